This is an optimization exercise on Yosys and OpenROAD, whose aim is small area, not a production implementation. The RTL was checked by simulation tests, not by an equivalence proof against the original design. Order is by start time. A run may have started before the one above it ended, and the first run may already hold edits. Some runs may be left out. An edit can pass the tests and still lose a function that they never use. Power figures rest on the tool's default switching activity, not on a simulated workload.

$ cat design/flow/run.sh
#!/bin/bash
# synth_recipe.tcl (not shown) runs the flow's synth.tcl, then flattens the netlist and writes it again
# the make line also repeats each setting of config.mk as NAME=value (left out here)
make -C /OpenROAD-flow-scripts/flow DESIGN_CONFIG=/design/flow/config.mk WORK_HOME=/design/flow/orfs CLKGATE_MAP_FILE= SYNTH_SCRIPT=/design/flow/synth_recipe.tcl finish
$ cat design/flow/config.mk
export PLATFORM = sky130hd
export DESIGN_NAME = tomasulo_core
export DESIGN_NICKNAME = tomasulo_core
export VERILOG_FILES = /design/flow/design.v
export SDC_FILE = /design/flow/constraint.sdc
export NUM_CORES = 8
export LEC_CHECK = 0
export CAP_MARGIN = 20
export CORE_MARGIN = 2
export CORE_UTILIZATION = 25
export PLACE_DENSITY = 0.35
export SLEW_MARGIN = 20
export SYNTH_HIERARCHICAL = 1
export SYNTH_MINIMUM_KEEP_SIZE = 0
$ cat design/flow/constraint.sdc
create_clock -name core_clock -period 12.0 [get_ports {clk}]
set_input_delay 2.4000 -clock core_clock [delete_from_list [all_inputs] [get_ports {clk}]]
set_output_delay 2.4000 -clock core_clock [all_outputs]
set_load 0.01 [all_outputs]
$ cat design/flow/design.v
`default_nettype none
package rs_pkg;
  parameter int WORD_W  = 32;
  parameter int REG_NUM = 64;
  parameter int REG_W   = 6;
  parameter int SLOT_W  = 6;    
  parameter int TAG_W   = 2 + SLOT_W;
  parameter int OPND_W  = 1 + WORD_W;
  parameter int CDB_W   = 1 + TAG_W + WORD_W;
  parameter logic [1:0] UNIT_ADD = 2'd0;
  parameter logic [1:0] UNIT_MUL = 2'd1;
  parameter logic [1:0] UNIT_MV  = 2'd2;
  parameter logic [1:0] KIND_NONE = 2'd0;
  parameter logic [1:0] KIND_ADD  = 2'd1;
  parameter logic [1:0] KIND_MUL  = 2'd2;
  parameter logic [TAG_W-1:0] TAG_NONE = '0;
endpackage
`default_nettype wire
`default_nettype none
module mul32lo (input wire [31:0] x, input wire [31:0] y, output wire [31:0] p);
  wire [31:0] xn = ~x;
  wire pp1;
  wire pp2;
  wire pp3;
  wire pp4;
  wire pp5;
  wire pp6;
  wire pp7;
  wire pp8;
  wire pp9;
  wire pp10;
  wire pp11;
  wire pp12;
  wire pp13;
  wire pp14;
  wire pp15;
  wire pp16;
  wire pp17;
  wire pp18;
  wire pp19;
  wire pp20;
  wire pp21;
  wire pp22;
  wire pp23;
  wire pp24;
  wire pp25;
  wire pp26;
  wire pp27;
  wire pp28;
  wire pp29;
  wire pp30;
  wire pp31;
  wire pp32;
  wire pp33;
  wire pp34;
  wire pp35;
  wire pp36;
  wire pp37;
  wire pp38;
  wire pp39;
  wire pp40;
  wire pp41;
  wire pp42;
  wire pp43;
  wire pp44;
  wire pp45;
  wire pp46;
  wire pp47;
  wire pp48;
  wire pp49;
  wire pp50;
  wire pp51;
  wire pp52;
  wire pp53;
  wire pp54;
  wire pp55;
  wire pp56;
  wire pp57;
  wire pp58;
  wire pp59;
  wire pp60;
  wire pp61;
  wire pp62;
  wire pp63;
  wire pp64;
  wire pp65;
  wire pp66;
  wire pp67;
  wire pp68;
  wire pp69;
  wire pp70;
  wire pp71;
  wire pp72;
  wire pp73;
  wire pp74;
  wire pp75;
  wire pp76;
  wire pp77;
  wire pp78;
  wire pp79;
  wire pp80;
  wire pp81;
  wire pp82;
  wire pp83;
  wire pp84;
  wire pp85;
  wire pp86;
  wire pp87;
  wire pp88;
  wire pp89;
  wire pp90;
  wire pp91;
  wire pp92;
  wire pp93;
  wire pp94;
  wire pp95;
  wire pp96;
  wire pp97;
  wire pp98;
  wire pp99;
  wire pp100;
  wire pp101;
  wire pp102;
  wire pp103;
  wire pp104;
  wire pp105;
  wire pp106;
  wire pp107;
  wire pp108;
  wire pp109;
  wire pp110;
  wire pp111;
  wire pp112;
  wire pp113;
  wire pp114;
  wire pp115;
  wire pp116;
  wire pp117;
  wire pp118;
  wire pp119;
  wire pp120;
  wire pp121;
  wire pp122;
  wire pp123;
  wire pp124;
  wire pp125;
  wire pp126;
  wire pp127;
  wire pp128;
  wire pp129;
  wire pp130;
  wire pp131;
  wire pp132;
  wire pp133;
  wire pp134;
  wire pp135;
  wire pp136;
  wire pp137;
  wire pp138;
  wire pp139;
  wire pp140;
  wire pp141;
  wire pp142;
  wire pp143;
  wire pp144;
  wire pp145;
  wire pp146;
  wire pp147;
  wire pp148;
  wire pp149;
  wire pp150;
  wire pp151;
  wire pp152;
  wire pp153;
  wire pp154;
  wire pp155;
  wire pp156;
  wire pp157;
  wire pp158;
  wire pp159;
  wire pp160;
  wire pp161;
  wire pp162;
  wire pp163;
  wire pp164;
  wire pp165;
  wire pp166;
  wire pp167;
  wire pp168;
  wire pp169;
  wire pp170;
  wire pp171;
  wire pp172;
  wire pp173;
  wire pp174;
  wire pp175;
  wire pp176;
  wire pp177;
  wire pp178;
  wire pp179;
  wire pp180;
  wire pp181;
  wire pp182;
  wire pp183;
  wire pp184;
  wire pp185;
  wire pp186;
  wire pp187;
  wire pp188;
  wire pp189;
  wire pp190;
  wire pp191;
  wire pp192;
  wire pp193;
  wire pp194;
  wire pp195;
  wire pp196;
  wire pp197;
  wire pp198;
  wire pp199;
  wire pp200;
  wire pp201;
  wire pp202;
  wire pp203;
  wire pp204;
  wire pp205;
  wire pp206;
  wire pp207;
  wire pp208;
  wire pp209;
  wire pp210;
  wire pp211;
  wire pp212;
  wire pp213;
  wire pp214;
  wire pp215;
  wire pp216;
  wire pp217;
  wire pp218;
  wire pp219;
  wire pp220;
  wire pp221;
  wire pp222;
  wire pp223;
  wire pp224;
  wire pp225;
  wire pp226;
  wire pp227;
  wire pp228;
  wire pp229;
  wire pp230;
  wire pp231;
  wire pp232;
  wire pp233;
  wire pp234;
  wire pp235;
  wire pp236;
  wire pp237;
  wire pp238;
  wire pp239;
  wire pp240;
  wire pp241;
  wire pp242;
  wire pp243;
  wire pp244;
  wire pp245;
  wire pp246;
  wire pp247;
  wire pp248;
  wire pp249;
  wire pp250;
  wire pp251;
  wire pp252;
  wire pp253;
  wire pp254;
  wire pp255;
  wire pp256;
  wire pp257;
  wire pp258;
  wire pp259;
  wire pp260;
  wire pp261;
  wire pp262;
  wire pp263;
  wire pp264;
  wire pp265;
  wire pp266;
  wire pp267;
  wire pp268;
  wire pp269;
  wire pp270;
  wire pp271;
  wire pp272;
  wire s273;
  wire c274;
  wire s275;
  wire c276;
  wire s277;
  wire c278;
  wire s279;
  wire c280;
  wire s281;
  wire c282;
  wire s283;
  wire c284;
  wire s285;
  wire c286;
  wire s287;
  wire c288;
  wire s289;
  wire c290;
  wire s291;
  wire c292;
  wire s293;
  wire c294;
  wire s295;
  wire c296;
  wire s297;
  wire c298;
  wire s299;
  wire c300;
  wire s301;
  wire c302;
  wire s303;
  wire c304;
  wire s305;
  wire c306;
  wire s307;
  wire c308;
  wire s309;
  wire c310;
  wire s311;
  wire c312;
  wire s313;
  wire c314;
  wire s315;
  wire c316;
  wire s317;
  wire c318;
  wire s319;
  wire c320;
  wire s321;
  wire c322;
  wire s323;
  wire c324;
  wire s325;
  wire c326;
  wire s327;
  wire c328;
  wire s329;
  wire c330;
  wire s331;
  wire c332;
  wire s333;
  wire c334;
  wire s335;
  wire c336;
  wire s337;
  wire c338;
  wire s339;
  wire c340;
  wire s341;
  wire c342;
  wire s343;
  wire c344;
  wire s345;
  wire c346;
  wire s347;
  wire c348;
  wire s349;
  wire c350;
  wire s351;
  wire c352;
  wire s353;
  wire c354;
  wire s355;
  wire c356;
  wire s357;
  wire c358;
  wire s359;
  wire c360;
  wire s361;
  wire c362;
  wire s363;
  wire c364;
  wire s365;
  wire c366;
  wire s367;
  wire c368;
  wire s369;
  wire c370;
  wire s371;
  wire c372;
  wire s373;
  wire c374;
  wire s375;
  wire c376;
  wire s377;
  wire c378;
  wire s379;
  wire c380;
  wire s381;
  wire c382;
  wire s383;
  wire c384;
  wire s385;
  wire c386;
  wire s387;
  wire c388;
  wire s389;
  wire c390;
  wire s391;
  wire c392;
  wire s393;
  wire c394;
  wire s395;
  wire c396;
  wire s397;
  wire c398;
  wire s399;
  wire c400;
  wire s401;
  wire c402;
  wire s403;
  wire c404;
  wire s405;
  wire c406;
  wire s407;
  wire c408;
  wire s409;
  wire c410;
  wire s411;
  wire c412;
  wire s413;
  wire c414;
  wire s415;
  wire c416;
  wire s417;
  wire c418;
  wire s419;
  wire c420;
  wire s421;
  wire c422;
  wire s423;
  wire c424;
  wire s425;
  wire c426;
  wire s427;
  wire c428;
  wire s429;
  wire c430;
  wire s431;
  wire c432;
  wire s433;
  wire c434;
  wire s435;
  wire c436;
  wire s437;
  wire c438;
  wire s439;
  wire c440;
  wire s441;
  wire c442;
  wire s443;
  wire c444;
  wire s445;
  wire c446;
  wire s447;
  wire c448;
  wire s449;
  wire c450;
  wire s451;
  wire c452;
  wire s453;
  wire c454;
  wire s455;
  wire c456;
  wire s457;
  wire c458;
  wire s459;
  wire c460;
  wire s461;
  wire c462;
  wire s463;
  wire c464;
  wire s465;
  wire c466;
  wire s467;
  wire c468;
  wire s469;
  wire c470;
  wire s471;
  wire c472;
  wire s473;
  wire c474;
  wire s475;
  wire c476;
  wire s477;
  wire c478;
  wire s479;
  wire c480;
  wire s481;
  wire c482;
  wire s483;
  wire c484;
  wire s485;
  wire c486;
  wire s487;
  wire c488;
  wire s489;
  wire c490;
  wire s491;
  wire c492;
  wire s493;
  wire c494;
  wire s495;
  wire c496;
  wire s497;
  wire c498;
  wire s499;
  wire c500;
  wire s501;
  wire c502;
  wire s503;
  wire c504;
  wire s505;
  wire c506;
  wire s507;
  wire c508;
  wire s509;
  wire c510;
  wire s511;
  wire c512;
  wire s513;
  wire c514;
  wire s515;
  wire c516;
  wire s517;
  wire c518;
  wire s519;
  wire c520;
  wire s521;
  wire c522;
  wire s523;
  wire c524;
  wire s525;
  wire c526;
  wire s527;
  wire c528;
  wire s529;
  wire c530;
  wire s531;
  wire c532;
  wire s533;
  wire c534;
  wire s535;
  wire c536;
  wire s537;
  wire c538;
  wire s539;
  wire c540;
  wire s541;
  wire c542;
  wire s543;
  wire c544;
  wire s545;
  wire c546;
  wire s547;
  wire c548;
  wire s549;
  wire c550;
  wire s551;
  wire c552;
  wire s553;
  wire c554;
  wire s555;
  wire c556;
  wire s557;
  wire c558;
  wire s559;
  wire c560;
  wire s561;
  wire c562;
  wire s563;
  wire c564;
  wire s565;
  wire c566;
  wire s567;
  wire c568;
  wire s569;
  wire c570;
  wire s571;
  wire c572;
  wire s573;
  wire c574;
  wire s575;
  wire c576;
  wire s577;
  wire c578;
  wire s579;
  wire c580;
  wire s581;
  wire c582;
  wire s583;
  wire c584;
  wire s585;
  wire c586;
  wire s587;
  wire c588;
  wire s589;
  wire c590;
  wire s591;
  wire c592;
  wire s593;
  wire c594;
  wire s595;
  wire c596;
  wire s597;
  wire c598;
  wire s599;
  wire c600;
  wire s601;
  wire c602;
  wire s603;
  wire c604;
  wire s605;
  wire c606;
  wire s607;
  wire c608;
  wire s609;
  wire c610;
  wire s611;
  wire c612;
  wire s613;
  wire c614;
  wire s615;
  wire c616;
  wire s617;
  wire c618;
  wire s619;
  wire c620;
  wire s621;
  wire c622;
  wire s623;
  wire c624;
  wire s625;
  wire c626;
  wire s627;
  wire c628;
  wire s629;
  wire c630;
  wire s631;
  wire c632;
  wire s633;
  wire c634;
  wire s635;
  wire c636;
  wire s637;
  wire c638;
  wire s639;
  wire c640;
  wire s641;
  wire c642;
  wire s643;
  wire c644;
  wire s645;
  wire c646;
  wire s647;
  wire c648;
  wire s649;
  wire c650;
  wire s651;
  wire c652;
  wire s653;
  wire c654;
  wire s655;
  wire c656;
  wire s657;
  wire c658;
  wire s659;
  wire c660;
  wire s661;
  wire c662;
  wire s663;
  wire c664;
  wire s665;
  wire c666;
  wire s667;
  wire c668;
  wire s669;
  wire c670;
  wire s671;
  wire c672;
  wire s673;
  wire c674;
  wire s675;
  wire c676;
  wire s677;
  wire c678;
  wire s679;
  wire c680;
  wire s681;
  wire c682;
  wire s683;
  wire c684;
  wire s685;
  wire c686;
  wire s687;
  wire c688;
  wire s689;
  wire c690;
  wire s691;
  wire c692;
  wire s693;
  wire c694;
  wire s695;
  wire c696;
  wire s697;
  wire c698;
  wire s699;
  wire c700;
  wire s701;
  wire c702;
  wire s703;
  wire c704;
  wire s705;
  wire c706;
  wire s707;
  wire c708;
  wire s709;
  wire c710;
  wire s711;
  wire c712;
  wire s713;
  wire c714;
  wire s715;
  wire c716;
  wire s717;
  wire c718;
  wire s719;
  wire c720;
  wire s721;
  wire c722;
  wire s723;
  wire c724;
  wire s725;
  wire c726;
  wire s727;
  wire c728;
  wire s729;
  wire c730;
  wire s731;
  wire c732;
  wire s733;
  wire c734;
  wire s735;
  wire c736;
  wire s737;
  wire c738;
  wire s739;
  wire c740;
  wire s741;
  wire c742;
  wire s743;
  wire c744;
  wire s745;
  wire c746;
  wire s747;
  wire c748;
  wire s749;
  wire c750;
  wire s751;
  wire c752;
  wire one0, two0, neg0;
  assign one0 = y[0];
  assign two0 = y[1] & !y[0];
  assign neg0 = y[1];
  wire onen0 = !one0;
  wire twon0 = !two0;
  assign pp1 = (one0 & x[0]) ^ neg0;
  lc_bpp u_pp2 (.onen(onen0), .twon(twon0), .neg(neg0), .xin(xn[1]), .xmn(xn[0]), .p(pp2));
  lc_bpp u_pp3 (.onen(onen0), .twon(twon0), .neg(neg0), .xin(xn[2]), .xmn(xn[1]), .p(pp3));
  lc_bpp u_pp4 (.onen(onen0), .twon(twon0), .neg(neg0), .xin(xn[3]), .xmn(xn[2]), .p(pp4));
  lc_bpp u_pp5 (.onen(onen0), .twon(twon0), .neg(neg0), .xin(xn[4]), .xmn(xn[3]), .p(pp5));
  lc_bpp u_pp6 (.onen(onen0), .twon(twon0), .neg(neg0), .xin(xn[5]), .xmn(xn[4]), .p(pp6));
  lc_bpp u_pp7 (.onen(onen0), .twon(twon0), .neg(neg0), .xin(xn[6]), .xmn(xn[5]), .p(pp7));
  lc_bpp u_pp8 (.onen(onen0), .twon(twon0), .neg(neg0), .xin(xn[7]), .xmn(xn[6]), .p(pp8));
  lc_bpp u_pp9 (.onen(onen0), .twon(twon0), .neg(neg0), .xin(xn[8]), .xmn(xn[7]), .p(pp9));
  lc_bpp u_pp10 (.onen(onen0), .twon(twon0), .neg(neg0), .xin(xn[9]), .xmn(xn[8]), .p(pp10));
  lc_bpp u_pp11 (.onen(onen0), .twon(twon0), .neg(neg0), .xin(xn[10]), .xmn(xn[9]), .p(pp11));
  lc_bpp u_pp12 (.onen(onen0), .twon(twon0), .neg(neg0), .xin(xn[11]), .xmn(xn[10]), .p(pp12));
  lc_bpp u_pp13 (.onen(onen0), .twon(twon0), .neg(neg0), .xin(xn[12]), .xmn(xn[11]), .p(pp13));
  lc_bpp u_pp14 (.onen(onen0), .twon(twon0), .neg(neg0), .xin(xn[13]), .xmn(xn[12]), .p(pp14));
  lc_bpp u_pp15 (.onen(onen0), .twon(twon0), .neg(neg0), .xin(xn[14]), .xmn(xn[13]), .p(pp15));
  lc_bpp u_pp16 (.onen(onen0), .twon(twon0), .neg(neg0), .xin(xn[15]), .xmn(xn[14]), .p(pp16));
  lc_bpp u_pp17 (.onen(onen0), .twon(twon0), .neg(neg0), .xin(xn[16]), .xmn(xn[15]), .p(pp17));
  lc_bpp u_pp18 (.onen(onen0), .twon(twon0), .neg(neg0), .xin(xn[17]), .xmn(xn[16]), .p(pp18));
  lc_bpp u_pp19 (.onen(onen0), .twon(twon0), .neg(neg0), .xin(xn[18]), .xmn(xn[17]), .p(pp19));
  lc_bpp u_pp20 (.onen(onen0), .twon(twon0), .neg(neg0), .xin(xn[19]), .xmn(xn[18]), .p(pp20));
  lc_bpp u_pp21 (.onen(onen0), .twon(twon0), .neg(neg0), .xin(xn[20]), .xmn(xn[19]), .p(pp21));
  lc_bpp u_pp22 (.onen(onen0), .twon(twon0), .neg(neg0), .xin(xn[21]), .xmn(xn[20]), .p(pp22));
  lc_bpp u_pp23 (.onen(onen0), .twon(twon0), .neg(neg0), .xin(xn[22]), .xmn(xn[21]), .p(pp23));
  lc_bpp u_pp24 (.onen(onen0), .twon(twon0), .neg(neg0), .xin(xn[23]), .xmn(xn[22]), .p(pp24));
  lc_bpp u_pp25 (.onen(onen0), .twon(twon0), .neg(neg0), .xin(xn[24]), .xmn(xn[23]), .p(pp25));
  lc_bpp u_pp26 (.onen(onen0), .twon(twon0), .neg(neg0), .xin(xn[25]), .xmn(xn[24]), .p(pp26));
  lc_bpp u_pp27 (.onen(onen0), .twon(twon0), .neg(neg0), .xin(xn[26]), .xmn(xn[25]), .p(pp27));
  lc_bpp u_pp28 (.onen(onen0), .twon(twon0), .neg(neg0), .xin(xn[27]), .xmn(xn[26]), .p(pp28));
  lc_bpp u_pp29 (.onen(onen0), .twon(twon0), .neg(neg0), .xin(xn[28]), .xmn(xn[27]), .p(pp29));
  lc_bpp u_pp30 (.onen(onen0), .twon(twon0), .neg(neg0), .xin(xn[29]), .xmn(xn[28]), .p(pp30));
  lc_bpp u_pp31 (.onen(onen0), .twon(twon0), .neg(neg0), .xin(xn[30]), .xmn(xn[29]), .p(pp31));
  lc_bpp u_pp32 (.onen(onen0), .twon(twon0), .neg(neg0), .xin(xn[31]), .xmn(xn[30]), .p(pp32));
  wire one1, two1, neg1;
  assign one1 = y[2] ^ y[1];
  assign two1 = (y[3] & !y[2] & !y[1]) | (!y[3] & y[2] & y[1]);
  assign neg1 = y[3];
  wire onen1 = !one1;
  wire twon1 = !two1;
  assign pp33 = (one1 & x[0]) ^ neg1;
  lc_bpp u_pp34 (.onen(onen1), .twon(twon1), .neg(neg1), .xin(xn[1]), .xmn(xn[0]), .p(pp34));
  lc_bpp u_pp35 (.onen(onen1), .twon(twon1), .neg(neg1), .xin(xn[2]), .xmn(xn[1]), .p(pp35));
  lc_bpp u_pp36 (.onen(onen1), .twon(twon1), .neg(neg1), .xin(xn[3]), .xmn(xn[2]), .p(pp36));
  lc_bpp u_pp37 (.onen(onen1), .twon(twon1), .neg(neg1), .xin(xn[4]), .xmn(xn[3]), .p(pp37));
  lc_bpp u_pp38 (.onen(onen1), .twon(twon1), .neg(neg1), .xin(xn[5]), .xmn(xn[4]), .p(pp38));
  lc_bpp u_pp39 (.onen(onen1), .twon(twon1), .neg(neg1), .xin(xn[6]), .xmn(xn[5]), .p(pp39));
  lc_bpp u_pp40 (.onen(onen1), .twon(twon1), .neg(neg1), .xin(xn[7]), .xmn(xn[6]), .p(pp40));
  lc_bpp u_pp41 (.onen(onen1), .twon(twon1), .neg(neg1), .xin(xn[8]), .xmn(xn[7]), .p(pp41));
  lc_bpp u_pp42 (.onen(onen1), .twon(twon1), .neg(neg1), .xin(xn[9]), .xmn(xn[8]), .p(pp42));
  lc_bpp u_pp43 (.onen(onen1), .twon(twon1), .neg(neg1), .xin(xn[10]), .xmn(xn[9]), .p(pp43));
  lc_bpp u_pp44 (.onen(onen1), .twon(twon1), .neg(neg1), .xin(xn[11]), .xmn(xn[10]), .p(pp44));
  lc_bpp u_pp45 (.onen(onen1), .twon(twon1), .neg(neg1), .xin(xn[12]), .xmn(xn[11]), .p(pp45));
  lc_bpp u_pp46 (.onen(onen1), .twon(twon1), .neg(neg1), .xin(xn[13]), .xmn(xn[12]), .p(pp46));
  lc_bpp u_pp47 (.onen(onen1), .twon(twon1), .neg(neg1), .xin(xn[14]), .xmn(xn[13]), .p(pp47));
  lc_bpp u_pp48 (.onen(onen1), .twon(twon1), .neg(neg1), .xin(xn[15]), .xmn(xn[14]), .p(pp48));
  lc_bpp u_pp49 (.onen(onen1), .twon(twon1), .neg(neg1), .xin(xn[16]), .xmn(xn[15]), .p(pp49));
  lc_bpp u_pp50 (.onen(onen1), .twon(twon1), .neg(neg1), .xin(xn[17]), .xmn(xn[16]), .p(pp50));
  lc_bpp u_pp51 (.onen(onen1), .twon(twon1), .neg(neg1), .xin(xn[18]), .xmn(xn[17]), .p(pp51));
  lc_bpp u_pp52 (.onen(onen1), .twon(twon1), .neg(neg1), .xin(xn[19]), .xmn(xn[18]), .p(pp52));
  lc_bpp u_pp53 (.onen(onen1), .twon(twon1), .neg(neg1), .xin(xn[20]), .xmn(xn[19]), .p(pp53));
  lc_bpp u_pp54 (.onen(onen1), .twon(twon1), .neg(neg1), .xin(xn[21]), .xmn(xn[20]), .p(pp54));
  lc_bpp u_pp55 (.onen(onen1), .twon(twon1), .neg(neg1), .xin(xn[22]), .xmn(xn[21]), .p(pp55));
  lc_bpp u_pp56 (.onen(onen1), .twon(twon1), .neg(neg1), .xin(xn[23]), .xmn(xn[22]), .p(pp56));
  lc_bpp u_pp57 (.onen(onen1), .twon(twon1), .neg(neg1), .xin(xn[24]), .xmn(xn[23]), .p(pp57));
  lc_bpp u_pp58 (.onen(onen1), .twon(twon1), .neg(neg1), .xin(xn[25]), .xmn(xn[24]), .p(pp58));
  lc_bpp u_pp59 (.onen(onen1), .twon(twon1), .neg(neg1), .xin(xn[26]), .xmn(xn[25]), .p(pp59));
  lc_bpp u_pp60 (.onen(onen1), .twon(twon1), .neg(neg1), .xin(xn[27]), .xmn(xn[26]), .p(pp60));
  lc_bpp u_pp61 (.onen(onen1), .twon(twon1), .neg(neg1), .xin(xn[28]), .xmn(xn[27]), .p(pp61));
  lc_bpp u_pp62 (.onen(onen1), .twon(twon1), .neg(neg1), .xin(xn[29]), .xmn(xn[28]), .p(pp62));
  wire one2, two2, neg2;
  assign one2 = y[4] ^ y[3];
  assign two2 = (y[5] & !y[4] & !y[3]) | (!y[5] & y[4] & y[3]);
  assign neg2 = y[5];
  wire onen2 = !one2;
  wire twon2 = !two2;
  assign pp63 = (one2 & x[0]) ^ neg2;
  lc_bpp u_pp64 (.onen(onen2), .twon(twon2), .neg(neg2), .xin(xn[1]), .xmn(xn[0]), .p(pp64));
  lc_bpp u_pp65 (.onen(onen2), .twon(twon2), .neg(neg2), .xin(xn[2]), .xmn(xn[1]), .p(pp65));
  lc_bpp u_pp66 (.onen(onen2), .twon(twon2), .neg(neg2), .xin(xn[3]), .xmn(xn[2]), .p(pp66));
  lc_bpp u_pp67 (.onen(onen2), .twon(twon2), .neg(neg2), .xin(xn[4]), .xmn(xn[3]), .p(pp67));
  lc_bpp u_pp68 (.onen(onen2), .twon(twon2), .neg(neg2), .xin(xn[5]), .xmn(xn[4]), .p(pp68));
  lc_bpp u_pp69 (.onen(onen2), .twon(twon2), .neg(neg2), .xin(xn[6]), .xmn(xn[5]), .p(pp69));
  lc_bpp u_pp70 (.onen(onen2), .twon(twon2), .neg(neg2), .xin(xn[7]), .xmn(xn[6]), .p(pp70));
  lc_bpp u_pp71 (.onen(onen2), .twon(twon2), .neg(neg2), .xin(xn[8]), .xmn(xn[7]), .p(pp71));
  lc_bpp u_pp72 (.onen(onen2), .twon(twon2), .neg(neg2), .xin(xn[9]), .xmn(xn[8]), .p(pp72));
  lc_bpp u_pp73 (.onen(onen2), .twon(twon2), .neg(neg2), .xin(xn[10]), .xmn(xn[9]), .p(pp73));
  lc_bpp u_pp74 (.onen(onen2), .twon(twon2), .neg(neg2), .xin(xn[11]), .xmn(xn[10]), .p(pp74));
  lc_bpp u_pp75 (.onen(onen2), .twon(twon2), .neg(neg2), .xin(xn[12]), .xmn(xn[11]), .p(pp75));
  lc_bpp u_pp76 (.onen(onen2), .twon(twon2), .neg(neg2), .xin(xn[13]), .xmn(xn[12]), .p(pp76));
  lc_bpp u_pp77 (.onen(onen2), .twon(twon2), .neg(neg2), .xin(xn[14]), .xmn(xn[13]), .p(pp77));
  lc_bpp u_pp78 (.onen(onen2), .twon(twon2), .neg(neg2), .xin(xn[15]), .xmn(xn[14]), .p(pp78));
  lc_bpp u_pp79 (.onen(onen2), .twon(twon2), .neg(neg2), .xin(xn[16]), .xmn(xn[15]), .p(pp79));
  lc_bpp u_pp80 (.onen(onen2), .twon(twon2), .neg(neg2), .xin(xn[17]), .xmn(xn[16]), .p(pp80));
  lc_bpp u_pp81 (.onen(onen2), .twon(twon2), .neg(neg2), .xin(xn[18]), .xmn(xn[17]), .p(pp81));
  lc_bpp u_pp82 (.onen(onen2), .twon(twon2), .neg(neg2), .xin(xn[19]), .xmn(xn[18]), .p(pp82));
  lc_bpp u_pp83 (.onen(onen2), .twon(twon2), .neg(neg2), .xin(xn[20]), .xmn(xn[19]), .p(pp83));
  lc_bpp u_pp84 (.onen(onen2), .twon(twon2), .neg(neg2), .xin(xn[21]), .xmn(xn[20]), .p(pp84));
  lc_bpp u_pp85 (.onen(onen2), .twon(twon2), .neg(neg2), .xin(xn[22]), .xmn(xn[21]), .p(pp85));
  lc_bpp u_pp86 (.onen(onen2), .twon(twon2), .neg(neg2), .xin(xn[23]), .xmn(xn[22]), .p(pp86));
  lc_bpp u_pp87 (.onen(onen2), .twon(twon2), .neg(neg2), .xin(xn[24]), .xmn(xn[23]), .p(pp87));
  lc_bpp u_pp88 (.onen(onen2), .twon(twon2), .neg(neg2), .xin(xn[25]), .xmn(xn[24]), .p(pp88));
  lc_bpp u_pp89 (.onen(onen2), .twon(twon2), .neg(neg2), .xin(xn[26]), .xmn(xn[25]), .p(pp89));
  lc_bpp u_pp90 (.onen(onen2), .twon(twon2), .neg(neg2), .xin(xn[27]), .xmn(xn[26]), .p(pp90));
  wire one3, two3, neg3;
  assign one3 = y[6] ^ y[5];
  assign two3 = (y[7] & !y[6] & !y[5]) | (!y[7] & y[6] & y[5]);
  assign neg3 = y[7];
  wire onen3 = !one3;
  wire twon3 = !two3;
  assign pp91 = (one3 & x[0]) ^ neg3;
  lc_bpp u_pp92 (.onen(onen3), .twon(twon3), .neg(neg3), .xin(xn[1]), .xmn(xn[0]), .p(pp92));
  lc_bpp u_pp93 (.onen(onen3), .twon(twon3), .neg(neg3), .xin(xn[2]), .xmn(xn[1]), .p(pp93));
  lc_bpp u_pp94 (.onen(onen3), .twon(twon3), .neg(neg3), .xin(xn[3]), .xmn(xn[2]), .p(pp94));
  lc_bpp u_pp95 (.onen(onen3), .twon(twon3), .neg(neg3), .xin(xn[4]), .xmn(xn[3]), .p(pp95));
  lc_bpp u_pp96 (.onen(onen3), .twon(twon3), .neg(neg3), .xin(xn[5]), .xmn(xn[4]), .p(pp96));
  lc_bpp u_pp97 (.onen(onen3), .twon(twon3), .neg(neg3), .xin(xn[6]), .xmn(xn[5]), .p(pp97));
  lc_bpp u_pp98 (.onen(onen3), .twon(twon3), .neg(neg3), .xin(xn[7]), .xmn(xn[6]), .p(pp98));
  lc_bpp u_pp99 (.onen(onen3), .twon(twon3), .neg(neg3), .xin(xn[8]), .xmn(xn[7]), .p(pp99));
  lc_bpp u_pp100 (.onen(onen3), .twon(twon3), .neg(neg3), .xin(xn[9]), .xmn(xn[8]), .p(pp100));
  lc_bpp u_pp101 (.onen(onen3), .twon(twon3), .neg(neg3), .xin(xn[10]), .xmn(xn[9]), .p(pp101));
  lc_bpp u_pp102 (.onen(onen3), .twon(twon3), .neg(neg3), .xin(xn[11]), .xmn(xn[10]), .p(pp102));
  lc_bpp u_pp103 (.onen(onen3), .twon(twon3), .neg(neg3), .xin(xn[12]), .xmn(xn[11]), .p(pp103));
  lc_bpp u_pp104 (.onen(onen3), .twon(twon3), .neg(neg3), .xin(xn[13]), .xmn(xn[12]), .p(pp104));
  lc_bpp u_pp105 (.onen(onen3), .twon(twon3), .neg(neg3), .xin(xn[14]), .xmn(xn[13]), .p(pp105));
  lc_bpp u_pp106 (.onen(onen3), .twon(twon3), .neg(neg3), .xin(xn[15]), .xmn(xn[14]), .p(pp106));
  lc_bpp u_pp107 (.onen(onen3), .twon(twon3), .neg(neg3), .xin(xn[16]), .xmn(xn[15]), .p(pp107));
  lc_bpp u_pp108 (.onen(onen3), .twon(twon3), .neg(neg3), .xin(xn[17]), .xmn(xn[16]), .p(pp108));
  lc_bpp u_pp109 (.onen(onen3), .twon(twon3), .neg(neg3), .xin(xn[18]), .xmn(xn[17]), .p(pp109));
  lc_bpp u_pp110 (.onen(onen3), .twon(twon3), .neg(neg3), .xin(xn[19]), .xmn(xn[18]), .p(pp110));
  lc_bpp u_pp111 (.onen(onen3), .twon(twon3), .neg(neg3), .xin(xn[20]), .xmn(xn[19]), .p(pp111));
  lc_bpp u_pp112 (.onen(onen3), .twon(twon3), .neg(neg3), .xin(xn[21]), .xmn(xn[20]), .p(pp112));
  lc_bpp u_pp113 (.onen(onen3), .twon(twon3), .neg(neg3), .xin(xn[22]), .xmn(xn[21]), .p(pp113));
  lc_bpp u_pp114 (.onen(onen3), .twon(twon3), .neg(neg3), .xin(xn[23]), .xmn(xn[22]), .p(pp114));
  lc_bpp u_pp115 (.onen(onen3), .twon(twon3), .neg(neg3), .xin(xn[24]), .xmn(xn[23]), .p(pp115));
  lc_bpp u_pp116 (.onen(onen3), .twon(twon3), .neg(neg3), .xin(xn[25]), .xmn(xn[24]), .p(pp116));
  wire one4, two4, neg4;
  assign one4 = y[8] ^ y[7];
  assign two4 = (y[9] & !y[8] & !y[7]) | (!y[9] & y[8] & y[7]);
  assign neg4 = y[9];
  wire onen4 = !one4;
  wire twon4 = !two4;
  assign pp117 = (one4 & x[0]) ^ neg4;
  lc_bpp u_pp118 (.onen(onen4), .twon(twon4), .neg(neg4), .xin(xn[1]), .xmn(xn[0]), .p(pp118));
  lc_bpp u_pp119 (.onen(onen4), .twon(twon4), .neg(neg4), .xin(xn[2]), .xmn(xn[1]), .p(pp119));
  lc_bpp u_pp120 (.onen(onen4), .twon(twon4), .neg(neg4), .xin(xn[3]), .xmn(xn[2]), .p(pp120));
  lc_bpp u_pp121 (.onen(onen4), .twon(twon4), .neg(neg4), .xin(xn[4]), .xmn(xn[3]), .p(pp121));
  lc_bpp u_pp122 (.onen(onen4), .twon(twon4), .neg(neg4), .xin(xn[5]), .xmn(xn[4]), .p(pp122));
  lc_bpp u_pp123 (.onen(onen4), .twon(twon4), .neg(neg4), .xin(xn[6]), .xmn(xn[5]), .p(pp123));
  lc_bpp u_pp124 (.onen(onen4), .twon(twon4), .neg(neg4), .xin(xn[7]), .xmn(xn[6]), .p(pp124));
  lc_bpp u_pp125 (.onen(onen4), .twon(twon4), .neg(neg4), .xin(xn[8]), .xmn(xn[7]), .p(pp125));
  lc_bpp u_pp126 (.onen(onen4), .twon(twon4), .neg(neg4), .xin(xn[9]), .xmn(xn[8]), .p(pp126));
  lc_bpp u_pp127 (.onen(onen4), .twon(twon4), .neg(neg4), .xin(xn[10]), .xmn(xn[9]), .p(pp127));
  lc_bpp u_pp128 (.onen(onen4), .twon(twon4), .neg(neg4), .xin(xn[11]), .xmn(xn[10]), .p(pp128));
  lc_bpp u_pp129 (.onen(onen4), .twon(twon4), .neg(neg4), .xin(xn[12]), .xmn(xn[11]), .p(pp129));
  lc_bpp u_pp130 (.onen(onen4), .twon(twon4), .neg(neg4), .xin(xn[13]), .xmn(xn[12]), .p(pp130));
  lc_bpp u_pp131 (.onen(onen4), .twon(twon4), .neg(neg4), .xin(xn[14]), .xmn(xn[13]), .p(pp131));
  lc_bpp u_pp132 (.onen(onen4), .twon(twon4), .neg(neg4), .xin(xn[15]), .xmn(xn[14]), .p(pp132));
  lc_bpp u_pp133 (.onen(onen4), .twon(twon4), .neg(neg4), .xin(xn[16]), .xmn(xn[15]), .p(pp133));
  lc_bpp u_pp134 (.onen(onen4), .twon(twon4), .neg(neg4), .xin(xn[17]), .xmn(xn[16]), .p(pp134));
  lc_bpp u_pp135 (.onen(onen4), .twon(twon4), .neg(neg4), .xin(xn[18]), .xmn(xn[17]), .p(pp135));
  lc_bpp u_pp136 (.onen(onen4), .twon(twon4), .neg(neg4), .xin(xn[19]), .xmn(xn[18]), .p(pp136));
  lc_bpp u_pp137 (.onen(onen4), .twon(twon4), .neg(neg4), .xin(xn[20]), .xmn(xn[19]), .p(pp137));
  lc_bpp u_pp138 (.onen(onen4), .twon(twon4), .neg(neg4), .xin(xn[21]), .xmn(xn[20]), .p(pp138));
  lc_bpp u_pp139 (.onen(onen4), .twon(twon4), .neg(neg4), .xin(xn[22]), .xmn(xn[21]), .p(pp139));
  lc_bpp u_pp140 (.onen(onen4), .twon(twon4), .neg(neg4), .xin(xn[23]), .xmn(xn[22]), .p(pp140));
  wire one5, two5, neg5;
  assign one5 = y[10] ^ y[9];
  assign two5 = (y[11] & !y[10] & !y[9]) | (!y[11] & y[10] & y[9]);
  assign neg5 = y[11];
  wire onen5 = !one5;
  wire twon5 = !two5;
  assign pp141 = (one5 & x[0]) ^ neg5;
  lc_bpp u_pp142 (.onen(onen5), .twon(twon5), .neg(neg5), .xin(xn[1]), .xmn(xn[0]), .p(pp142));
  lc_bpp u_pp143 (.onen(onen5), .twon(twon5), .neg(neg5), .xin(xn[2]), .xmn(xn[1]), .p(pp143));
  lc_bpp u_pp144 (.onen(onen5), .twon(twon5), .neg(neg5), .xin(xn[3]), .xmn(xn[2]), .p(pp144));
  lc_bpp u_pp145 (.onen(onen5), .twon(twon5), .neg(neg5), .xin(xn[4]), .xmn(xn[3]), .p(pp145));
  lc_bpp u_pp146 (.onen(onen5), .twon(twon5), .neg(neg5), .xin(xn[5]), .xmn(xn[4]), .p(pp146));
  lc_bpp u_pp147 (.onen(onen5), .twon(twon5), .neg(neg5), .xin(xn[6]), .xmn(xn[5]), .p(pp147));
  lc_bpp u_pp148 (.onen(onen5), .twon(twon5), .neg(neg5), .xin(xn[7]), .xmn(xn[6]), .p(pp148));
  lc_bpp u_pp149 (.onen(onen5), .twon(twon5), .neg(neg5), .xin(xn[8]), .xmn(xn[7]), .p(pp149));
  lc_bpp u_pp150 (.onen(onen5), .twon(twon5), .neg(neg5), .xin(xn[9]), .xmn(xn[8]), .p(pp150));
  lc_bpp u_pp151 (.onen(onen5), .twon(twon5), .neg(neg5), .xin(xn[10]), .xmn(xn[9]), .p(pp151));
  lc_bpp u_pp152 (.onen(onen5), .twon(twon5), .neg(neg5), .xin(xn[11]), .xmn(xn[10]), .p(pp152));
  lc_bpp u_pp153 (.onen(onen5), .twon(twon5), .neg(neg5), .xin(xn[12]), .xmn(xn[11]), .p(pp153));
  lc_bpp u_pp154 (.onen(onen5), .twon(twon5), .neg(neg5), .xin(xn[13]), .xmn(xn[12]), .p(pp154));
  lc_bpp u_pp155 (.onen(onen5), .twon(twon5), .neg(neg5), .xin(xn[14]), .xmn(xn[13]), .p(pp155));
  lc_bpp u_pp156 (.onen(onen5), .twon(twon5), .neg(neg5), .xin(xn[15]), .xmn(xn[14]), .p(pp156));
  lc_bpp u_pp157 (.onen(onen5), .twon(twon5), .neg(neg5), .xin(xn[16]), .xmn(xn[15]), .p(pp157));
  lc_bpp u_pp158 (.onen(onen5), .twon(twon5), .neg(neg5), .xin(xn[17]), .xmn(xn[16]), .p(pp158));
  lc_bpp u_pp159 (.onen(onen5), .twon(twon5), .neg(neg5), .xin(xn[18]), .xmn(xn[17]), .p(pp159));
  lc_bpp u_pp160 (.onen(onen5), .twon(twon5), .neg(neg5), .xin(xn[19]), .xmn(xn[18]), .p(pp160));
  lc_bpp u_pp161 (.onen(onen5), .twon(twon5), .neg(neg5), .xin(xn[20]), .xmn(xn[19]), .p(pp161));
  lc_bpp u_pp162 (.onen(onen5), .twon(twon5), .neg(neg5), .xin(xn[21]), .xmn(xn[20]), .p(pp162));
  wire one6, two6, neg6;
  assign one6 = y[12] ^ y[11];
  assign two6 = (y[13] & !y[12] & !y[11]) | (!y[13] & y[12] & y[11]);
  assign neg6 = y[13];
  wire onen6 = !one6;
  wire twon6 = !two6;
  assign pp163 = (one6 & x[0]) ^ neg6;
  lc_bpp u_pp164 (.onen(onen6), .twon(twon6), .neg(neg6), .xin(xn[1]), .xmn(xn[0]), .p(pp164));
  lc_bpp u_pp165 (.onen(onen6), .twon(twon6), .neg(neg6), .xin(xn[2]), .xmn(xn[1]), .p(pp165));
  lc_bpp u_pp166 (.onen(onen6), .twon(twon6), .neg(neg6), .xin(xn[3]), .xmn(xn[2]), .p(pp166));
  lc_bpp u_pp167 (.onen(onen6), .twon(twon6), .neg(neg6), .xin(xn[4]), .xmn(xn[3]), .p(pp167));
  lc_bpp u_pp168 (.onen(onen6), .twon(twon6), .neg(neg6), .xin(xn[5]), .xmn(xn[4]), .p(pp168));
  lc_bpp u_pp169 (.onen(onen6), .twon(twon6), .neg(neg6), .xin(xn[6]), .xmn(xn[5]), .p(pp169));
  lc_bpp u_pp170 (.onen(onen6), .twon(twon6), .neg(neg6), .xin(xn[7]), .xmn(xn[6]), .p(pp170));
  lc_bpp u_pp171 (.onen(onen6), .twon(twon6), .neg(neg6), .xin(xn[8]), .xmn(xn[7]), .p(pp171));
  lc_bpp u_pp172 (.onen(onen6), .twon(twon6), .neg(neg6), .xin(xn[9]), .xmn(xn[8]), .p(pp172));
  lc_bpp u_pp173 (.onen(onen6), .twon(twon6), .neg(neg6), .xin(xn[10]), .xmn(xn[9]), .p(pp173));
  lc_bpp u_pp174 (.onen(onen6), .twon(twon6), .neg(neg6), .xin(xn[11]), .xmn(xn[10]), .p(pp174));
  lc_bpp u_pp175 (.onen(onen6), .twon(twon6), .neg(neg6), .xin(xn[12]), .xmn(xn[11]), .p(pp175));
  lc_bpp u_pp176 (.onen(onen6), .twon(twon6), .neg(neg6), .xin(xn[13]), .xmn(xn[12]), .p(pp176));
  lc_bpp u_pp177 (.onen(onen6), .twon(twon6), .neg(neg6), .xin(xn[14]), .xmn(xn[13]), .p(pp177));
  lc_bpp u_pp178 (.onen(onen6), .twon(twon6), .neg(neg6), .xin(xn[15]), .xmn(xn[14]), .p(pp178));
  lc_bpp u_pp179 (.onen(onen6), .twon(twon6), .neg(neg6), .xin(xn[16]), .xmn(xn[15]), .p(pp179));
  lc_bpp u_pp180 (.onen(onen6), .twon(twon6), .neg(neg6), .xin(xn[17]), .xmn(xn[16]), .p(pp180));
  lc_bpp u_pp181 (.onen(onen6), .twon(twon6), .neg(neg6), .xin(xn[18]), .xmn(xn[17]), .p(pp181));
  lc_bpp u_pp182 (.onen(onen6), .twon(twon6), .neg(neg6), .xin(xn[19]), .xmn(xn[18]), .p(pp182));
  wire one7, two7, neg7;
  assign one7 = y[14] ^ y[13];
  assign two7 = (y[15] & !y[14] & !y[13]) | (!y[15] & y[14] & y[13]);
  assign neg7 = y[15];
  wire onen7 = !one7;
  wire twon7 = !two7;
  assign pp183 = (one7 & x[0]) ^ neg7;
  lc_bpp u_pp184 (.onen(onen7), .twon(twon7), .neg(neg7), .xin(xn[1]), .xmn(xn[0]), .p(pp184));
  lc_bpp u_pp185 (.onen(onen7), .twon(twon7), .neg(neg7), .xin(xn[2]), .xmn(xn[1]), .p(pp185));
  lc_bpp u_pp186 (.onen(onen7), .twon(twon7), .neg(neg7), .xin(xn[3]), .xmn(xn[2]), .p(pp186));
  lc_bpp u_pp187 (.onen(onen7), .twon(twon7), .neg(neg7), .xin(xn[4]), .xmn(xn[3]), .p(pp187));
  lc_bpp u_pp188 (.onen(onen7), .twon(twon7), .neg(neg7), .xin(xn[5]), .xmn(xn[4]), .p(pp188));
  lc_bpp u_pp189 (.onen(onen7), .twon(twon7), .neg(neg7), .xin(xn[6]), .xmn(xn[5]), .p(pp189));
  lc_bpp u_pp190 (.onen(onen7), .twon(twon7), .neg(neg7), .xin(xn[7]), .xmn(xn[6]), .p(pp190));
  lc_bpp u_pp191 (.onen(onen7), .twon(twon7), .neg(neg7), .xin(xn[8]), .xmn(xn[7]), .p(pp191));
  lc_bpp u_pp192 (.onen(onen7), .twon(twon7), .neg(neg7), .xin(xn[9]), .xmn(xn[8]), .p(pp192));
  lc_bpp u_pp193 (.onen(onen7), .twon(twon7), .neg(neg7), .xin(xn[10]), .xmn(xn[9]), .p(pp193));
  lc_bpp u_pp194 (.onen(onen7), .twon(twon7), .neg(neg7), .xin(xn[11]), .xmn(xn[10]), .p(pp194));
  lc_bpp u_pp195 (.onen(onen7), .twon(twon7), .neg(neg7), .xin(xn[12]), .xmn(xn[11]), .p(pp195));
  lc_bpp u_pp196 (.onen(onen7), .twon(twon7), .neg(neg7), .xin(xn[13]), .xmn(xn[12]), .p(pp196));
  lc_bpp u_pp197 (.onen(onen7), .twon(twon7), .neg(neg7), .xin(xn[14]), .xmn(xn[13]), .p(pp197));
  lc_bpp u_pp198 (.onen(onen7), .twon(twon7), .neg(neg7), .xin(xn[15]), .xmn(xn[14]), .p(pp198));
  lc_bpp u_pp199 (.onen(onen7), .twon(twon7), .neg(neg7), .xin(xn[16]), .xmn(xn[15]), .p(pp199));
  lc_bpp u_pp200 (.onen(onen7), .twon(twon7), .neg(neg7), .xin(xn[17]), .xmn(xn[16]), .p(pp200));
  wire one8, two8, neg8;
  assign one8 = y[16] ^ y[15];
  assign two8 = (y[17] & !y[16] & !y[15]) | (!y[17] & y[16] & y[15]);
  assign neg8 = y[17];
  wire onen8 = !one8;
  wire twon8 = !two8;
  assign pp201 = (one8 & x[0]) ^ neg8;
  lc_bpp u_pp202 (.onen(onen8), .twon(twon8), .neg(neg8), .xin(xn[1]), .xmn(xn[0]), .p(pp202));
  lc_bpp u_pp203 (.onen(onen8), .twon(twon8), .neg(neg8), .xin(xn[2]), .xmn(xn[1]), .p(pp203));
  lc_bpp u_pp204 (.onen(onen8), .twon(twon8), .neg(neg8), .xin(xn[3]), .xmn(xn[2]), .p(pp204));
  lc_bpp u_pp205 (.onen(onen8), .twon(twon8), .neg(neg8), .xin(xn[4]), .xmn(xn[3]), .p(pp205));
  lc_bpp u_pp206 (.onen(onen8), .twon(twon8), .neg(neg8), .xin(xn[5]), .xmn(xn[4]), .p(pp206));
  lc_bpp u_pp207 (.onen(onen8), .twon(twon8), .neg(neg8), .xin(xn[6]), .xmn(xn[5]), .p(pp207));
  lc_bpp u_pp208 (.onen(onen8), .twon(twon8), .neg(neg8), .xin(xn[7]), .xmn(xn[6]), .p(pp208));
  lc_bpp u_pp209 (.onen(onen8), .twon(twon8), .neg(neg8), .xin(xn[8]), .xmn(xn[7]), .p(pp209));
  lc_bpp u_pp210 (.onen(onen8), .twon(twon8), .neg(neg8), .xin(xn[9]), .xmn(xn[8]), .p(pp210));
  lc_bpp u_pp211 (.onen(onen8), .twon(twon8), .neg(neg8), .xin(xn[10]), .xmn(xn[9]), .p(pp211));
  lc_bpp u_pp212 (.onen(onen8), .twon(twon8), .neg(neg8), .xin(xn[11]), .xmn(xn[10]), .p(pp212));
  lc_bpp u_pp213 (.onen(onen8), .twon(twon8), .neg(neg8), .xin(xn[12]), .xmn(xn[11]), .p(pp213));
  lc_bpp u_pp214 (.onen(onen8), .twon(twon8), .neg(neg8), .xin(xn[13]), .xmn(xn[12]), .p(pp214));
  lc_bpp u_pp215 (.onen(onen8), .twon(twon8), .neg(neg8), .xin(xn[14]), .xmn(xn[13]), .p(pp215));
  lc_bpp u_pp216 (.onen(onen8), .twon(twon8), .neg(neg8), .xin(xn[15]), .xmn(xn[14]), .p(pp216));
  wire one9, two9, neg9;
  assign one9 = y[18] ^ y[17];
  assign two9 = (y[19] & !y[18] & !y[17]) | (!y[19] & y[18] & y[17]);
  assign neg9 = y[19];
  wire onen9 = !one9;
  wire twon9 = !two9;
  assign pp217 = (one9 & x[0]) ^ neg9;
  lc_bpp u_pp218 (.onen(onen9), .twon(twon9), .neg(neg9), .xin(xn[1]), .xmn(xn[0]), .p(pp218));
  lc_bpp u_pp219 (.onen(onen9), .twon(twon9), .neg(neg9), .xin(xn[2]), .xmn(xn[1]), .p(pp219));
  lc_bpp u_pp220 (.onen(onen9), .twon(twon9), .neg(neg9), .xin(xn[3]), .xmn(xn[2]), .p(pp220));
  lc_bpp u_pp221 (.onen(onen9), .twon(twon9), .neg(neg9), .xin(xn[4]), .xmn(xn[3]), .p(pp221));
  lc_bpp u_pp222 (.onen(onen9), .twon(twon9), .neg(neg9), .xin(xn[5]), .xmn(xn[4]), .p(pp222));
  lc_bpp u_pp223 (.onen(onen9), .twon(twon9), .neg(neg9), .xin(xn[6]), .xmn(xn[5]), .p(pp223));
  lc_bpp u_pp224 (.onen(onen9), .twon(twon9), .neg(neg9), .xin(xn[7]), .xmn(xn[6]), .p(pp224));
  lc_bpp u_pp225 (.onen(onen9), .twon(twon9), .neg(neg9), .xin(xn[8]), .xmn(xn[7]), .p(pp225));
  lc_bpp u_pp226 (.onen(onen9), .twon(twon9), .neg(neg9), .xin(xn[9]), .xmn(xn[8]), .p(pp226));
  lc_bpp u_pp227 (.onen(onen9), .twon(twon9), .neg(neg9), .xin(xn[10]), .xmn(xn[9]), .p(pp227));
  lc_bpp u_pp228 (.onen(onen9), .twon(twon9), .neg(neg9), .xin(xn[11]), .xmn(xn[10]), .p(pp228));
  lc_bpp u_pp229 (.onen(onen9), .twon(twon9), .neg(neg9), .xin(xn[12]), .xmn(xn[11]), .p(pp229));
  lc_bpp u_pp230 (.onen(onen9), .twon(twon9), .neg(neg9), .xin(xn[13]), .xmn(xn[12]), .p(pp230));
  wire one10, two10, neg10;
  assign one10 = y[20] ^ y[19];
  assign two10 = (y[21] & !y[20] & !y[19]) | (!y[21] & y[20] & y[19]);
  assign neg10 = y[21];
  wire onen10 = !one10;
  wire twon10 = !two10;
  assign pp231 = (one10 & x[0]) ^ neg10;
  lc_bpp u_pp232 (.onen(onen10), .twon(twon10), .neg(neg10), .xin(xn[1]), .xmn(xn[0]), .p(pp232));
  lc_bpp u_pp233 (.onen(onen10), .twon(twon10), .neg(neg10), .xin(xn[2]), .xmn(xn[1]), .p(pp233));
  lc_bpp u_pp234 (.onen(onen10), .twon(twon10), .neg(neg10), .xin(xn[3]), .xmn(xn[2]), .p(pp234));
  lc_bpp u_pp235 (.onen(onen10), .twon(twon10), .neg(neg10), .xin(xn[4]), .xmn(xn[3]), .p(pp235));
  lc_bpp u_pp236 (.onen(onen10), .twon(twon10), .neg(neg10), .xin(xn[5]), .xmn(xn[4]), .p(pp236));
  lc_bpp u_pp237 (.onen(onen10), .twon(twon10), .neg(neg10), .xin(xn[6]), .xmn(xn[5]), .p(pp237));
  lc_bpp u_pp238 (.onen(onen10), .twon(twon10), .neg(neg10), .xin(xn[7]), .xmn(xn[6]), .p(pp238));
  lc_bpp u_pp239 (.onen(onen10), .twon(twon10), .neg(neg10), .xin(xn[8]), .xmn(xn[7]), .p(pp239));
  lc_bpp u_pp240 (.onen(onen10), .twon(twon10), .neg(neg10), .xin(xn[9]), .xmn(xn[8]), .p(pp240));
  lc_bpp u_pp241 (.onen(onen10), .twon(twon10), .neg(neg10), .xin(xn[10]), .xmn(xn[9]), .p(pp241));
  lc_bpp u_pp242 (.onen(onen10), .twon(twon10), .neg(neg10), .xin(xn[11]), .xmn(xn[10]), .p(pp242));
  wire one11, two11, neg11;
  assign one11 = y[22] ^ y[21];
  assign two11 = (y[23] & !y[22] & !y[21]) | (!y[23] & y[22] & y[21]);
  assign neg11 = y[23];
  wire onen11 = !one11;
  wire twon11 = !two11;
  assign pp243 = (one11 & x[0]) ^ neg11;
  lc_bpp u_pp244 (.onen(onen11), .twon(twon11), .neg(neg11), .xin(xn[1]), .xmn(xn[0]), .p(pp244));
  lc_bpp u_pp245 (.onen(onen11), .twon(twon11), .neg(neg11), .xin(xn[2]), .xmn(xn[1]), .p(pp245));
  lc_bpp u_pp246 (.onen(onen11), .twon(twon11), .neg(neg11), .xin(xn[3]), .xmn(xn[2]), .p(pp246));
  lc_bpp u_pp247 (.onen(onen11), .twon(twon11), .neg(neg11), .xin(xn[4]), .xmn(xn[3]), .p(pp247));
  lc_bpp u_pp248 (.onen(onen11), .twon(twon11), .neg(neg11), .xin(xn[5]), .xmn(xn[4]), .p(pp248));
  lc_bpp u_pp249 (.onen(onen11), .twon(twon11), .neg(neg11), .xin(xn[6]), .xmn(xn[5]), .p(pp249));
  lc_bpp u_pp250 (.onen(onen11), .twon(twon11), .neg(neg11), .xin(xn[7]), .xmn(xn[6]), .p(pp250));
  lc_bpp u_pp251 (.onen(onen11), .twon(twon11), .neg(neg11), .xin(xn[8]), .xmn(xn[7]), .p(pp251));
  lc_bpp u_pp252 (.onen(onen11), .twon(twon11), .neg(neg11), .xin(xn[9]), .xmn(xn[8]), .p(pp252));
  wire one12, two12, neg12;
  assign one12 = y[24] ^ y[23];
  assign two12 = (y[25] & !y[24] & !y[23]) | (!y[25] & y[24] & y[23]);
  assign neg12 = y[25];
  wire onen12 = !one12;
  wire twon12 = !two12;
  assign pp253 = (one12 & x[0]) ^ neg12;
  lc_bpp u_pp254 (.onen(onen12), .twon(twon12), .neg(neg12), .xin(xn[1]), .xmn(xn[0]), .p(pp254));
  lc_bpp u_pp255 (.onen(onen12), .twon(twon12), .neg(neg12), .xin(xn[2]), .xmn(xn[1]), .p(pp255));
  lc_bpp u_pp256 (.onen(onen12), .twon(twon12), .neg(neg12), .xin(xn[3]), .xmn(xn[2]), .p(pp256));
  lc_bpp u_pp257 (.onen(onen12), .twon(twon12), .neg(neg12), .xin(xn[4]), .xmn(xn[3]), .p(pp257));
  lc_bpp u_pp258 (.onen(onen12), .twon(twon12), .neg(neg12), .xin(xn[5]), .xmn(xn[4]), .p(pp258));
  lc_bpp u_pp259 (.onen(onen12), .twon(twon12), .neg(neg12), .xin(xn[6]), .xmn(xn[5]), .p(pp259));
  lc_bpp u_pp260 (.onen(onen12), .twon(twon12), .neg(neg12), .xin(xn[7]), .xmn(xn[6]), .p(pp260));
  wire one13, two13, neg13;
  assign one13 = y[26] ^ y[25];
  assign two13 = (y[27] & !y[26] & !y[25]) | (!y[27] & y[26] & y[25]);
  assign neg13 = y[27];
  wire onen13 = !one13;
  wire twon13 = !two13;
  assign pp261 = (one13 & x[0]) ^ neg13;
  lc_bpp u_pp262 (.onen(onen13), .twon(twon13), .neg(neg13), .xin(xn[1]), .xmn(xn[0]), .p(pp262));
  lc_bpp u_pp263 (.onen(onen13), .twon(twon13), .neg(neg13), .xin(xn[2]), .xmn(xn[1]), .p(pp263));
  lc_bpp u_pp264 (.onen(onen13), .twon(twon13), .neg(neg13), .xin(xn[3]), .xmn(xn[2]), .p(pp264));
  lc_bpp u_pp265 (.onen(onen13), .twon(twon13), .neg(neg13), .xin(xn[4]), .xmn(xn[3]), .p(pp265));
  lc_bpp u_pp266 (.onen(onen13), .twon(twon13), .neg(neg13), .xin(xn[5]), .xmn(xn[4]), .p(pp266));
  wire one14, two14, neg14;
  assign one14 = y[28] ^ y[27];
  assign two14 = (y[29] & !y[28] & !y[27]) | (!y[29] & y[28] & y[27]);
  assign neg14 = y[29];
  wire onen14 = !one14;
  wire twon14 = !two14;
  assign pp267 = (one14 & x[0]) ^ neg14;
  lc_bpp u_pp268 (.onen(onen14), .twon(twon14), .neg(neg14), .xin(xn[1]), .xmn(xn[0]), .p(pp268));
  lc_bpp u_pp269 (.onen(onen14), .twon(twon14), .neg(neg14), .xin(xn[2]), .xmn(xn[1]), .p(pp269));
  lc_bpp u_pp270 (.onen(onen14), .twon(twon14), .neg(neg14), .xin(xn[3]), .xmn(xn[2]), .p(pp270));
  wire one15, two15, neg15;
  assign one15 = y[30] ^ y[29];
  assign two15 = (y[31] & !y[30] & !y[29]) | (!y[31] & y[30] & y[29]);
  assign neg15 = y[31];
  wire onen15 = !one15;
  wire twon15 = !two15;
  assign pp271 = (one15 & x[0]) ^ neg15;
  lc_bpp u_pp272 (.onen(onen15), .twon(twon15), .neg(neg15), .xin(xn[1]), .xmn(xn[0]), .p(pp272));
  lc_ha u_s273 (.a(pp25), .b(pp55), .s(s273), .co(c274));
  lc_ha u_s275 (.a(pp26), .b(pp56), .s(s275), .co(c276));
  lc_fa u_s277 (.a(pp27), .b(pp57), .c(pp85), .s(s277), .co(c278));
  lc_ha u_s279 (.a(pp111), .b(pp135), .s(s279), .co(c280));
  lc_fa u_s281 (.a(pp28), .b(pp58), .c(pp86), .s(s281), .co(c282));
  lc_ha u_s283 (.a(pp112), .b(pp136), .s(s283), .co(c284));
  lc_fa u_s285 (.a(pp29), .b(pp59), .c(pp87), .s(s285), .co(c286));
  lc_fa u_s287 (.a(pp113), .b(pp137), .c(pp159), .s(s287), .co(c288));
  lc_ha u_s289 (.a(pp179), .b(pp197), .s(s289), .co(c290));
  lc_fa u_s291 (.a(pp30), .b(pp60), .c(pp88), .s(s291), .co(c292));
  lc_fa u_s293 (.a(pp114), .b(pp138), .c(pp160), .s(s293), .co(c294));
  lc_ha u_s295 (.a(pp180), .b(pp198), .s(s295), .co(c296));
  lc_fa u_s297 (.a(pp31), .b(pp61), .c(pp89), .s(s297), .co(c298));
  lc_fa u_s299 (.a(pp115), .b(pp139), .c(pp161), .s(s299), .co(c300));
  lc_fa u_s301 (.a(pp181), .b(pp199), .c(pp215), .s(s301), .co(c302));
  lc_ha u_s303 (.a(pp229), .b(pp241), .s(s303), .co(c304));
  lc_fa u_s305 (.a(pp32), .b(pp62), .c(pp90), .s(s305), .co(c306));
  lc_fa u_s307 (.a(pp116), .b(pp140), .c(pp162), .s(s307), .co(c308));
  lc_fa u_s309 (.a(pp182), .b(pp200), .c(pp216), .s(s309), .co(c310));
  lc_ha u_s311 (.a(pp230), .b(pp242), .s(s311), .co(c312));
  lc_ha u_s313 (.a(pp17), .b(pp47), .s(s313), .co(c314));
  lc_ha u_s315 (.a(pp18), .b(pp48), .s(s315), .co(c316));
  lc_fa u_s317 (.a(pp19), .b(pp49), .c(pp77), .s(s317), .co(c318));
  lc_ha u_s319 (.a(pp103), .b(pp127), .s(s319), .co(c320));
  lc_fa u_s321 (.a(pp20), .b(pp50), .c(pp78), .s(s321), .co(c322));
  lc_ha u_s323 (.a(pp104), .b(pp128), .s(s323), .co(c324));
  lc_fa u_s325 (.a(pp21), .b(pp51), .c(pp79), .s(s325), .co(c326));
  lc_fa u_s327 (.a(pp105), .b(pp129), .c(pp151), .s(s327), .co(c328));
  lc_ha u_s329 (.a(pp171), .b(pp189), .s(s329), .co(c330));
  lc_fa u_s331 (.a(pp22), .b(pp52), .c(pp80), .s(s331), .co(c332));
  lc_fa u_s333 (.a(pp106), .b(pp130), .c(pp152), .s(s333), .co(c334));
  lc_ha u_s335 (.a(pp172), .b(pp190), .s(s335), .co(c336));
  lc_fa u_s337 (.a(pp23), .b(pp53), .c(pp81), .s(s337), .co(c338));
  lc_fa u_s339 (.a(pp107), .b(pp131), .c(pp153), .s(s339), .co(c340));
  lc_fa u_s341 (.a(pp173), .b(pp191), .c(pp207), .s(s341), .co(c342));
  lc_ha u_s343 (.a(pp221), .b(pp233), .s(s343), .co(c344));
  lc_fa u_s345 (.a(pp24), .b(pp54), .c(pp82), .s(s345), .co(c346));
  lc_fa u_s347 (.a(pp108), .b(pp132), .c(pp154), .s(s347), .co(c348));
  lc_fa u_s349 (.a(pp174), .b(pp192), .c(pp208), .s(s349), .co(c350));
  lc_ha u_s351 (.a(pp222), .b(pp234), .s(s351), .co(c352));
  lc_fa u_s353 (.a(pp83), .b(pp109), .c(pp133), .s(s353), .co(c354));
  lc_fa u_s355 (.a(pp155), .b(pp175), .c(pp193), .s(s355), .co(c356));
  lc_fa u_s357 (.a(pp209), .b(pp223), .c(pp235), .s(s357), .co(c358));
  lc_fa u_s359 (.a(pp245), .b(pp253), .c(neg12), .s(s359), .co(c360));
  lc_fa u_s361 (.a(pp84), .b(pp110), .c(pp134), .s(s361), .co(c362));
  lc_fa u_s363 (.a(pp156), .b(pp176), .c(pp194), .s(s363), .co(c364));
  lc_fa u_s365 (.a(pp210), .b(pp224), .c(pp236), .s(s365), .co(c366));
  lc_fa u_s367 (.a(pp246), .b(pp254), .c(s275), .s(s367), .co(c368));
  lc_fa u_s369 (.a(pp157), .b(pp177), .c(pp195), .s(s369), .co(c370));
  lc_fa u_s371 (.a(pp211), .b(pp225), .c(pp237), .s(s371), .co(c372));
  lc_fa u_s373 (.a(pp247), .b(pp255), .c(pp261), .s(s373), .co(c374));
  lc_fa u_s375 (.a(neg13), .b(s277), .c(s279), .s(s375), .co(c376));
  lc_fa u_s377 (.a(pp158), .b(pp178), .c(pp196), .s(s377), .co(c378));
  lc_fa u_s379 (.a(pp212), .b(pp226), .c(pp238), .s(s379), .co(c380));
  lc_fa u_s381 (.a(pp248), .b(pp256), .c(pp262), .s(s381), .co(c382));
  lc_fa u_s383 (.a(s281), .b(s283), .c(c278), .s(s383), .co(c384));
  lc_fa u_s385 (.a(pp213), .b(pp227), .c(pp239), .s(s385), .co(c386));
  lc_fa u_s387 (.a(pp249), .b(pp257), .c(pp263), .s(s387), .co(c388));
  lc_fa u_s389 (.a(pp267), .b(neg14), .c(s285), .s(s389), .co(c390));
  lc_fa u_s391 (.a(s287), .b(s289), .c(c282), .s(s391), .co(c392));
  lc_fa u_s393 (.a(pp214), .b(pp228), .c(pp240), .s(s393), .co(c394));
  lc_fa u_s395 (.a(pp250), .b(pp258), .c(pp264), .s(s395), .co(c396));
  lc_fa u_s397 (.a(pp268), .b(s291), .c(s293), .s(s397), .co(c398));
  lc_fa u_s399 (.a(s295), .b(c286), .c(c288), .s(s399), .co(c400));
  lc_fa u_s401 (.a(pp251), .b(pp259), .c(pp265), .s(s401), .co(c402));
  lc_fa u_s403 (.a(pp269), .b(pp271), .c(neg15), .s(s403), .co(c404));
  lc_fa u_s405 (.a(s297), .b(s299), .c(s301), .s(s405), .co(c406));
  lc_fa u_s407 (.a(s303), .b(c292), .c(c294), .s(s407), .co(c408));
  lc_fa u_s409 (.a(pp252), .b(pp260), .c(pp266), .s(s409), .co(c410));
  lc_fa u_s411 (.a(pp270), .b(pp272), .c(s305), .s(s411), .co(c412));
  lc_fa u_s413 (.a(s307), .b(s309), .c(s311), .s(s413), .co(c414));
  lc_fa u_s415 (.a(c298), .b(c300), .c(c302), .s(s415), .co(c416));
  lc_ha u_s417 (.a(pp11), .b(pp41), .s(s417), .co(c418));
  lc_ha u_s419 (.a(pp12), .b(pp42), .s(s419), .co(c420));
  lc_fa u_s421 (.a(pp13), .b(pp43), .c(pp71), .s(s421), .co(c422));
  lc_ha u_s423 (.a(pp97), .b(pp121), .s(s423), .co(c424));
  lc_fa u_s425 (.a(pp14), .b(pp44), .c(pp72), .s(s425), .co(c426));
  lc_ha u_s427 (.a(pp98), .b(pp122), .s(s427), .co(c428));
  lc_fa u_s429 (.a(pp15), .b(pp45), .c(pp73), .s(s429), .co(c430));
  lc_fa u_s431 (.a(pp99), .b(pp123), .c(pp145), .s(s431), .co(c432));
  lc_ha u_s433 (.a(pp165), .b(pp183), .s(s433), .co(c434));
  lc_fa u_s435 (.a(pp16), .b(pp46), .c(pp74), .s(s435), .co(c436));
  lc_fa u_s437 (.a(pp100), .b(pp124), .c(pp146), .s(s437), .co(c438));
  lc_ha u_s439 (.a(pp166), .b(pp184), .s(s439), .co(c440));
  lc_fa u_s441 (.a(pp75), .b(pp101), .c(pp125), .s(s441), .co(c442));
  lc_fa u_s443 (.a(pp147), .b(pp167), .c(pp185), .s(s443), .co(c444));
  lc_fa u_s445 (.a(pp201), .b(neg8), .c(s313), .s(s445), .co(c446));
  lc_fa u_s447 (.a(pp76), .b(pp102), .c(pp126), .s(s447), .co(c448));
  lc_fa u_s449 (.a(pp148), .b(pp168), .c(pp186), .s(s449), .co(c450));
  lc_fa u_s451 (.a(pp202), .b(s315), .c(c314), .s(s451), .co(c452));
  lc_fa u_s453 (.a(pp149), .b(pp169), .c(pp187), .s(s453), .co(c454));
  lc_fa u_s455 (.a(pp203), .b(pp217), .c(neg9), .s(s455), .co(c456));
  lc_fa u_s457 (.a(s317), .b(s319), .c(c316), .s(s457), .co(c458));
  lc_fa u_s459 (.a(pp150), .b(pp170), .c(pp188), .s(s459), .co(c460));
  lc_fa u_s461 (.a(pp204), .b(pp218), .c(s321), .s(s461), .co(c462));
  lc_fa u_s463 (.a(s323), .b(c318), .c(c320), .s(s463), .co(c464));
  lc_fa u_s465 (.a(pp205), .b(pp219), .c(pp231), .s(s465), .co(c466));
  lc_fa u_s467 (.a(neg10), .b(s325), .c(s327), .s(s467), .co(c468));
  lc_fa u_s469 (.a(s329), .b(c322), .c(c324), .s(s469), .co(c470));
  lc_fa u_s471 (.a(pp206), .b(pp220), .c(pp232), .s(s471), .co(c472));
  lc_fa u_s473 (.a(s331), .b(s333), .c(s335), .s(s473), .co(c474));
  lc_fa u_s475 (.a(c326), .b(c328), .c(c330), .s(s475), .co(c476));
  lc_fa u_s477 (.a(pp243), .b(neg11), .c(s337), .s(s477), .co(c478));
  lc_fa u_s479 (.a(s339), .b(s341), .c(s343), .s(s479), .co(c480));
  lc_fa u_s481 (.a(c332), .b(c334), .c(c336), .s(s481), .co(c482));
  lc_fa u_s483 (.a(pp244), .b(s345), .c(s347), .s(s483), .co(c484));
  lc_fa u_s485 (.a(s349), .b(s351), .c(c338), .s(s485), .co(c486));
  lc_fa u_s487 (.a(c340), .b(c342), .c(c344), .s(s487), .co(c488));
  lc_fa u_s489 (.a(s273), .b(s353), .c(s355), .s(s489), .co(c490));
  lc_fa u_s491 (.a(s357), .b(s359), .c(c346), .s(s491), .co(c492));
  lc_fa u_s493 (.a(c348), .b(c350), .c(c352), .s(s493), .co(c494));
  lc_fa u_s495 (.a(c274), .b(s361), .c(s363), .s(s495), .co(c496));
  lc_fa u_s497 (.a(s365), .b(s367), .c(c354), .s(s497), .co(c498));
  lc_fa u_s499 (.a(c356), .b(c358), .c(c360), .s(s499), .co(c500));
  lc_fa u_s501 (.a(c276), .b(s369), .c(s371), .s(s501), .co(c502));
  lc_fa u_s503 (.a(s373), .b(s375), .c(c362), .s(s503), .co(c504));
  lc_fa u_s505 (.a(c364), .b(c366), .c(c368), .s(s505), .co(c506));
  lc_fa u_s507 (.a(c280), .b(s377), .c(s379), .s(s507), .co(c508));
  lc_fa u_s509 (.a(s381), .b(s383), .c(c370), .s(s509), .co(c510));
  lc_fa u_s511 (.a(c372), .b(c374), .c(c376), .s(s511), .co(c512));
  lc_fa u_s513 (.a(c284), .b(s385), .c(s387), .s(s513), .co(c514));
  lc_fa u_s515 (.a(s389), .b(s391), .c(c378), .s(s515), .co(c516));
  lc_fa u_s517 (.a(c380), .b(c382), .c(c384), .s(s517), .co(c518));
  lc_fa u_s519 (.a(c290), .b(s393), .c(s395), .s(s519), .co(c520));
  lc_fa u_s521 (.a(s397), .b(s399), .c(c386), .s(s521), .co(c522));
  lc_fa u_s523 (.a(c388), .b(c390), .c(c392), .s(s523), .co(c524));
  lc_fa u_s525 (.a(c296), .b(s401), .c(s403), .s(s525), .co(c526));
  lc_fa u_s527 (.a(s405), .b(s407), .c(c394), .s(s527), .co(c528));
  lc_fa u_s529 (.a(c396), .b(c398), .c(c400), .s(s529), .co(c530));
  lc_fa u_s531 (.a(c304), .b(s409), .c(s411), .s(s531), .co(c532));
  lc_fa u_s533 (.a(s413), .b(s415), .c(c402), .s(s533), .co(c534));
  lc_fa u_s535 (.a(c404), .b(c406), .c(c408), .s(s535), .co(c536));
  lc_ha u_s537 (.a(pp7), .b(pp37), .s(s537), .co(c538));
  lc_ha u_s539 (.a(pp8), .b(pp38), .s(s539), .co(c540));
  lc_fa u_s541 (.a(pp9), .b(pp39), .c(pp67), .s(s541), .co(c542));
  lc_ha u_s543 (.a(pp93), .b(pp117), .s(s543), .co(c544));
  lc_fa u_s545 (.a(pp10), .b(pp40), .c(pp68), .s(s545), .co(c546));
  lc_ha u_s547 (.a(pp94), .b(pp118), .s(s547), .co(c548));
  lc_fa u_s549 (.a(pp69), .b(pp95), .c(pp119), .s(s549), .co(c550));
  lc_fa u_s551 (.a(pp141), .b(neg5), .c(s417), .s(s551), .co(c552));
  lc_fa u_s553 (.a(pp70), .b(pp96), .c(pp120), .s(s553), .co(c554));
  lc_fa u_s555 (.a(pp142), .b(s419), .c(c418), .s(s555), .co(c556));
  lc_fa u_s557 (.a(pp143), .b(pp163), .c(neg6), .s(s557), .co(c558));
  lc_fa u_s559 (.a(s421), .b(s423), .c(c420), .s(s559), .co(c560));
  lc_fa u_s561 (.a(pp144), .b(pp164), .c(s425), .s(s561), .co(c562));
  lc_fa u_s563 (.a(s427), .b(c422), .c(c424), .s(s563), .co(c564));
  lc_fa u_s565 (.a(neg7), .b(s429), .c(s431), .s(s565), .co(c566));
  lc_fa u_s567 (.a(s433), .b(c426), .c(c428), .s(s567), .co(c568));
  lc_fa u_s569 (.a(s435), .b(s437), .c(s439), .s(s569), .co(c570));
  lc_fa u_s571 (.a(c430), .b(c432), .c(c434), .s(s571), .co(c572));
  lc_fa u_s573 (.a(s441), .b(s443), .c(s445), .s(s573), .co(c574));
  lc_fa u_s575 (.a(c436), .b(c438), .c(c440), .s(s575), .co(c576));
  lc_fa u_s577 (.a(s447), .b(s449), .c(s451), .s(s577), .co(c578));
  lc_fa u_s579 (.a(c442), .b(c444), .c(c446), .s(s579), .co(c580));
  lc_fa u_s581 (.a(s453), .b(s455), .c(s457), .s(s581), .co(c582));
  lc_fa u_s583 (.a(c448), .b(c450), .c(c452), .s(s583), .co(c584));
  lc_fa u_s585 (.a(s459), .b(s461), .c(s463), .s(s585), .co(c586));
  lc_fa u_s587 (.a(c454), .b(c456), .c(c458), .s(s587), .co(c588));
  lc_fa u_s589 (.a(s465), .b(s467), .c(s469), .s(s589), .co(c590));
  lc_fa u_s591 (.a(c460), .b(c462), .c(c464), .s(s591), .co(c592));
  lc_fa u_s593 (.a(s471), .b(s473), .c(s475), .s(s593), .co(c594));
  lc_fa u_s595 (.a(c466), .b(c468), .c(c470), .s(s595), .co(c596));
  lc_fa u_s597 (.a(s477), .b(s479), .c(s481), .s(s597), .co(c598));
  lc_fa u_s599 (.a(c472), .b(c474), .c(c476), .s(s599), .co(c600));
  lc_fa u_s601 (.a(s483), .b(s485), .c(s487), .s(s601), .co(c602));
  lc_fa u_s603 (.a(c478), .b(c480), .c(c482), .s(s603), .co(c604));
  lc_fa u_s605 (.a(s489), .b(s491), .c(s493), .s(s605), .co(c606));
  lc_fa u_s607 (.a(c484), .b(c486), .c(c488), .s(s607), .co(c608));
  lc_fa u_s609 (.a(s495), .b(s497), .c(s499), .s(s609), .co(c610));
  lc_fa u_s611 (.a(c490), .b(c492), .c(c494), .s(s611), .co(c612));
  lc_fa u_s613 (.a(s501), .b(s503), .c(s505), .s(s613), .co(c614));
  lc_fa u_s615 (.a(c496), .b(c498), .c(c500), .s(s615), .co(c616));
  lc_fa u_s617 (.a(s507), .b(s509), .c(s511), .s(s617), .co(c618));
  lc_fa u_s619 (.a(c502), .b(c504), .c(c506), .s(s619), .co(c620));
  lc_fa u_s621 (.a(s513), .b(s515), .c(s517), .s(s621), .co(c622));
  lc_fa u_s623 (.a(c508), .b(c510), .c(c512), .s(s623), .co(c624));
  lc_fa u_s625 (.a(s519), .b(s521), .c(s523), .s(s625), .co(c626));
  lc_fa u_s627 (.a(c514), .b(c516), .c(c518), .s(s627), .co(c628));
  lc_fa u_s629 (.a(s525), .b(s527), .c(s529), .s(s629), .co(c630));
  lc_fa u_s631 (.a(c520), .b(c522), .c(c524), .s(s631), .co(c632));
  lc_fa u_s633 (.a(s531), .b(s533), .c(s535), .s(s633), .co(c634));
  lc_fa u_s635 (.a(c526), .b(c528), .c(c530), .s(s635), .co(c636));
  lc_ha u_s637 (.a(pp5), .b(pp35), .s(s637), .co(c638));
  lc_ha u_s639 (.a(pp6), .b(pp36), .s(s639), .co(c640));
  lc_fa u_s641 (.a(pp65), .b(pp91), .c(neg3), .s(s641), .co(c642));
  lc_fa u_s643 (.a(pp66), .b(pp92), .c(s539), .s(s643), .co(c644));
  lc_fa u_s645 (.a(neg4), .b(s541), .c(s543), .s(s645), .co(c646));
  lc_fa u_s647 (.a(s545), .b(s547), .c(c542), .s(s647), .co(c648));
  lc_fa u_s649 (.a(s549), .b(s551), .c(c546), .s(s649), .co(c650));
  lc_fa u_s651 (.a(s553), .b(s555), .c(c550), .s(s651), .co(c652));
  lc_fa u_s653 (.a(s557), .b(s559), .c(c554), .s(s653), .co(c654));
  lc_fa u_s655 (.a(s561), .b(s563), .c(c558), .s(s655), .co(c656));
  lc_fa u_s657 (.a(s565), .b(s567), .c(c562), .s(s657), .co(c658));
  lc_fa u_s659 (.a(s569), .b(s571), .c(c566), .s(s659), .co(c660));
  lc_fa u_s661 (.a(s573), .b(s575), .c(c570), .s(s661), .co(c662));
  lc_fa u_s663 (.a(s577), .b(s579), .c(c574), .s(s663), .co(c664));
  lc_fa u_s665 (.a(s581), .b(s583), .c(c578), .s(s665), .co(c666));
  lc_fa u_s667 (.a(s585), .b(s587), .c(c582), .s(s667), .co(c668));
  lc_fa u_s669 (.a(s589), .b(s591), .c(c586), .s(s669), .co(c670));
  lc_fa u_s671 (.a(s593), .b(s595), .c(c590), .s(s671), .co(c672));
  lc_fa u_s673 (.a(s597), .b(s599), .c(c594), .s(s673), .co(c674));
  lc_fa u_s675 (.a(s601), .b(s603), .c(c598), .s(s675), .co(c676));
  lc_fa u_s677 (.a(s605), .b(s607), .c(c602), .s(s677), .co(c678));
  lc_fa u_s679 (.a(s609), .b(s611), .c(c606), .s(s679), .co(c680));
  lc_fa u_s681 (.a(s613), .b(s615), .c(c610), .s(s681), .co(c682));
  lc_fa u_s683 (.a(s617), .b(s619), .c(c614), .s(s683), .co(c684));
  lc_fa u_s685 (.a(s621), .b(s623), .c(c618), .s(s685), .co(c686));
  lc_fa u_s687 (.a(s625), .b(s627), .c(c622), .s(s687), .co(c688));
  lc_fa u_s689 (.a(s629), .b(s631), .c(c626), .s(s689), .co(c690));
  lc_fa u_s691 (.a(s633), .b(s635), .c(c630), .s(s691), .co(c692));
  lc_ha u_s693 (.a(pp3), .b(pp33), .s(s693), .co(c694));
  lc_ha u_s695 (.a(pp4), .b(pp34), .s(s695), .co(c696));
  lc_fa u_s697 (.a(pp63), .b(neg2), .c(s637), .s(s697), .co(c698));
  lc_fa u_s699 (.a(pp64), .b(s639), .c(c638), .s(s699), .co(c700));
  lc_fa u_s701 (.a(s537), .b(s641), .c(c640), .s(s701), .co(c702));
  lc_fa u_s703 (.a(c538), .b(s643), .c(c642), .s(s703), .co(c704));
  lc_fa u_s705 (.a(c540), .b(s645), .c(c644), .s(s705), .co(c706));
  lc_fa u_s707 (.a(c544), .b(s647), .c(c646), .s(s707), .co(c708));
  lc_fa u_s709 (.a(c548), .b(s649), .c(c648), .s(s709), .co(c710));
  lc_fa u_s711 (.a(c552), .b(s651), .c(c650), .s(s711), .co(c712));
  lc_fa u_s713 (.a(c556), .b(s653), .c(c652), .s(s713), .co(c714));
  lc_fa u_s715 (.a(c560), .b(s655), .c(c654), .s(s715), .co(c716));
  lc_fa u_s717 (.a(c564), .b(s657), .c(c656), .s(s717), .co(c718));
  lc_fa u_s719 (.a(c568), .b(s659), .c(c658), .s(s719), .co(c720));
  lc_fa u_s721 (.a(c572), .b(s661), .c(c660), .s(s721), .co(c722));
  lc_fa u_s723 (.a(c576), .b(s663), .c(c662), .s(s723), .co(c724));
  lc_fa u_s725 (.a(c580), .b(s665), .c(c664), .s(s725), .co(c726));
  lc_fa u_s727 (.a(c584), .b(s667), .c(c666), .s(s727), .co(c728));
  lc_fa u_s729 (.a(c588), .b(s669), .c(c668), .s(s729), .co(c730));
  lc_fa u_s731 (.a(c592), .b(s671), .c(c670), .s(s731), .co(c732));
  lc_fa u_s733 (.a(c596), .b(s673), .c(c672), .s(s733), .co(c734));
  lc_fa u_s735 (.a(c600), .b(s675), .c(c674), .s(s735), .co(c736));
  lc_fa u_s737 (.a(c604), .b(s677), .c(c676), .s(s737), .co(c738));
  lc_fa u_s739 (.a(c608), .b(s679), .c(c678), .s(s739), .co(c740));
  lc_fa u_s741 (.a(c612), .b(s681), .c(c680), .s(s741), .co(c742));
  lc_fa u_s743 (.a(c616), .b(s683), .c(c682), .s(s743), .co(c744));
  lc_fa u_s745 (.a(c620), .b(s685), .c(c684), .s(s745), .co(c746));
  lc_fa u_s747 (.a(c624), .b(s687), .c(c686), .s(s747), .co(c748));
  lc_fa u_s749 (.a(c628), .b(s689), .c(c688), .s(s749), .co(c750));
  lc_fa u_s751 (.a(c632), .b(s691), .c(c690), .s(s751), .co(c752));
  wire [31:0] ra = {s751, s749, s747, s745, s743, s741, s739, s737, s735, s733, s731, s729, s727, s725, s723, s721, s719, s717, s715, s713, s711, s709, s707, s705, s703, s701, s699, s697, s695, neg1, pp2, pp1};
  wire [31:0] rb = {c750, c748, c746, c744, c742, c740, c738, c736, c734, c732, c730, c728, c726, c724, c722, c720, c718, c716, c714, c712, c710, c708, c706, c704, c702, c700, c698, c696, c694, s693, 1'b0, neg0};
  lc_add32 u_cpa (.a(ra), .b(rb), .s(p));
endmodule
`default_nettype wire
`timescale 1ns/10ps
`default_nettype none
module lc_nand2 (input wire a, b, output wire y);
  assign y = !(a & b);
endmodule
module lc_nand3 (input wire a, b, c, output wire y);
  assign y = !(a & b & c);
endmodule
module lc_nand4 (input wire a, b, c, d, output wire y);
  assign y = !(a & b & c & d);
endmodule
module lc_nor2 (input wire a, b, output wire y);
  assign y = !(a | b);
endmodule
module lc_nor3 (input wire a, b, c, output wire y);
  assign y = !(a | b | c);
endmodule
module lc_nor4 (input wire a, b, c, d, output wire y);
  assign y = !(a | b | c | d);
endmodule
module lc_a22oi (input wire a1, a2, b1, b2, output wire y);
  assign y = !((a1 & a2) | (b1 & b2));
endmodule
module lc_a222oi (input wire a1, a2, b1, b2, c1, c2, output wire y);
  assign y = !((a1 & a2) | (b1 & b2) | (c1 & c2));
endmodule
module lc_wr3 (input wire h, q, s0, v0, s1, v1, s2, v2, output wire d);
  wire n, t;
  lc_a222oi u_w (.a1(s0), .a2(v0), .b1(s1), .b2(v1), .c1(s2), .c2(v2), .y(n));
  lc_nand2  u_h (.a(h), .b(q), .y(t));
  lc_nand2  u_o (.a(t), .b(n), .y(d));
endmodule
module lc_or2 (input wire a, b, output wire y);
  assign y = a | b;
endmodule
module lc_o22ai (input wire a1, a2, b1, b2, output wire y);
  assign y = !((a1 | a2) & (b1 | b2));
endmodule
module lc_xor2 (input wire a, b, output wire y);
  assign y = a ^ b;
endmodule
module lc_or64 (input wire [63:0] s, input wire [63:0] d, output wire y);
  wire [21:0] t;
  wire [5:0]  u;
  wire [2:0]  v;
  for (genvar i = 0; i < 21; i++) begin : g_t
    lc_a222oi u_t (.a1(s[3*i]), .a2(d[3*i]), .b1(s[3*i+1]), .b2(d[3*i+1]),
                   .c1(s[3*i+2]), .c2(d[3*i+2]), .y(t[i]));
  end
  lc_nand2 u_t21 (.a(s[63]), .b(d[63]), .y(t[21]));
  for (genvar i = 0; i < 5; i++) begin : g_u
    lc_nand4 u_u (.a(t[4*i]), .b(t[4*i+1]), .c(t[4*i+2]), .d(t[4*i+3]), .y(u[i]));
  end
  lc_nand2 u_u5 (.a(t[20]), .b(t[21]), .y(u[5]));
  for (genvar i = 0; i < 3; i++) begin : g_v
    lc_nor2 u_v (.a(u[2*i]), .b(u[2*i+1]), .y(v[i]));
  end
  lc_nand3 u_y (.a(v[0]), .b(v[1]), .c(v[2]), .y(y));
endmodule
module lc_or8 (input wire [7:0] s, input wire [7:0] d, output wire y);
  wire [3:0] t;
  lc_a222oi u_t0 (.a1(s[0]), .a2(d[0]), .b1(s[1]), .b2(d[1]), .c1(s[2]), .c2(d[2]), .y(t[0]));
  lc_a222oi u_t1 (.a1(s[3]), .a2(d[3]), .b1(s[4]), .b2(d[4]), .c1(s[5]), .c2(d[5]), .y(t[1]));
  lc_nand2  u_t2 (.a(s[6]), .b(d[6]), .y(t[2]));
  lc_nand2  u_t3 (.a(s[7]), .b(d[7]), .y(t[3]));
  lc_nand4  u_y  (.a(t[0]), .b(t[1]), .c(t[2]), .d(t[3]), .y(y));
endmodule
module lc_or4 (input wire [3:0] s, input wire [3:0] d, output wire y);
  wire [1:0] t;
  lc_a222oi u_t0 (.a1(s[0]), .a2(d[0]), .b1(s[1]), .b2(d[1]), .c1(s[2]), .c2(d[2]), .y(t[0]));
  lc_nand2  u_t1 (.a(s[3]), .b(d[3]), .y(t[1]));
  lc_nand2  u_y  (.a(t[0]), .b(t[1]), .y(y));
endmodule
module lc_fa (input wire a, b, c, output wire s, co);
  assign s  = a ^ b ^ c;
  assign co = (a & b) | (a & c) | (b & c);
endmodule
module lc_ha (input wire a, b, output wire s, co);
  assign s  = a ^ b;
  assign co = a & b;
endmodule
module lc_bpp (input wire onen, twon, neg, xin, xmn, output wire p);
  wire t;
  lc_o22ai u_s (.a1(onen), .a2(xin), .b1(twon), .b2(xmn), .y(t));
  lc_xor2  u_n (.a(t), .b(neg), .y(p));
endmodule
module lc_add32 (input wire [31:0] a, b, output wire [31:0] s);
  assign s = a + b;
endmodule
`default_nettype wire
`timescale 1ns/10ps
`default_nettype none
module tomasulo_core #(
  parameter int DEPTH_ADD = 8,
  parameter int DEPTH_MUL = 4
) (
  input  logic                      clk,
  input  logic                      arst_n,
  input  logic                      issue_valid,
  input  logic [1:0]                issue_unit,
  input  logic [rs_pkg::REG_W-1:0]  issue_dst,
  input  logic [rs_pkg::REG_W-1:0]  issue_src1,
  input  logic [rs_pkg::REG_W-1:0]  issue_src2,
  input  logic                      issue_has_imm,
  input  logic [rs_pkg::WORD_W-1:0] issue_imm,
  output logic                      issue_accept,
  input  logic [rs_pkg::REG_W-1:0]  rd_sel,
  output logic [rs_pkg::TAG_W-1:0]  rd_tag,
  output logic [rs_pkg::WORD_W-1:0] rd_value
);
  localparam int W  = rs_pkg::WORD_W;
  localparam int NR = rs_pkg::REG_NUM;
  localparam int NA = DEPTH_ADD;
  localparam int NM = DEPTH_MUL;
  localparam int NS = NA + NM;
  logic [NR-1:0][W-1:0] rf;      
  logic [NR-1:0]        rv;      
  logic [NS-1:0]        busy;
  logic [NS-1:0]        own;     
  logic [NS-1:0][5:0]   dst;
  logic [NS-1:0]        ra;      
  logic [NS-1:0]        rb;      
  logic [NS-1:0][W-1:0] wa;      
  logic [NS-1:0][W-1:0] wb;
  logic [NA-1:0]        a_oh;    
  logic [NM-1:0]        m_oh;    
  logic [W-1:0]         a_val;
  logic [W-1:0]         m_val;
  logic [NS-1:0]        bc;
  assign bc = {m_oh, a_oh};
  logic imm_mv, reg_mv, to_add, to_mul;
  assign imm_mv = (issue_unit == rs_pkg::UNIT_MV) &&  issue_has_imm;
  assign reg_mv = (issue_unit == rs_pkg::UNIT_MV) && !issue_has_imm;
  assign to_add = (issue_unit == rs_pkg::UNIT_ADD) || reg_mv;
  assign to_mul = (issue_unit == rs_pkg::UNIT_MUL);
  logic [NA-1:0] free_a;
  logic [NM-1:0] free_m;
  always_comb begin
    for (int i = 0; i < NA; i++) begin
      free_a[i] = !busy[i];
      for (int j = 0; j < i; j++) if (!busy[j]) free_a[i] = 1'b0;
    end
    for (int i = 0; i < NM; i++) begin
      free_m[i] = !busy[NA+i];
      for (int j = 0; j < i; j++) if (!busy[NA+j]) free_m[i] = 1'b0;
    end
  end
  logic alloc_a, alloc_m, imm_wr;
  assign alloc_a      = issue_valid && to_add && !(&busy[NA-1:0]);
  assign alloc_m      = issue_valid && to_mul && !(&busy[NS-1:NA]);
  assign imm_wr       = issue_valid && imm_mv;
  assign issue_accept = alloc_a || alloc_m || imm_wr;
  logic [NS-1:0] al;
  assign al = {free_m & {NM{alloc_m}}, free_a & {NA{alloc_a}}};
  logic [NS-1:0] m1, m2, mr, md;
  always_comb begin
    for (int s = 0; s < NS; s++) begin
      m1[s] = own[s] && (dst[s] == issue_src1);
      m2[s] = own[s] && (dst[s] == issue_src2);
      mr[s] = own[s] && (dst[s] == rd_sel);
      md[s] = own[s] && (dst[s] == issue_dst);
    end
  end
  logic [NR-1:0] sel1, sel2, selr;
  logic [W-1:0]  rf1, rf2;
  logic [W-1:0][NR-1:0] rft;   
  always_comb begin
    for (int r = 0; r < NR; r++) begin
      sel1[r] = rv[r] && use1 && (issue_src1 == 6'(r));
      sel2[r] = rv[r] && use2 && (issue_src2 == 6'(r));
      selr[r] = rv[r] && (rd_sel == 6'(r));
      for (int b = 0; b < W; b++) rft[b][r] = rf[r][b];
    end
  end
  for (genvar b = 0; b < W; b++) begin : g_rd
    lc_or64 u_p1 (.s(sel1), .d(rft[b]), .y(rf1[b]));
    lc_or64 u_p2 (.s(sel2), .d(rft[b]), .y(rf2[b]));
    lc_or64 u_pr (.s(selr), .d(rft[b]), .y(rd_value[b]));
  end
  always_comb begin
    rd_tag = '0;
    if (|mr[NA-1:0]) rd_tag[7:6] = rs_pkg::KIND_ADD;
    if (|mr[NS-1:NA]) rd_tag[7:6] = rs_pkg::KIND_MUL;
    for (int s = 0; s < NA; s++) if (mr[s]) rd_tag[2:0] = rd_tag[2:0] | 3'(s);
    for (int s = 0; s < NM; s++) if (mr[NA+s]) rd_tag[2:0] = rd_tag[2:0] | 3'(s);
  end
  logic w1, w2, ha1, hm1, ha2, hm2, reg2, use1, use2;
  assign w1   = |m1;
  assign w2   = |m2;
  assign reg2 = !reg_mv && !issue_has_imm;   
  assign use1 = !w1;
  assign use2 = !w2 && reg2;
  assign ha1  = |(m1[NA-1:0] & a_oh);
  assign hm1  = |(m1[NS-1:NA] & m_oh);
  assign ha2  = reg2 && |(m2[NA-1:0] & a_oh);
  assign hm2  = reg2 && |(m2[NS-1:NA] & m_oh);
  logic         ea_rdy, eb_rdy;
  logic [W-1:0] ea, eb;
  assign ea_rdy = !w1 || ha1 || hm1;
  assign eb_rdy = !reg2 || !w2 || ha2 || hm2;
  assign ea = rf1 | {{(W-NS){1'b0}}, m1};
  assign eb = rf2 | ({W{issue_has_imm}} & issue_imm) | {{(W-NS){1'b0}}, m2 & {NS{reg2}}};
  logic [NS-1:0] wka, wkb;   
  logic [NS-1:0] wka_a, wka_m, wkb_a, wkb_m;
  logic [NS-1:0] ena, enb;   
  always_comb begin
    for (int s = 0; s < NS; s++) begin
      wka_a[s] = al[s] ? ha1 : (!ra[s] && |(wa[s][NA-1:0] & a_oh));
      wka_m[s] = al[s] ? hm1 : (!ra[s] && |(wa[s][NS-1:NA] & m_oh));
      wkb_a[s] = al[s] ? ha2 : (!rb[s] && |(wb[s][NA-1:0] & a_oh));
      wkb_m[s] = al[s] ? hm2 : (!rb[s] && |(wb[s][NS-1:NA] & m_oh));
      ena[s]   = al[s] && !ha1 && !hm1;
      enb[s]   = al[s] && !ha2 && !hm2;
    end
  end
  assign wka = wka_a | wka_m;
  assign wkb = wkb_a | wkb_m;
  logic [NS-1:0][W-1:0] wa_d, wb_d;
  for (genvar s = 0; s < NS; s++) begin : g_st
    for (genvar b = 0; b < W; b++) begin : g_b
      lc_wr3 u_a (.h(!(al[s] || wka[s])), .q(wa[s][b]), .s0(ena[s]), .v0(ea[b]),
                  .s1(wka_a[s]), .v1(a_val[b]), .s2(wka_m[s]), .v2(m_val[b]), .d(wa_d[s][b]));
      lc_wr3 u_b (.h(!(al[s] || wkb[s])), .q(wb[s][b]), .s0(enb[s]), .v0(eb[b]),
                  .s1(wkb_a[s]), .v1(a_val[b]), .s2(wkb_m[s]), .v2(m_val[b]), .d(wb_d[s][b]));
    end
  end
  always_ff @(posedge clk) begin
    wa <= wa_d;
    wb <= wb_d;
    for (int s = 0; s < NS; s++) begin
      if (al[s]) begin
        ra[s]  <= ea_rdy;
        rb[s]  <= eb_rdy;
        dst[s] <= issue_dst;
      end else begin
        if (wka[s]) ra[s] <= 1'b1;
        if (wkb[s]) rb[s] <= 1'b1;
      end
    end
  end
  logic [NS-1:0] rdy;
  logic [NA-1:0] fire_a;
  logic [NM-1:0] fire_m;
  assign rdy = busy & ra & rb;
  always_comb begin
    for (int i = 0; i < NA; i++) begin
      fire_a[i] = rdy[i];
      for (int j = 0; j < i; j++) if (rdy[j]) fire_a[i] = 1'b0;
    end
    for (int i = 0; i < NM; i++) begin
      fire_m[i] = rdy[NA+i];
      for (int j = 0; j < i; j++) if (rdy[NA+j]) fire_m[i] = 1'b0;
    end
  end
  logic [W-1:0] a_x, a_y, m_x, m_y;
  logic [W-1:0][NA-1:0] wat_a, wbt_a;
  logic [W-1:0][NM-1:0] wat_m, wbt_m;
  always_comb begin
    for (int b = 0; b < W; b++) begin
      for (int s = 0; s < NA; s++) begin
        wat_a[b][s] = wa[s][b];
        wbt_a[b][s] = wb[s][b];
      end
      for (int s = 0; s < NM; s++) begin
        wat_m[b][s] = wa[NA+s][b];
        wbt_m[b][s] = wb[NA+s][b];
      end
    end
  end
  for (genvar b = 0; b < W; b++) begin : g_fm
    lc_or8 u_ax (.s(a_oh), .d(wat_a[b]), .y(a_x[b]));
    lc_or8 u_ay (.s(a_oh), .d(wbt_a[b]), .y(a_y[b]));
    lc_or4 u_mx (.s(m_oh), .d(wat_m[b]), .y(m_x[b]));
    lc_or4 u_my (.s(m_oh), .d(wbt_m[b]), .y(m_y[b]));
  end
  lc_add32 u_add (.a(a_x), .b(a_y), .s(a_val));
  mul32lo  u_mul (.x(m_x), .y(m_y), .p(m_val));
  logic rn;   
  assign rn = issue_accept;
  always_ff @(posedge clk or negedge arst_n) begin
    if (!arst_n) begin
      busy <= '0;
      own  <= '0;
      a_oh <= '0;
      m_oh <= '0;
    end else begin
      busy <= al | (busy & ~{fire_m, fire_a});
      own  <= al | (own & ~bc & ~(md & {NS{rn}}));
      a_oh <= fire_a;
      m_oh <= fire_m;
    end
  end
  logic [5:0] a_dst, m_dst;
  logic       a_own, m_own;
  always_comb begin
    a_dst = '0; m_dst = '0;
    for (int s = 0; s < NA; s++) a_dst = a_dst | ({6{a_oh[s]}} & dst[s]);
    for (int s = 0; s < NM; s++) m_dst = m_dst | ({6{m_oh[s]}} & dst[NA+s]);
  end
  assign a_own = |(a_oh & own[NA-1:0]);
  assign m_own = |(m_oh & own[NS-1:NA]);
  logic [NR-1:0] wi, wra, wrm, we;
  always_comb begin
    for (int r = 0; r < NR; r++) begin
      wi[r]  = imm_wr && (issue_dst == 6'(r));
      wra[r] = a_own && (a_dst == 6'(r)) && !wi[r];
      wrm[r] = m_own && (m_dst == 6'(r)) && !wi[r];
      we[r]  = wi[r] || wra[r] || wrm[r];
    end
  end
  logic [NR-1:0][W-1:0] rf_d;
  for (genvar r = 0; r < NR; r++) begin : g_rf
    for (genvar b = 0; b < W; b++) begin : g_b
      lc_wr3 u_w (.h(!we[r]), .q(rf[r][b]), .s0(wi[r]), .v0(issue_imm[b]),
                  .s1(wra[r]), .v1(a_val[b]), .s2(wrm[r]), .v2(m_val[b]), .d(rf_d[r][b]));
    end
  end
  always_ff @(posedge clk) rf <= rf_d;
  always_ff @(posedge clk or negedge arst_n) begin
    if (!arst_n) rv <= '0;
    else         rv <= rv | we;
  end
endmodule
`default_nettype wire
==> results by group, run 1 <==
Status
  • Status: timing/DRC/antenna clean

Pwr
  • Worst vdd ir: 1820 uV
  • PwrDens: 307 nW/um2
  • Leak Pwr: 82.3 nW

Critical path
  • CP max stage delay: 1.16 ns
  • Worst-path cell chain: clkdlybuf4s50_1, xnor2_1, nand3_1, nor4b_1, a2111oi_0, nand3_4, buf_12, nor2_4, buf_4, a222oi_1, nand4_1, nor2_1, nand3_1, or2_2, a222oi_1, nand2_1
  • CP arrival: 11.78 ns
  • CP Capture Type: flip-flop
  • Req. time, crit path: 12.97 ns
  • Critical path's slowest cell: nand3_1
  • FF-to-FF End: wa[95]$_DFF_P_
  • Reg2Reg Setup Slack: 1.99 ns
  • Worst setup startpoint: issue_src1[5]
  • Crit Path Max Fanout: 24
  • Crit start category: input pin
  • Critical path class: in2reg
  • Worst r2r path cells: 24
  • Critical R2R Launch: m_oh[2]$_DFF_PN0_
  • CP endpoint: wa[264]$_DFF_P_

Routing
  • Routed Wire Length: 1480000 um
  • Routed len/inst: 50.7 um
  • Drc violations: 0
  • Antenna-violating nets left: 0
  • TritonRoute pass-1 iters: 23
  • Via count: 217000
  • Starting DRT DRC Count: 62100
  • Vias/cell: 7.43

Yosys
  • Simple-Gate Fraction of Synth Area: 21.0%
  • Cells after synthesis: 18800
  • Main combinational cell family by area after synthesis: compound AO/OA/AOI/OAI gates
  • Synthesized area per cell: 8.84 um2
  • Post-synthesis compound-gate area fraction: 34.0%
  • Async set or reset register ratio after synthesis: 3.32%
  • Yosys reg bits: 3012
  • Post-synth EDFFs: 96
  • YS warnings: 7
  • Synthesized cell area: 166000 um2
  • Cell variety after synth: 79
  • Synth Flop Type: dfxtp_1
  • Sequential fraction of the synthesis area: 37.2%
  • XOR/XNOR share of the synthesized area: 3.34%
  • Multiplexer share of the synthesized area: 0.0241%
  • Adder-Cell Fraction of Synth Area: 3.25%

STA
  • Max Slew Vio Count: 0
  • Worst slew pin tran: 1.38 ns
  • RSZ-0062 raised after global routing: false
  • Endpoints failing setup: 0
  • Clock skew: 0.111 ns
  • Final min period: 10.81 ns
  • TNS Setup: 0 ns
  • Hold_ws: 0.441 ns
  • Fmax: 0.0925 GHz
  • Worst slew margin: 7.84%
  • Final worst path period share: 90.1%
  • Fin. Hold Viols: 0

Global routing
  • Global-route wire length before repair: 1930000 um
  • Pin count of the biggest net entering global routing: 89
  • Antenna violations before repair: 152
  • Total GRT Usage: 41.6%
  • Grt ovf: 0
  • Vias in the first global route: 198000

Clock network
  • CTS Root Buffer Type: clkbuf_16
  • Later-pin clock latency in the skew report: 1.17 ns
  • Max clock buf depth: 4
  • H-Tree Level Count: 5
  • CTS tree: done
  • Setup Fix Bufs, Post-CTS: 0
  • CTS Buf Count: 399
  • CTS Sinks: 3012
  • Post-CTS Hold Buffers: 0
  • CTS resizes: 0
  • Clk slew on worst S/H paths: 0.06 ns

Die
  • Area of the die: 671000 um2
  • # IOs: 103
  • DIE WIDTH: 819 um
  • Initial Util: 25.1%
  • Vert. Die Dim: 819 um
  • Rows: 299
  • Core Area: 662000 um2

Placement
  • DPL Wire Length: 944000 um
  • Routability Congestion: 1.05
  • Port bufs: 99

Final layout
  • Most frequent cells in the layout: nand2_1 (6384), a222oi_1 (5024), dfxtp_1 (2816)
  • Most common cell after layout, fill and taps aside: nand2_1
  • Area Overhead vs Synth: 23.0%
  • Proportion of layout cells with a drive suffix above 1: 12.4%
  • Final #Nets: 20400

Flow run
  • MaxCap Viol Count: 0

Hold path
  • Worst min-delay path category: reg2reg
## cell usage after synthesis, types with 100 or more instances
master	number	share of area (%)
a21oi_1	126	0.38
a222oi_1	5024	30
a22oi_1	172	0.78
clkbuf_1	134	0.30
dfrtp_1	100	1.5
dfxtp_1	2816	34
fa_1	212	2.6
inv_1	104	0.24
nand2_1	6391	14
nand3_1	287	0.87
nand4_1	616	2.3
nor2_1	762	1.7
o22ai_1	256	0.96
xnor2_1	260	1.4
xor2_1	373	2.0
## cell type report
class | instances | area [um2]
fill | 70100 | 458000
multi-input combinational | 15400 | 108000
sequential | 3012 | 61800
clock buffer | 604 | 11900
tap | 8729 | 10900
timing repair buffer | 1185 | 9640
clock inverter | 125 | 1640
inverter | 104 | 390
antenna | 132 | 330
## state kept, by name, summed over array words and instances (netlist names)
register,count
rf,2048
wa,384
wb,384
dst,72
rv,64
busy,12
own,12
ra,12
rb,12
a_oh,8
m_oh,4
## through the flow
step / instances / worst slack, ns / cell area [um2] / util (%) / power [mW]
3_3_place_gp: 28400 / -0.423 / 190000 / 28.7 / 47.9
4_1_cts: 29100 / 2.03 / 204000 / 30.8 / 60.8
2_1_floorplan: 18800 / 0.00937 / 166000 / - / 23.9
6_report: 29300 / 1.19 / 204000 / 30.8 / 62.6
3_5_place_dp: 28400 / 1.19 / 190000 / 28.7 / 47.9
5_1_grt: 29200 / 1.73 / 204000 / 30.8 / 62.5
## Yosys stat by module, one instance, submodules excluded, excerpt
module | cell area [um2] | flops+latches | cells inside
tomasulo_core | 75000 | 3012 | 5292
lc_add32 | 1840 | 0 | 269
mul32lo | 782 | 0 | 157
lc_fa | 20.0 | 0 | 1
lc_a222oi | 10.0 | 0 | 1
lc_xor2 | 8.76 | 0 | 1
lc_o22ai | 6.26 | 0 | 1
lc_nand3 | 5.00 | 0 | 1
lc_nor2 | 3.75 | 0 | 1
## kinds of logic after synthesis
family	after synthesis
adder cells (fa/ha/maj)	304
buffers and inverters	400
flip-flops	3012
multiplexers	4
AO/OA/AOI/OAI	5934
AND/OR/NAND/NOR	8482
XOR/XNOR	633
other	2
## worst min-delay path by stage
stage | from | to | slack, ns | cells past startpoint
CTS | wb[347]$_DFF_P_ | wb[347]$_DFF_P_ | 0.44 | 2
global placement | wa[205]$_DFF_P_ | wa[205]$_DFF_P_ | 0.43 | 2
detailed placement | wb[347]$_DFF_P_ | wb[347]$_DFF_P_ | 0.43 | 2
global route | wb[301]$_DFF_P_ | wb[301]$_DFF_P_ | 0.45 | 2
finish | wb[377]$_DFF_P_ | wb[377]$_DFF_P_ | 0.44 | 2
floorplan | wa[140]$_DFF_P_ | wa[140]$_DFF_P_ | 0.42 | 2
## metal layers
| metal | vias to the layer above | global-route usage [%] | share of wire [%] |
|---|---|---|---|
| li1 | 83400 | - | - |
| met1 | 110000 | 51.5 | 37 |
| met2 | 19100 | 58.2 | 40 |
| met3 | 4337 | 16.1 | 14 |
| met4 | 62 | 30.3 | 8.9 |
| met5 | - | 0.177 | 0.040 |
## power by group
| part | switching, mW | total, mW | internal, mW |
|---|---|---|---|
| combinational | 29.9 | 35.7 | 5.81 |
| clock | 5.53 | 13.0 | 7.48 |
| sequential | 2.07 | 13.9 | 11.8 |
## critical path: cells and delay by family
family	cells	cell delay, ns
AND/OR/NAND/NOR	9	5.96
AO/OA/AOI/OAI	3	1.58
buffers and inverters	3	1.49
XOR/XNOR	1	0.18
==> run 2: changes to the inputs <==
--- a/design/flow/design.v
+++ b/design/flow/design.v
@@ -1552,8 +1552,8 @@
   logic [W-1:0][NR-1:0] rft;   
   always_comb begin
     for (int r = 0; r < NR; r++) begin
-      sel1[r] = rv[r] && use1 && (issue_src1 == 6'(r));
-      sel2[r] = rv[r] && use2 && (issue_src2 == 6'(r));
+      sel1[r] = rv[r] && (issue_src1 == 6'(r));
+      sel2[r] = rv[r] && (issue_src2 == 6'(r));
       selr[r] = rv[r] && (rd_sel == 6'(r));
       for (int b = 0; b < W; b++) rft[b][r] = rf[r][b];
     end
@@ -1584,8 +1584,9 @@
   logic [W-1:0] ea, eb;
   assign ea_rdy = !w1 || ha1 || hm1;
   assign eb_rdy = !reg2 || !w2 || ha2 || hm2;
-  assign ea = rf1 | {{(W-NS){1'b0}}, m1};
-  assign eb = rf2 | ({W{issue_has_imm}} & issue_imm) | {{(W-NS){1'b0}}, m2 & {NS{reg2}}};
+  assign ea = {rf1[W-1:NS], use1 ? rf1[NS-1:0] : m1};
+  assign eb = ({W{issue_has_imm}} & issue_imm) |
+              ({W{reg2}} & {rf2[W-1:NS], use2 ? rf2[NS-1:0] : m2});
   logic [NS-1:0] wka, wkb;   
   logic [NS-1:0] wka_a, wka_m, wkb_a, wkb_m;
   logic [NS-1:0] ena, enb;   
--- a/design/flow/config.mk
+++ b/design/flow/config.mk
@@ -6,9 +6,13 @@
 export NUM_CORES = 8
 export LEC_CHECK = 0
 export CAP_MARGIN = 20
+export CELL_PAD_IN_SITES_DETAIL_PLACEMENT = 1
+export CELL_PAD_IN_SITES_GLOBAL_PLACEMENT = 1
 export CORE_MARGIN = 2
-export CORE_UTILIZATION = 25
-export PLACE_DENSITY = 0.35
+export CORE_UTILIZATION = 27
+export CTS_CLUSTER_DIAMETER = 100
+export CTS_CLUSTER_SIZE = 18
+export PLACE_DENSITY = 0.37
 export SLEW_MARGIN = 20
 export SYNTH_HIERARCHICAL = 1
 export SYNTH_MINIMUM_KEEP_SIZE = 0
==> run 2 against run 1 <==
Effect of this change: sequential share of layout area rose by 1.4 points; final cell count decreased by 4.0%; the layout now fails its checks (capacitance limit, slew limit); die area is 7.7% lower; global-route usage is 5.0 points higher; critical path depth shrank 7; largest cell class unchanged; sequential power shrank 8%; first-iteration DRC count is 1.0% lower; sequential cell count is the same; synthesized cell count fell by 0.62%; area after synthesis shrank 0.33%; core utilization grew 1.1 points; clock-buffer cell count down 346.
==> results by group, run 2 <==
Placement
  • Pre-CTS setup slack: 2.29 ns (+1.10 ns)
  • DP Cell Count: 27600 (-2.6%)
  • Port bufs: 99 (unchanged)
  • Area post-placement: 188000 um2 (-1.1%)
  • Routability Congestion: 1.01 (-3.1%)
  • DPL Wire Length: 952000 um (+0.91%)

Global routing
  • Grt ovf: 0 (unchanged)
  • Pin count of the biggest net entering global routing: 89 (unchanged)
  • Global-route wire length before repair: 1980000 um (+3.0%)
  • Antenna violations before repair: 160 (+5.3%)
  • Vias in the first global route: 202000 (+2.3%)
  • Total GRT Usage: 46.5% (+5.0 points)

Routing
  • Top layer in use: met5
  • Drc violations: 0 (unchanged)
  • Routed Wire Length: 1530000 um (+3.5%)
  • Met2 WL: 591000 um (+0.20%)
  • Met3 wire len: 232000 um (+10%)
  • Wl on met1: 589000 um (+7.0%)
  • Starting DRT DRC Count: 61400 (-1.0%)
  • Vias/cell: 7.79 (+4.8%)
  • Antenna-violating nets left: 0 (unchanged)
  • Via count: 219000 (+0.60%)
  • Routed len/inst: 54.7 um (+7.8%)
  • TritonRoute pass-1 iters: 17 (-26%)

Yosys
  • Synth Flop Type: dfxtp_1
  • Synth cell count leaders: nand2_1 (6416), a222oi_1 (5024), dfxtp_1 (2816), nor2_1 (661), nand4_1 (628)
  • Synthesized cell area: 165000 um2 (-0.33%)
  • Synth area leader: dfxtp_1
  • Sequential fraction of the synthesis area: 37.3% (+0.12 points)
  • Synthesized area per cell: 8.87 um2 (+0.29%)
  • Async set or reset register ratio after synthesis: 3.32% (unchanged)
  • YS warnings: 7 (unchanged)
  • Ranking of synthesized cells by area: dfxtp_1 (34%), a222oi_1 (30%), nand2_1 (15%)
  • Yosys top cell area share: 34.1% (+0.11 points)
  • Yosys reg bits: 3012 (unchanged)
  • Most numerous cell in the Yosys netlist: nand2_1
  • Post-synth EDFFs: 96 (unchanged)
  • Cell variety after synth: 74 (-6.3%)
  • Cells after synthesis: 18700 (-0.62%)

Die
  • Core Area: 611000 um2 (-7.8%)
  • Vert. Die Dim: 787 um (-3.9%)
  • DIE WIDTH: 787 um (-3.9%)
  • Area of the die: 619000 um2 (-7.7%)
  • # IOs: 103 (unchanged)
  • Initial Util: 27.1% (+2.0 points)
  • Rows: 287 (-4.0%)

Status
  • Layout check failures: capacitance limit, slew limit
  • Status: failed layout checks

Final layout
  • Most common cell after layout, fill and taps aside: nand2_1
  • Post-route cell area: 195000 um2 (-4.4%)
  • Area Overhead vs Synth: 17.9%
  • Most frequent cells in the layout: nand2_1 (6408), a222oi_1 (5024), dfxtp_1 (2816)
  • Largest registers: rf: 2048 flops, wa: 384 flops, wb: 384 flops
  • Proportion of layout cells with a drive suffix above 1: 10.8% (-1.7 points)
  • Biggest register: rf
  • Core Util, Final: 31.9% (+1.1 points)
  • Non-filler cells, final: 28100 (-4.0%)
  • Max reg flops: 2048 (unchanged)
  • Final #Nets: 20100 (-1.4%)

Critical path
  • Reg2Reg Setup Slack: 2.22 ns (+0.23 ns)
  • Critical path class: in2out
  • Worst r2r path cells: 23 (-4.2%)
  • Worst setup startpoint: rd_sel[1]
  • FF-to-FF End: rf[1631]$_DFF_P_
  • Crit start category: input pin
  • CP Capture Type: primary output
  • Req. time, crit path: 9.60 ns (-3.37 ns)
  • CP arrival: 8.08 ns (-3.70 ns)
  • Crit Path Max Fanout: 17 (-29%)
  • Critical R2R Launch: m_oh[0]$_DFF_PN0_

STA
  • Worst slew margin: -1.15% (-9.0 points)
  • RSZ-0062 raised after global routing: false
  • Endpoints failing setup: 0 (unchanged)
  • Final worst path period share: 87.4% (-2.7 points)
  • Worst slew pin tran: 1.51 ns (+0.134 ns)
  • Fin. Hold Viols: 0 (unchanged)
  • PnR worst setup slack: 1.52 ns (+0.325 ns)
  • TNS Setup: 0 ns (unchanged)
  • Clock skew: 0.176 ns (+0.0647 ns)
  • Final min period: 10.48 ns (-0.325 ns)
  • Fmax: 0.0954 GHz (+3.1%)
  • Hold_ws: 0.445 ns (+0.00425 ns)
  • Max Slew Vio Count: 2 (+2)

Hold path
  • Hold EP: wa[143]$_DFF_P_
  • Hold Path Depth: 2 (unchanged)
  • Hold Path Origin: wa[143]$_DFF_P_
  • Worst min-delay path category: reg2reg

Clock network
  • Setup Fix Bufs, Post-CTS: 0 (unchanged)
  • CTS Root Buffer Type: clkbuf_16
  • CTS resizes: 0 (unchanged)
  • CTS Buf Count: 210 (-47%)
  • Max clock buf depth: 4 (unchanged)
  • Clk slew on worst S/H paths: 0.08 ns (+0.02 ns)
  • H-Tree Level Count: 4 (-1)
  • CTS tree: done
  • Post-CTS Hold Buffers: 0 (unchanged)
  • Later-pin clock latency in the skew report: 1.14 ns (-0.03 ns)
  • CTS Sinks: 3012 (unchanged)

Pwr
  • Power after layout: 54.8 mW (-13%)
  • Leak Pwr: 79.0 nW (-4.0%)
  • Worst vdd ir: 2360 uV (+30%)
  • PwrDens: 281 nW/um2 (-8.5%)

Flow run
  • MaxCap Viol Count: 1 (+1)
[run 2: kinds of logic after synthesis]
logic type / synth area share [%]
and+or+nand+nor: 20.7
AOI/OAI and AO/OA: 34.3
DFF: 37.3
xor gates and xnor gates: 3.35
buffers and inverters: 1.06
adders and majority gates: 3.26
muxes: 0.0242
other: 0.00454
[run 2: per-module statistics from Yosys, one instance, submodules excluded, excerpt]
module,cell area (um2),flops+latches,times used,cells
mul32lo,782,0,1,157
lc_nand2,3.75,0,6080,1
lc_nor2,3.75,0,288,1
tomasulo_core,74500,3012,1,5176
lc_o22ai,6.26,0,256,1
lc_nand3,5.00,0,96,1
lc_nand4,6.26,0,544,1
lc_a222oi,10.0,0,5024,1
lc_xor2,8.76,0,256,1
lc_ha,12.5,0,30,1
lc_fa,20.0,0,210,1
lc_add32,1840,0,2,269
[run 2: worst max-delay path, cell delays in order]
cell	delay, ns
buf_2	0.49
nand2b_1	0.31
nor2_1	0.30
and3_1	0.68
a222oi_1	0.48
nand4_1	1.04
nor2_1	1.42
nand3_1	0.28
clkdlybuf4s50_1	0.60
[run 2: how the worst max path moves through the flow]
| stage | endpoint | cells after the start | slack, ns |
|---|---|---|---|
| global route | wa[127]$_DFF_P_ | 24 | 1.82 |
| detailed placement | rf[1695]$_DFF_P_ | 23 | 2.29 |
| floorplan | rf[1021]$_DFF_P_ | 22 | 0.008 |
| CTS | rf[127]$_DFF_P_ | 23 | 2.24 |
| finish | rd_value[26] | 9 | 1.52 |
| global placement | rd_value[23] | 10 | 2.23 |
[run 2: power breakdown]
part / switching [mW] / leakage [nW] / internal [mW]
combinational: 28.4 / 50.8 / 5.23
clock: 4.70 / 3.14 / 3.61
sequential: 1.48 / 25.0 / 11.4
[run 2: final cells by class]
class / instances / area (um2)
Clock inverter: 65 / 828
Inverter: 124 / 465
Clock buffer: 258 / 5640
Tap cell: 8092 / 10100
Sequential cell: 3012 / 61800
Timing Repair Buffer: 1182 / 9550
Fill cell: 70300 / 416000
Multi-Input combinational cell: 15200 / 106000
Antenna cell: 96 / 240
[run 2: routing by layer]
layer | up-vias | GRT usage, %
met5 | - | 1.12
met4 | 62 | 30.6
met3 | 3759 | 19.9
met2 | 18900 | 62.9
met1 | 114000 | 59.5
li1 | 82300 | -
==> run 3: changes to the inputs <==
--- a/design/flow/design.v
+++ b/design/flow/design.v
@@ -1473,6 +1473,32 @@
 module lc_add32 (input wire [31:0] a, b, output wire [31:0] s);
   assign s = a + b;
 endmodule
+module lc_mux2 (input wire a0, a1, s, output wire y);
+  assign y = s ? a1 : a0;
+endmodule
+module lc_rca8 (input wire [7:0] a, b, input wire ci, output wire [7:0] s, output wire co);
+  wire [8:0] c;
+  assign c[0] = ci;
+  for (genvar i = 0; i < 8; i++) begin : g_b
+    lc_fa u_fa (.a(a[i]), .b(b[i]), .c(c[i]), .s(s[i]), .co(c[i+1]));
+  end
+  assign co = c[8];
+endmodule
+module lc_add32cs (input wire [31:0] a, b, output wire [31:0] s);
+  wire [4:0] c;
+  assign c[0] = 1'b0;
+  lc_rca8 u_b0 (.a(a[7:0]), .b(b[7:0]), .ci(1'b0), .s(s[7:0]), .co(c[1]));
+  for (genvar k = 1; k < 4; k++) begin : g_k
+    wire [7:0] s0, s1;
+    wire       c0, c1;
+    lc_rca8 u_r0 (.a(a[8*k+7:8*k]), .b(b[8*k+7:8*k]), .ci(1'b0), .s(s0), .co(c0));
+    lc_rca8 u_r1 (.a(a[8*k+7:8*k]), .b(b[8*k+7:8*k]), .ci(1'b1), .s(s1), .co(c1));
+    for (genvar i = 0; i < 8; i++) begin : g_m
+      lc_mux2 u_m (.a0(s0[i]), .a1(s1[i]), .s(c[k]), .y(s[8*k+i]));
+    end
+    assign c[k+1] = c[k] ? c1 : c0;
+  end
+endmodule
 `default_nettype wire
 `timescale 1ns/10ps
 `default_nettype none
@@ -1660,7 +1686,7 @@
     lc_or4 u_mx (.s(m_oh), .d(wat_m[b]), .y(m_x[b]));
     lc_or4 u_my (.s(m_oh), .d(wbt_m[b]), .y(m_y[b]));
   end
-  lc_add32 u_add (.a(a_x), .b(a_y), .s(a_val));
+  lc_add32cs u_add (.a(a_x), .b(a_y), .s(a_val));
   mul32lo  u_mul (.x(m_x), .y(m_y), .p(m_val));
   logic rn;   
   assign rn = issue_accept;
--- a/design/flow/config.mk
+++ b/design/flow/config.mk
@@ -9,10 +9,10 @@
 export CELL_PAD_IN_SITES_DETAIL_PLACEMENT = 1
 export CELL_PAD_IN_SITES_GLOBAL_PLACEMENT = 1
 export CORE_MARGIN = 2
-export CORE_UTILIZATION = 27
+export CORE_UTILIZATION = 25
 export CTS_CLUSTER_DIAMETER = 100
 export CTS_CLUSTER_SIZE = 18
-export PLACE_DENSITY = 0.37
+export PLACE_DENSITY = 0.34
 export SLEW_MARGIN = 20
 export SYNTH_HIERARCHICAL = 1
 export SYNTH_MINIMUM_KEEP_SIZE = 0
==> run 3 against run 2 <==
Effect of this change: hold slack barely moved; via count decreased by 1.9%; die area increased by 7.7%; sequential cell count did not move; register-to-register slack improved by 0.17 ns; core utilization decreased by 2.2 points; global-route usage shrank 2.3 points; cell area increased by 0.47%; largest power group unchanged; clock skew shrank 0.066 ns; worst setup slack got worse by 0.47 ns; first-iteration DRC count fell by 3.3%; now clean on timing, DRC and antenna.
==> results by group, run 3 <==
Status
  • Status: timing/DRC/antenna clean

Critical path
  • Worst r2r path cells: 26 (+13%)
  • Critical path's slowest cell: nor2_1
  • Critical path class: in2out
  • CP Capture Type: primary output
  • Worst-path cell chain: clkdlybuf4s50_1, and2_1, buf_4, and3_2, buf_4, a222oi_1, nand4_1, nor2_1, nand3_1, clkdlybuf4s50_1
  • Crit Path Max Fanout: 16 (-1)
  • CP max stage delay: 0.98 ns (-0.44 ns)
  • CP arrival: 8.56 ns (+0.48 ns)
  • Crit start category: input pin
  • Req. time, crit path: 9.60 ns (about the same)

STA
  • Fin. Hold Viols: 0 (unchanged)
  • TNS Setup: 0 ns (unchanged)
  • PnR worst setup slack: 1.04 ns (-0.472 ns)
  • RSZ-0062 raised after global routing: false
  • Max Slew Vio Count: 0 (-2)
  • Clock skew: 0.110 ns (-0.0656 ns)
  • Final min period: 10.96 ns (+0.472 ns)
  • Fmax: 0.0913 GHz (-4.3%)
  • Final worst path period share: 91.3% (+3.9 points)
  • Worst slew pin tran: 1.38 ns (-0.136 ns)
  • Worst slew margin: 7.92% (+9.1 points)
  • Endpoints failing setup: 0 (unchanged)

Clock network
  • Clk slew on worst S/H paths: 0.08 ns (about the same)
  • CTS tree: done
  • H-Tree Level Count: 4 (unchanged)
  • CTS resizes: 0 (unchanged)
  • CTS Root Buffer Type: clkbuf_16
  • Later-pin clock latency in the skew report: 1.12 ns (-0.02 ns)
  • Max clock buf depth: 4 (unchanged)
  • Setup Fix Bufs, Post-CTS: 0 (unchanged)
  • CTS Buf Count: 213 (+1.4%)
  • Post-CTS Hold Buffers: 0 (unchanged)
  • CTS Sinks: 3012 (unchanged)

Yosys
  • Yosys top cell area share: 34.1% (+0.067 points)
  • YS warnings: 7 (unchanged)
  • Synthesized area per cell: 8.94 um2 (+0.80%)
  • Synth Flop Type: dfxtp_1
  • Ranking of synthesized cells by area: dfxtp_1 (34%), a222oi_1 (30%), nand2_1 (15%)
  • Synthesized cell area: 165000 um2 (-0.20%)
  • Synth cell count leaders: nand2_1 (6392), a222oi_1 (5024), dfxtp_1 (2816), nor2_1 (646), nand4_1 (622)
  • Cells after synthesis: 18500 (-0.99%)
  • Cell variety after synth: 75 (+1.4%)
  • Most numerous cell in the Yosys netlist: nand2_1
  • Yosys reg bits: 3012 (unchanged)
  • Async set or reset register ratio after synthesis: 3.32% (unchanged)
  • Sequential fraction of the synthesis area: 37.4% (+0.074 points)
  • Post-synth EDFFs: 96 (unchanged)
  • Synth area leader: dfxtp_1

Pwr
  • PwrDens: 307 nW/um2 (+9.3%)
  • Cell Int Power: 21.3 mW (+5.3%)
  • Power after layout: 60.1 mW (+9.8%)
  • Net Sw Frac: 64.6% (+1.5 points)
  • Worst vdd ir: 2250 uV (-4.8%)
  • P_sw: 38.8 mW (+12%)
  • Clock power share: 14.1% (-1.1 points)
  • Comb power frac: 63.3% (+1.9 points)
  • Sequential power share: 22.5% (-1.0 points)
  • Leak Pwr: 79.3 nW (+0.40%)

Routing
  • Antenna-violating nets left: 0 (unchanged)
  • Drc violations: 0 (unchanged)
  • Routed len/inst: 54.8 um (+0.24%)
  • Via count: 214000 (-1.9%)
  • Routed Wire Length: 1570000 um (+2.0%)
  • Starting DRT DRC Count: 59400 (-3.3%)
  • Vias/cell: 7.51 (-3.6%)
  • TritonRoute pass-1 iters: 17 (unchanged)

Final layout
  • Largest registers: rf: 2048 flops, wa: 384 flops, wb: 384 flops
  • Area Overhead vs Synth: 18.7%
  • Most common cell after layout, fill and taps aside: nand2_1
  • Final #Nets: 20100 (-0.45%)
  • Max reg flops: 2048 (unchanged)
  • Core Util, Final: 29.8% (-2.2 points)
  • Most frequent cells in the layout: nand2_1 (6384), a222oi_1 (5024), dfxtp_1 (2816)
  • Proportion of layout cells with a drive suffix above 1: 11.3% (+0.53 points)
  • Biggest register: rf

Placement
  • Routability Congestion: 1.03 (+1.7%)
  • Port bufs: 99 (unchanged)
  • DPL Wire Length: 1030000 um (+8.1%)
  • Pre-CTS setup slack: 1.51 ns (-0.779 ns)

Die
  • Core Area: 658000 um2 (+7.8%)
  • Rows: 298 (+3.8%)
  • Initial Util: 25.1% (-2.0 points)
  • Vert. Die Dim: 817 um (+3.8%)
  • Area of the die: 667000 um2 (+7.7%)
  • # IOs: 103 (unchanged)
  • DIE WIDTH: 817 um (+3.8%)

Hold path
  • Worst min-delay path category: reg2reg
  • Hold Path Depth: 2 (unchanged)

Global routing
  • Global-route wire length before repair: 2020000 um (+2.0%)
  • Vias in the first global route: 200000 (-1.2%)
  • Antenna violations before repair: 160 (unchanged)
  • Pin count of the biggest net entering global routing: 89 (unchanged)
  • Total GRT Usage: 44.3% (-2.3 points)
  • Grt ovf: 0 (unchanged)

Flow run
  • MaxCap Viol Count: 0 (-1)
## run 3: critical path: cells and delay by family
family                 cells  cell delay, ns
AO/OA/AOI/OAI              1            0.81
buffers and inverters      4            2.12
AND/OR/NAND/NOR            5            3.18
## run 3: kinds of logic (layout without fill, tap and decap cells)
logic type / Yosys count / count (layout) / synth area share, %
adders and majority gates: 328 / 328 / 3.70
other: 4 / 90 / 0.00909
xor gates and xnor gates: 604 / 604 / 3.20
AOI/OAI and AO/OA: 5848 / 5848 / 33.9
muxes: 28 / 28 / 0.249
DFF: 3012 / 3012 / 37.4
buffers and inverters: 376 / 1686 / 1.01
and+or+nand+nor: 8270 / 8270 / 20.6
## run 3: path summary, 6_finish.rpt
| check | startpoint | endpoint | slack [ns] |
|---|---|---|---|
| hold / removal | wb[305]$_DFF_P_ | wb[305]$_DFF_P_ | 0.44 |
| hold reg to reg | wb[305]$_DFF_P_ | wb[305]$_DFF_P_ | 0.44 |
| max in group asynchronous | arst_n | rv[9]$_DFF_PN0_ | 8.71 |
| min in group asynchronous | arst_n | a_oh[6]$_DFF_PN0_ | 1.28 |
| setup reg to reg | m_oh[2]$_DFF_PN0_ | rf[764]$_DFF_P_ | 2.39 |
| setup / recovery | rd_sel[4] | rd_value[9] | 1.04 |
## run 3: cell type report
cell class              instances  area (um2)
fillers                     75700      462000
multi-input cells           15100      106000
flip-flops and latches       3012       61800
well taps                    8700       10900
repair buffers               1234        9890
clock buffers                 267        5850
clock inverters                74         882
inverters                     111         417
diodes                         78         195
## run 3: per-module statistics from Yosys (local to each module, per instance), a selection
module,times used,area (um2),cells,flops+latches
lc_o22ai,256,6.26,1,0
lc_xor2,256,8.76,1,0
lc_add32,1,1840,269,0
lc_nand4,544,6.26,1,0
tomasulo_core,1,74500,5176,3012
lc_mux2,24,15.0,1,0
lc_nand2,6080,3.75,1,0
lc_nand3,96,5.00,1,0
lc_ha,30,12.5,1,0
lc_nor2,288,3.75,1,0
lc_fa,266,20.0,1,0
mul32lo,1,782,157,0
lc_a222oi,5024,10.0,1,0
lc_add32cs,1,37.5,4,0
## run 3: power by group through the flow
stage	registers (mW)	clock network, mW	logic [mW]
2_1_floorplan	12.8	0	10.2
3_3_place_gp	13.7	0	36.0
3_5_place_dp	13.7	0	36.1
4_1_cts	13.4	8.56	36.2
5_1_grt	13.7	8.86	37.3
6_report	13.6	8.49	38.1
## run 3: through the flow
step | hold slack, ns | std cells | instance area [um2]
6_report | 0.445 | 28600 | 196000
4_1_cts | 0.447 | 28500 | 196000
3_3_place_gp | 0.429 | 28100 | 189000
3_5_place_dp | 0.433 | 28100 | 189000
5_1_grt | 0.460 | 28500 | 196000
2_1_floorplan | 0.422 | 18500 | 165000
## run 3: metal layers
| metal | vias up | global-route usage (%) | share of wire, % |
|---|---|---|---|
| li1 | 81700 | - | - |
| met1 | 112000 | 56.0 | 39 |
| met2 | 16900 | 62.8 | 40 |
| met3 | 3558 | 15.3 | 13 |
| met4 | 50 | 30.5 | 8.4 |
| met5 | - | 0.0997 | 0.036 |

## what the ideal ports hide
Ports are ideal in the flow. The routed layouts listed here were re-timed in OpenROAD.
Step 1 (the two cells are an assumption about what drives the block):
set clk [get_ports {clk}]
set_driving_cell -lib_cell sky130_fd_sc_hd__clkbuf_16 $clk
set_driving_cell -lib_cell sky130_fd_sc_hd__buf_2 [delete_from_list [all_inputs] $clk]
Step 2 also shifts input and output timing later by t, the mid clock arrival at the registers, as if the neighbouring blocks saw the same clock.
Three values: ideal, step 1, step 2; two values: the first two.
run | t, ns | setup slack, ns | worst slew at a driven data input, ns
run 1 | 1.248 | 1.192 / 1.299 / 0.051 | 0.15
run 2 | 1.191 | 1.517 / 1.492 / 1.492 | 0.06
run 3 | 1.208 | 1.045 / 1.011 / 1.011 | 0.11
The setup slack of run 1, which loses most, moves by +0.107 ns with the drivers and by -1.141 ns with both steps.
